Source: an optimization exercise on an open RTL-to-GDS flow (aim: small area). Production flows keep margins and buffers that such runs may drop.
The RTL was checked by simulation tests, not by an equivalence proof against the original design.
Order is by start time. A run may have started before the one above it ended, and the first run may already hold edits.
Not every run is shown, and edits may drop behaviour that the tests do not exercise.

File: flow/run.sh
#!/bin/bash
# synth_recipe.tcl (not shown) runs the flow's synth.tcl, then flattens the netlist and writes it again
# the make line also repeats each setting of config.mk as NAME=value (left out here)
make -C /OpenROAD-flow-scripts/flow DESIGN_CONFIG=/design/flow/config.mk WORK_HOME=/design/flow/orfs CLKGATE_MAP_FILE= SYNTH_SCRIPT=/design/flow/synth_recipe.tcl finish
File: flow/config.mk
export PLATFORM = sky130hd
export DESIGN_NAME = orderBookDirectoryParser
export DESIGN_NICKNAME = orderBookDirectoryParser
export VERILOG_FILES = /design/flow/design.v
export SDC_FILE = /design/flow/constraint.sdc
export NUM_CORES = 4
export LEC_CHECK = 0
export CAP_MARGIN = 20
export CORE_MARGIN = 2
export CORE_UTILIZATION = 40
export SLEW_MARGIN = 20
File: flow/constraint.sdc
create_clock -name core_clock -period 5.0 [get_ports {clk}]
set_input_delay 1.0000 -clock core_clock [delete_from_list [all_inputs] [get_ports {clk}]]
set_output_delay 1.0000 -clock core_clock [all_outputs]
set_load 0.01 [all_outputs]
File: flow/design.v
`default_nettype none
package orderBookDirPkg;
    typedef enum logic {
        IDLE,
        RUN
    } alignState_t;
    typedef enum logic [2:0] {
        W_HEADER  = 3'd0,
        W_SYMBOL  = 3'd1,
        W_ISIN_LO = 3'd2,
        W_ISIN_HI = 3'd3,
        W_SIZES   = 3'd4,
        W_LOTS    = 3'd5,
        W_NOMINAL = 3'd6
    } dirWord_e;
    typedef struct packed {
        logic [31:0]             timeStamp;
        logic [31:0]             orderBookId;
        logic [(8 * 8)-1:0]   symbol;
        logic [95:0]             isin;
    } identityFields_t;
    typedef struct packed {
        logic [7:0]              financialProduct;
        logic [23:0]             tradingCurrency;
        logic [15:0]             decimalsInPrice;
        logic [15:0]             decimalsInNominalValue;
        logic [31:0]             oddLotSize;
        logic [31:0]             roundLotSize;
        logic [31:0]             blockLotSize;
        logic [(8 * 8)-1:0]   nominalValue;
    } tradingFields_t;
endpackage
`default_nettype wire
`timescale 1ns/1ps
`default_nettype none
module wordAligner
(
    input  wire logic                    clk,
    input  wire logic                    rst,
    input  wire logic [(8 * 8)-1:0]   dataIn,
    input  wire logic                    wordValid,
    input  wire logic                    start,
    input  wire logic [3-1:0] startOffset,
    output logic                         alignedValid,
    output logic [(8 * 8)-1:0]        alignedWord,
    output orderBookDirPkg::dirWord_e                     alignedIndex
);
    localparam orderBookDirPkg::dirWord_e lastWord = orderBookDirPkg::dirWord_e'(7 - 1);
    orderBookDirPkg::alignState_t state;
    orderBookDirPkg::dirWord_e wordIndex;
    logic [3-1:0] offset;
    logic [(8 * 8)-1:0] heldWord;
    logic [(8 * 8)-1:0] joinedWord;
    logic [5:0] lowShift;
    logic [6:0] highShift;
    logic loadFirst;
    logic emitFirst;
    logic runBeat;
    assign loadFirst = (state == orderBookDirPkg::IDLE) && start && wordValid;
    assign emitFirst = loadFirst && (startOffset == '0);
    assign runBeat = (state == orderBookDirPkg::RUN) && wordValid;
    always_comb begin
        lowShift = {offset, 3'b000};
        highShift = 7'((8 * 8)) - {1'b0, lowShift};
        if (offset == '0) begin
            joinedWord = dataIn;
        end else begin
            joinedWord = (heldWord >> lowShift) | (dataIn << highShift);
        end
    end
    always_ff @(posedge clk) begin
        if (rst) begin
            state <= orderBookDirPkg::IDLE;
            wordIndex <= orderBookDirPkg::W_HEADER;
            alignedValid <= 1'b0;
        end else begin
            alignedValid <= emitFirst || runBeat;
            if (loadFirst) begin
                state <= orderBookDirPkg::RUN;
                if (startOffset == '0) begin
                    wordIndex <= orderBookDirPkg::W_SYMBOL;
                end
            end else if (runBeat) begin
                if (wordIndex == lastWord) begin
                    state <= orderBookDirPkg::IDLE;
                    wordIndex <= orderBookDirPkg::W_HEADER;
                end else begin
                    wordIndex <= orderBookDirPkg::dirWord_e'(wordIndex + 3'd1);
                end
            end
        end
    end
    always_ff @(posedge clk) begin
        if (loadFirst) begin
            offset <= startOffset;
        end
        if (loadFirst || runBeat) begin
            heldWord <= dataIn;
        end
        if (emitFirst || runBeat) begin
            alignedWord <= emitFirst ? dataIn : joinedWord;
            alignedIndex <= wordIndex;
        end
    end
endmodule
`default_nettype wire
`timescale 1ns/1ps
`default_nettype none
module identityFieldCapture
(
    input  wire logic                  clk,
    input  wire logic                  rst,
    input  wire logic                  alignedValid,
    input  wire logic [(8 * 8)-1:0] alignedWord,
    input  wire orderBookDirPkg::dirWord_e              alignedIndex,
    output orderBookDirPkg::identityFields_t            fields,
    output logic                       complete
);
    always_ff @(posedge clk) begin
        if (rst) begin
            complete <= 1'b0;
        end else begin
            complete <= alignedValid && (alignedIndex == orderBookDirPkg::W_ISIN_HI);
        end
    end
    always_ff @(posedge clk) begin
        if (alignedValid) begin
            case (alignedIndex)
                orderBookDirPkg::W_HEADER: begin
                    fields.timeStamp <= alignedWord[31:0];
                    fields.orderBookId <= alignedWord[63:32];
                end
                orderBookDirPkg::W_SYMBOL: begin
                    fields.symbol <= alignedWord;
                end
                orderBookDirPkg::W_ISIN_LO: begin
                    fields.isin[63:0] <= alignedWord;
                end
                orderBookDirPkg::W_ISIN_HI: begin
                    fields.isin[95:64] <= alignedWord[31:0];
                end
                default: begin
                end
            endcase
        end
    end
endmodule
`default_nettype wire
`timescale 1ns/1ps
`default_nettype none
module tradingFieldCapture
(
    input  wire logic                  clk,
    input  wire logic                  rst,
    input  wire logic                  alignedValid,
    input  wire logic [(8 * 8)-1:0] alignedWord,
    input  wire orderBookDirPkg::dirWord_e              alignedIndex,
    output orderBookDirPkg::tradingFields_t             fields,
    output logic                       complete
);
    always_ff @(posedge clk) begin
        if (rst) begin
            complete <= 1'b0;
        end else begin
            complete <= alignedValid && (alignedIndex == orderBookDirPkg::W_NOMINAL);
        end
    end
    always_ff @(posedge clk) begin
        if (alignedValid) begin
            case (alignedIndex)
                orderBookDirPkg::W_ISIN_HI: begin
                    fields.financialProduct <= alignedWord[39:32];
                    fields.tradingCurrency <= alignedWord[63:40];
                end
                orderBookDirPkg::W_SIZES: begin
                    fields.decimalsInPrice <= alignedWord[15:0];
                    fields.decimalsInNominalValue <= alignedWord[31:16];
                    fields.oddLotSize <= alignedWord[63:32];
                end
                orderBookDirPkg::W_LOTS: begin
                    fields.roundLotSize <= alignedWord[31:0];
                    fields.blockLotSize <= alignedWord[63:32];
                end
                orderBookDirPkg::W_NOMINAL: begin
                    fields.nominalValue <= alignedWord;
                end
                default: begin
                end
            endcase
        end
    end
endmodule
`default_nettype wire
`timescale 1ns/1ps
`default_nettype none
module directoryRecordAssembler
(
    input  wire logic            clk,
    input  wire logic            rst,
    input  wire orderBookDirPkg::identityFields_t identity,
    input  wire logic            identityComplete,
    input  wire orderBookDirPkg::tradingFields_t  trading,
    input  wire logic            tradingComplete,
    output orderBookDirPkg::identityFields_t      identityOut,
    output orderBookDirPkg::tradingFields_t       tradingOut,
    output logic                 recordValid
);
    logic identityDone;
    logic loadRecord;
    assign loadRecord = tradingComplete && identityDone;
    always_ff @(posedge clk) begin
        if (rst) begin
            identityDone <= 1'b0;
            recordValid <= 1'b0;
            identityOut <= '0;
            tradingOut <= '0;
        end else begin
            recordValid <= loadRecord;
            if (identityComplete) begin
                identityDone <= 1'b1;
            end else if (loadRecord) begin
                identityDone <= 1'b0;
            end
            if (loadRecord) begin
                identityOut <= identity;
                tradingOut <= trading;
            end
        end
    end
endmodule
`default_nettype wire
`timescale 1ns/1ps
`default_nettype none
module orderBookDirectoryParser
(
    input  wire logic                    clk,
    input  wire logic                    rst,
    input  wire logic [(8 * 8)-1:0]   dataIn,
    input  wire logic                    wordValid,
    input  wire logic                    start,
    input  wire logic [3-1:0] startOffset,
    output logic                         recordValid,
    output logic [31:0]                  timeStamp,
    output logic [31:0]                  orderBookId,
    output logic [(8 * 8)-1:0]        symbol,
    output logic [95:0]                  isin,
    output logic [7:0]                   financialProduct,
    output logic [23:0]                  tradingCurrency,
    output logic [15:0]                  decimalsInPrice,
    output logic [15:0]                  decimalsInNominalValue,
    output logic [31:0]                  oddLotSize,
    output logic [31:0]                  roundLotSize,
    output logic [31:0]                  blockLotSize,
    output logic [(8 * 8)-1:0]        nominalValue
);
    logic alignedValid;
    logic [(8 * 8)-1:0] alignedWord;
    orderBookDirPkg::dirWord_e alignedIndex;
    orderBookDirPkg::identityFields_t identity;
    orderBookDirPkg::identityFields_t identityOut;
    orderBookDirPkg::tradingFields_t trading;
    orderBookDirPkg::tradingFields_t tradingOut;
    logic identityComplete;
    logic tradingComplete;
    wordAligner alignerInst (
        .clk          (clk),
        .rst          (rst),
        .dataIn       (dataIn),
        .wordValid    (wordValid),
        .start        (start),
        .startOffset  (startOffset),
        .alignedValid (alignedValid),
        .alignedWord  (alignedWord),
        .alignedIndex (alignedIndex)
    );
    identityFieldCapture identityInst (
        .clk          (clk),
        .rst          (rst),
        .alignedValid (alignedValid),
        .alignedWord  (alignedWord),
        .alignedIndex (alignedIndex),
        .fields       (identity),
        .complete     (identityComplete)
    );
    tradingFieldCapture tradingInst (
        .clk          (clk),
        .rst          (rst),
        .alignedValid (alignedValid),
        .alignedWord  (alignedWord),
        .alignedIndex (alignedIndex),
        .fields       (trading),
        .complete     (tradingComplete)
    );
    directoryRecordAssembler assemblerInst (
        .clk              (clk),
        .rst              (rst),
        .identity         (identity),
        .identityComplete (identityComplete),
        .trading          (trading),
        .tradingComplete  (tradingComplete),
        .identityOut      (identityOut),
        .tradingOut       (tradingOut),
        .recordValid      (recordValid)
    );
    assign timeStamp = identityOut.timeStamp;
    assign orderBookId = identityOut.orderBookId;
    assign symbol = identityOut.symbol;
    assign isin = identityOut.isin;
    assign financialProduct = tradingOut.financialProduct;
    assign tradingCurrency = tradingOut.tradingCurrency;
    assign decimalsInPrice = tradingOut.decimalsInPrice;
    assign decimalsInNominalValue = tradingOut.decimalsInNominalValue;
    assign oddLotSize = tradingOut.oddLotSize;
    assign roundLotSize = tradingOut.roundLotSize;
    assign blockLotSize = tradingOut.blockLotSize;
    assign nominalValue = tradingOut.nominalValue;
endmodule
`default_nettype wire
==> impl_metrics.toml, run 1 <==
[finish]
synthToLayoutAreaGrowth_pct = 26.5
final_net_count = 3700
final_common_cell = "nand2_1"
final_cell_mix = "nand2_1, edfxtp_1, clkdlybuf4s50_1"
drive_gt1_share_pct = 6.80

[synth]
syn-num-nets = 3250
synth_top_flop_cell = "edfxtp_1"
synthSimpleGateAreaFrac_pct = 11.2
yosysWarnings = 4
synthMuxAreaShare_pct = 4.65
synth_comb_area_leader = "simple AND/OR/NAND/NOR gates"
synth_area_mm2 = 0.0376
synthXorXnorAreaFrac_pct = 0
synth-seq-cells = 1039
syn_avg_cell_area_um2 = 11.8
synth_edf_count = 582
synth.yosys.seq_area_share_pct = 70.8
synth_cell_types = 55
async_flop_share_pct = 0
synth_fa_ha_area_share_pct = 0.0666
synth_compound_area_share_pct = 10.6
syn_inst = 3177

[timing]
maxSlewHeadroom_pct = 28.1
clock_skew_ns = 0.0311
grt_setup_unrepaired = "no"
min_period_ns = 3.70
setup_tns_ns = 0
max_slew.worst_pin.slew_ns = 1.07
hold_viol = 0
maxSlewViolCount = 0
timing.final.crit_share_pct = 74.0
fmax_ghz = 0.270
setup_viol = 0

[worst_setup_path]
required_ns = 5.56
crit_family = "buffers and inverters"
r2r_cells = 9
rr_endpoint = "alignerInst.alignedWord[11]"
worstSetupStartpoint = "alignerInst.offset[1]"
startpoint_type = "flip-flop"
crit_cells = 9
cpPeakStageDelay_ns = 0.81
critPathBufInv = 4
r2r_setup_slack_ns = 1.30
r2r_start = "alignerInst.offset[1]"
cp_slowest_cell = "o21ai_2"
crit_chain = "buf_4 -> inv_1 -> ha_4 -> ha_1 -> buf_4 -> inv_2 -> nand2_2 -> o21ai_2 -> a22o_1"
cp_max_fo = 49
crit_top_cell = "buf_4"
endpoint_kind = "flip-flop"
worstPathArrival_ns = 4.26
critical_path_class = "reg -> reg"

[clocking]
clk_pin_slew_ns = 0.06
worstSkewPairLatency_ns = 0.69
cts-root-buf = "clkbuf_16"
cts_max_level = 3
cts_tree = "built"
postCtsSetupRepairBufs = 0
cts_inserted_buffers = 106
cts_hold_buf = 0
cts_buffer_depth = 3
cts.sinks = 1039
cts_repair_resize_count = 0

[floorplanning]
start_util_pct = 40.3
die_area_mm2 = 0.0965
core_mm2 = 0.0932
die_x_um = 311
row_count = 112
ios = 520
dieHeight_um = 311

[min_path]
hold_path_class = "reg -> reg"
whs_path_depth = 2
worstHoldStart = "identityInst.complete"
min_to = "assemblerInst.identityDone"

[route]
vias = 26275
wire_per_inst_um = 24.3
viasPerCell = 5.28
first_pass_iters = 8
final_antenna_net_count = 0
drt_first_iter_violations = 2517
drc_errors = 0
drt_wl_total_mm = 121

[global_routing]
grt_overflow_total = 0
grt_pass1_vias = 24595
grt_pass1_wl_mm = 173
grt_max_degree = 161
grt_usage_pct = 24.3
antenna_found_initial = 13

[job]
maxCapViolCount = 0

[placement]
dpl.hpwl_mm = 80.0
portBuffers = 519
place_congestion = 0.910

[run_status]
run_status = "finished clean"
-- per-layer routing --
metal  up-vias  track usage [%]  routed length (um)
li1      12112                -                   -
met1     13036             32.3               50200
met2       947             40.1               58700
met3       178             4.29                8390
met4         2             8.74                3760
met5         -                0                   8
-- metrics by stage --
step                      hold WS [ns]  instance area (um^2)  setup slack (ns)  std cells  utilization [%]
after floorplan                  0.413                 37600              1.18       3177                -
after global placement           0.419                 43900              1.44       4773             47.1
after detailed placement         0.432                 43900              1.40       4773             47.1
after CTS                        0.446                 47500              1.37       4975             51.0
after global routing             0.461                 47500              1.15       4975             51.0
final                            0.438                 47500              1.30       4979             51.0
-- worst max path at each step --
stage,to,slack (ns)
after floorplan,tradingInst.fields[0],1.18
after CTS,alignerInst.alignedWord[11],1.37
final,alignerInst.alignedWord[11],1.30
after global placement,alignerInst.alignedWord[11],1.44
after global routing,alignerInst.alignedWord[8],1.15
after detailed placement,alignerInst.alignedWord[11],1.40
-- cells by family after synthesis --
group / after synthesis
buffers and inverters: 227
and+or+nand+nor: 1068
adders and majority gates: 2
AOI/OAI and AO/OA: 679
muxes: 162
DFF: 1039
-- synthesized netlist by cell type, types with 12 or more instances --
cell type  instances  share of area, %
nand2_1          934               9.3
edfxtp_1         582                46
a21oi_1          471               6.3
dfxtp_1          457                24
clkbuf_1         140               1.4
mux2i_1          114               3.0
nor2_1            57              0.57
buf_2             42              0.56
mux2_1            29              0.87
o2bb2ai_1         28              0.65
nor3_1            22              0.29
a221oi_1          21              0.49
o22ai_1           20              0.33
buf_4             18              0.36
a2bb2oi_1         17              0.40
a31oi_1           15              0.25
o21ai_0           14              0.19
mux2_2            13              0.39
o21ai_1           13              0.17
a22o_1            12              0.28
buf_1             12              0.12
nor2b_1           12              0.20
-- flip-flops by register name, indices dropped and copies added (netlist names) --
register / count
alignerInst.offset: 3
identityInst.complete: 1
assemblerInst.identityDone: 1
assemblerInst.tradingOut: 224
alignerInst.alignedIndex: 3
alignerInst.state: 1
alignerInst.alignedValid: 1
assemblerInst.recordValid: 1
tradingInst.fields: 224
assemblerInst.identityOut: 224
alignerInst.heldWord: 64
identityInst.fields: 224
alignerInst.alignedWord: 64
alignerInst.wordIndex: 3
tradingInst.complete: 1
-- final cells by class --
| type | count | area, um^2 |
|---|---|---|
| clock buffer | 147 | 3020 |
| antenna | 4 | 10.0 |
| multi-input combinational | 1911 | 10000 |
| timing repair buffer | 562 | 5660 |
| clock inverter | 55 | 576 |
| inverter | 7 | 26.3 |
| tap | 1254 | 1570 |
| sequential | 1039 | 26600 |
| fill | 8197 | 45700 |
-- tightest hold or removal path, delay by kind of cell (launching register included) --
kind,cells,cell delay [ns]
flip-flops,1,0.30
AND/OR/NAND/NOR,1,0.06
AO/OA/AOI/OAI,1,0.03
Power of run 1 is not shown: the default activity estimate is doubtful for this run.
==> run 2: changes to the inputs <==
==> flow/design.v (replaced) <==
`timescale 1ns/1ps
`default_nettype none
module orderBookDirectoryParser
(
    input  wire logic                    clk,
    input  wire logic                    rst,
    input  wire logic [(8 * 8)-1:0]   dataIn,
    input  wire logic                    wordValid,
    input  wire logic                    start,
    input  wire logic [3-1:0] startOffset,
    output logic                         recordValid,
    output logic [31:0]                  timeStamp,
    output logic [31:0]                  orderBookId,
    output logic [(8 * 8)-1:0]        symbol,
    output logic [95:0]                  isin,
    output logic [7:0]                   financialProduct,
    output logic [23:0]                  tradingCurrency,
    output logic [15:0]                  decimalsInPrice,
    output logic [15:0]                  decimalsInNominalValue,
    output logic [31:0]                  oddLotSize,
    output logic [31:0]                  roundLotSize,
    output logic [31:0]                  blockLotSize,
    output logic [(8 * 8)-1:0]        nominalValue
);
    localparam int MSG_BITS = 7 * (8 * 8);
    logic                    busy;        
    logic [2:0]              beat;        
    logic [3-1:0] offset;      
    logic                    pending;     
    logic [MSG_BITS-1:0]     msgBuf;      
    logic [MSG_BITS-1:0]     record;
    logic                    firstBeat;
    logic                    anyBeat;
    logic                    lastBeat;
    logic [3-1:0] shift;
    logic [(8 * 8)-1:0]   rotWord;
    assign firstBeat = !busy && wordValid && start;
    assign anyBeat = firstBeat || (busy && wordValid);
    assign lastBeat = busy && wordValid &&
                      ((beat == 3'd7) || ((beat == 3'd6) && (offset == '0)));
    assign shift = busy ? offset : startOffset;
    assign rotWord = {dataIn, dataIn} >> {shift, 3'b000};
    always_ff @(posedge clk) begin
        if (rst) begin
            busy <= 1'b0;
            beat <= 3'd0;
            pending <= 1'b0;
            recordValid <= 1'b0;
        end else begin
            pending <= lastBeat;
            recordValid <= pending;
            if (lastBeat) begin
                busy <= 1'b0;
                beat <= 3'd0;
            end else if (anyBeat) begin
                busy <= 1'b1;
                beat <= beat + 3'd1;
            end
        end
    end
    always_ff @(posedge clk) begin
        if (firstBeat) begin
            offset <= startOffset;
        end
    end
    logic [7*8-1:0] writeByte;
    logic [7*8-1:0] keepByte;
    logic loadRecord;
    logic holdRecord;
    always_comb begin
        for (int w = 0; w < 7; w++) begin
            for (int j = 0; j < 8; j++) begin
                writeByte[8 * w + j] = anyBeat &&
                    (beat == ((j + shift >= 8) ? w + 1 : w));
            end
        end
    end
    assign keepByte = ~writeByte;
    assign loadRecord = pending && !rst;
    assign holdRecord = !pending && !rst;
    logic [MSG_BITS-1:0] msgBufNext;
    logic [MSG_BITS-1:0] recordNext;
    for (genvar i = 0; i < MSG_BITS; i++) begin : g_bit
        selectBit bufSel (
            .a (rotWord[i % (8 * 8)]),
            .aSel (writeByte[i / 8]),
            .b (msgBuf[i]),
            .bSel (keepByte[i / 8]),
            .y (msgBufNext[i])
        );
        selectBit recordSel (
            .a (msgBuf[i]),
            .aSel (loadRecord),
            .b (record[i]),
            .bSel (holdRecord),
            .y (recordNext[i])
        );
    end
    always_ff @(posedge clk) begin
        msgBuf <= msgBufNext;
        record <= recordNext;
    end
    assign timeStamp = record[31:0];
    assign orderBookId = record[63:32];
    assign symbol = record[127:64];
    assign isin = record[223:128];
    assign financialProduct = record[231:224];
    assign tradingCurrency = record[255:232];
    assign decimalsInPrice = record[271:256];
    assign decimalsInNominalValue = record[287:272];
    assign oddLotSize = record[319:288];
    assign roundLotSize = record[351:320];
    assign blockLotSize = record[383:352];
    assign nominalValue = record[447:384];
endmodule
`default_nettype wire
`default_nettype none
module selectBit
(
    input  wire logic a,
    input  wire logic aSel,
    input  wire logic b,
    input  wire logic bSel,
    output logic      y
);
    assign y = (a & aSel) | (b & bSel);
endmodule
`default_nettype wire
--- a/flow/config.mk
+++ b/flow/config.mk
@@ -11 +11,2 @@
 export SLEW_MARGIN = 20
+export SYNTH_HIERARCHICAL = 1
==> impl_metrics.toml, run 2 <==
[route]
final_antenna_net_count = 0
drc_errors = 0
vias = 23129
first_pass_iters = 5
viasPerCell = 5.85
drt_wl_total_mm = 105
drt_first_iter_violations = 1926
wire_per_inst_um = 26.5

[run_status]
run_status = "finished clean"

[synth]
synth.yosys.seq_area_share_pct = 62.2
synth_cell_types = 37
synth_top_flop_cell = "dfxtp_1"
yosysTopAreaCellShare_pct = 61.9
synth_area_mm2 = 0.0292
synthSimpleGateAreaFrac_pct = 2.08
synth_area_leaders = "dfxtp_1, a22o_1, mux2i_1, a221oi_1, nand2_1"
syn_avg_cell_area_um2 = 12.9
synth-seq-cells = 905
synth_area_leader_cell = "dfxtp_1"
yosysWarnings = 7
synthTopCellsByCount = "a22o_1, dfxtp_1, mux2i_1, nand2_1, a221oi_1"
async_flop_share_pct = 0
syn_inst = 2260
synthXorXnorAreaFrac_pct = 0.420
synth_most_common_cell = "a22o_1"
syn-num-nets = 2337
synth_compound_area_share_pct = 31.3
synth_comb_area_leader = "compound AO/OA/AOI/OAI gates"
synth_fa_ha_area_share_pct = 0.257
synth_edf_count = 3
synthMuxAreaShare_pct = 2.86

[floorplanning]
ios = 520
core_mm2 = 0.0726
row_count = 99
die_area_mm2 = 0.0751
dieHeight_um = 274
die_x_um = 274
start_util_pct = 40.2

[finish]
final_common_cell = "a22o_1"
drive_gt1_share_pct = 8.78
synthToLayoutAreaGrowth_pct = 35.0
final_cell_mix = "a22o_1, dfxtp_1, clkdlybuf4s50_1"
reg_top3 = "msgBuf: 448 flops, record: 448 flops"
final_net_count = 2986

[clocking]
cts.sinks = 905
cts_buffer_depth = 3
cts_tree = "built"
postCtsSetupRepairBufs = 0
cts_inserted_buffers = 89
cts_repair_resize_count = 0
clk_pin_slew_ns = 0.06
cts-root-buf = "clkbuf_16"
cts_max_level = 3
cts_hold_buf = 0
worstSkewPairLatency_ns = 0.64

[worst_setup_path]
critPathBufInv = 1
startpoint_type = "input port"
critical_path_class = "in -> reg"
crit_family = "simple AND/OR/NAND/NOR gates"
endpoint_kind = "flip-flop"
cpPeakStageDelay_ns = 0.94
worstPathArrival_ns = 4.05
crit_chain = "clkdlybuf4s50_1 -> o21a_1 -> nand2_1 -> nor2_2 -> nand2_1 -> a22o_1"
cp_max_fo = 11
required_ns = 5.53
cp_slowest_cell = "nor2_2"
crit_top_cell = "nand2_1"

[timing]
maxSlewHeadroom_pct = 23.7
min_period_ns = 3.52
whs_ns = 0.463
hold_viol = 0
timing.final.crit_share_pct = 70.4
setup_viol = 0
max_slew.worst_pin.slew_ns = 1.14
fmax_ghz = 0.284
grt_setup_unrepaired = "no"
maxSlewViolCount = 0
clock_skew_ns = 0.0240

[global_routing]
grt_overflow_total = 0
grt_usage_pct = 26.7
antenna_found_initial = 12
grt_pass1_vias = 22382
grt_max_degree = 149
grt_pass1_wl_mm = 151

[min_path]
hold_path_class = "reg -> reg"

[placement]
dpl.hpwl_mm = 73.0
portBuffers = 519
place_congestion = 0.822

[job]
maxCapViolCount = 0
[run 2: cell types whose count changed after synthesis, moves of 43 or more]
cell / before / now
nand2_1: 934 / 70
dfxtp_1: 457 / 902
a22o_1: 12 / 960
a21oi_1: 471 / 5
edfxtp_1: 582 / 3
clkbuf_1: 140 / 28
a221oi_1: 21 / 64
[run 2: modules after synthesis (local to each module, per instance)]
module | flops+latches | cell area (um^2) | cells
orderBookDirectoryParser | 905 | 21300 | 1364
selectBit | 0 | 8.76 | 1
[run 2: routing by layer]
metal | GRT usage [%] | vias to the layer above | wire length, um
met5 | 0 | - | 35
met1 | 36.7 | 11561 | 46300
met2 | 41.7 | 935 | 47700
met3 | 4.90 | 182 | 7220
li1 | - | 10445 | -
met4 | 10.4 | 6 | 3470
[run 2: kinds of logic after synthesis]
| family | after synthesis |
|---|---|
| compound gates | 1045 |
| flops | 905 |
| simple gates | 149 |
| mux | 82 |
| buf+inv | 59 |
| xor+xnor | 14 |
| fa+ha+maj | 6 |
[run 2: cell type report]
type,count,area [um^2]
multi-input combinational,1296,10900
sequential,905,18100
clock inverter,40,483
antenna,9,22.5
fill,6107,33200
timing repair buffer,604,5980
inverter,13,48.8
tap,959,1200
clock buffer,125,2590
[run 2: stage by stage]
stage	worst slack [ns]	instances	utilization, %	area, um^2	TNS (ns)
after floorplan	-1.22	2260	-	29200	-546.46
after global placement	0.884	3770	49.9	36200	0
after detailed placement	0.888	3775	49.9	36300	0
after CTS	1.55	3940	54.2	39300	0
after global routing	1.45	3949	54.2	39400	0
final	1.48	3951	54.3	39400	0
[run 2: path summary, 6_finish.rpt]
path | depth (start not counted) | endpoint | slack (ns) | from
hold / removal | 1 | record[35] | 0.46 | msgBuf[35]
hold reg to reg | 1 | record[35] | 0.46 | msgBuf[35]
setup / recovery | 6 | msgBuf[288] | 1.48 | wordValid
setup reg to reg | 6 | msgBuf[288] | 1.80 | busy
Power of run 2 is not shown: the default activity estimate is doubtful for this run.
==> run 3: changes to the inputs <==
==> flow/flow/run.sh (new file) <==
#!/bin/bash
# The standard layout, with two changes: the port buffers are the smallest
# buffer cell, and clock tree synthesis adds no dummy loads.
set -euo pipefail
bash standard.sh synth > synth.log 2>&1
bash standard.sh \
    "BUFFER_PORTS_ARGS=-buffer_cell sky130_fd_sc_hd__buf_1" \
    "CTS_ARGS=-sink_clustering_enable -repair_clock_nets -dont_use_dummy_load" \
    finish > layout.log 2>&1
==> flow/standard.sh (new file) <==
#!/bin/bash
# synth_recipe.tcl (not shown) runs the flow's synth.tcl, then flattens the netlist and writes it again
# the make line also repeats each setting of config.mk as NAME=value (left out here)
make -C /OpenROAD-flow-scripts/flow DESIGN_CONFIG=/design/flow/config.mk WORK_HOME=/design/flow/orfs CLKGATE_MAP_FILE= SYNTH_SCRIPT=/design/flow/synth_recipe.tcl "${@:-finish}"
removed: flow/run.sh
==> impl_metrics.toml, run 3 <==
[run_status]
run_status = "finished clean"

[finish]
final_cell_mix = "a22o_1, dfxtp_1, buf_1"
reg_top3 = "msgBuf: 448 flops, record: 448 flops"
final_common_cell = "a22o_1"
final_net_count = 2990
layout.cells.non_filler = 3889
finish.utilization_pct = 48.7
drive_gt1_share_pct = 7.01
synthToLayoutAreaGrowth_pct = 21.2

[global_routing]
grt_usage_pct = 26.7
grt_max_degree = 88
grt_pass1_vias = 22219
antenna_found_initial = 18
grt_pass1_wl_mm = 150
grt_overflow_total = 0

[synth]
synth_top_flop_cell = "dfxtp_1"
synth.yosys.seq_area_share_pct = 62.2
synth_area_mm2 = 0.0292
synth_area_leader_cell = "dfxtp_1"
synthTopCellsByCount = "a22o_1, dfxtp_1, mux2i_1, nand2_1, a221oi_1"
synth-seq-cells = 905
synth_area_leaders = "dfxtp_1, a22o_1, mux2i_1, a221oi_1, nand2_1"
yosysTopAreaCellShare_pct = 61.9
syn_inst = 2260
yosysWarnings = 7
syn-num-nets = 2337
async_flop_share_pct = 0
synth_most_common_cell = "a22o_1"
syn_avg_cell_area_um2 = 12.9
synth_edf_count = 3
synth_cell_types = 37

[timing]
clock_skew_ns = 0.0430
final.setup.worst_slack_ns = 1.54
min_period_ns = 3.46
fmax_ghz = 0.289
setup_viol = 0
hold_viol = 0
grt_setup_unrepaired = "no"
max_slew.worst_pin.slew_ns = 1.22
setup_tns_ns = 0
maxSlewViolCount = 0
timing.final.crit_share_pct = 69.2
maxSlewHeadroom_pct = 18.7

[job]
maxCapViolCount = 0

[clocking]
cts_buffer_depth = 3
cts_repair_resize_count = 0
postCtsSetupRepairBufs = 0
cts_inserted_buffers = 92
cts-root-buf = "clkbuf_16"
cts.sinks = 905
worstSkewPairLatency_ns = 0.64
cts_max_level = 3
cts_hold_buf = 0
cts_tree = "built"
clk_pin_slew_ns = 0.06

[floorplanning]
core_mm2 = 0.0726
die_area_mm2 = 0.0751
row_count = 99
ios = 520
start_util_pct = 40.2
dieHeight_um = 274
die_x_um = 274

[worst_setup_path]
worstPathArrival_ns = 4.01
worstSetupStartpoint = "busy"
r2r_start = "busy"
required_ns = 5.55
cp_slowest_cell = "mux2i_4"
endpoint_kind = "flip-flop"
cp_max_fo = 25
cpPeakStageDelay_ns = 0.78
critical_path_class = "reg -> reg"
startpoint_type = "flip-flop"
crit_chain = "buf_4 -> mux2i_4 -> buf_4 -> mux2i_1 -> a22o_1 -> a221oi_2 -> a22o_1"

[route]
vias = 23322
wire_per_inst_um = 26.9
viasPerCell = 6.00
final_antenna_net_count = 0
drc_errors = 0
drt_wl_total_mm = 105
first_pass_iters = 6
drt_first_iter_violations = 1951

[min_path]
hold_path_class = "reg -> reg"
worstHoldStart = "msgBuf[232]"

[placement]
dpl.hpwl_mm = 73.5
place_inst = 3778
place_congestion = 0.924
portBuffers = 519
pre_cts_ws_ns = 1.13
-- run 3: final timing paths --
check	endpoint	cells after the start	slack (ns)
max	msgBuf[130]	7	1.54
min	record[232]	1	0.45
max reg2reg	msgBuf[130]	7	1.54
min reg2reg	record[232]	1	0.45
-- run 3: modules after synthesis, one instance, submodules excluded --
module                    flip-flops and latches  area (um^2)  copies in the design  cells inside
orderBookDirectoryParser                     905        21300                     1          1364
selectBit                                      0         8.76                   896             1
-- run 3: area by class of cell --
| cell class | count | area (um^2) |
|---|---|---|
| repair buffers | 605 | 2720 |
| well taps | 959 | 1200 |
| multi-input cells | 1296 | 10900 |
| flip-flops and latches | 905 | 18100 |
| clock buffers | 92 | 2300 |
| fillers | 6635 | 37200 |
| diodes | 19 | 47.5 |
| inverters | 13 | 48.8 |
-- run 3: routing by layer --
| layer | global-route usage (%) | wire, um |
|---|---|---|
| met5 | 0 | 55 |
| met4 | 10.2 | 3680 |
| met3 | 6.39 | 8570 |
| met2 | 41.2 | 47300 |
| met1 | 36.3 | 45100 |
-- run 3: kinds of logic after synthesis --
group                    Yosys count  share of synthesized area (%)
multiplexers                      82                           2.86
AND/OR/NAND/NOR                  149                           2.08
flip-flops                       905                           62.2
adder cells (fa/ha/maj)            6                          0.257
AO/OA/AOI/OAI                   1045                           31.3
buffers and inverters             59                          0.888
XOR/XNOR                          14                          0.420
-- run 3: per-stage QoR --
step | hold slack [ns] | cell area (um^2)
after global placement | 0.454 | 33000
after global routing | 0.467 | 35300
after CTS | 0.445 | 35300
final | 0.449 | 35400
after floorplan | 0.444 | 29200
after detailed placement | 0.452 | 33000
-- run 3: worst max-delay path: cells and delay by family, from the launching register on --
family          cells  cell delay, ns
buf+inv             2            0.78
flops               1            0.30
compound gates      3            1.28
mux                 2            1.00
Power of run 3 is not shown: the default activity estimate is doubtful for this run.
==> run 4: changes to the inputs <==
==> flow/flow/run.sh (replaced) <==
#!/bin/bash
# The standard layout, with two changes: the port buffers are the smallest
# buffer cell, and clock tree synthesis is tuned for area.
set -euo pipefail
bash standard.sh synth > synth.log 2>&1
bash standard.sh \
    "BUFFER_PORTS_ARGS=-buffer_cell sky130_fd_sc_hd__buf_1" \
    "CTS_ARGS=-sink_clustering_enable -repair_clock_nets -dont_use_dummy_load -buf_list sky130_fd_sc_hd__clkbuf_16 -sink_clustering_size 28 -sink_clustering_max_diameter 80" \
    finish > layout.log 2>&1
--- a/flow/config.mk
+++ b/flow/config.mk
@@ -9,3 +9,3 @@
 export CORE_MARGIN = 2
-export CORE_UTILIZATION = 40
+export CORE_UTILIZATION = 60
 export SLEW_MARGIN = 20
==> impl_metrics.toml, run 4 <==
[run_status]
run_status = "finished clean"

[synth]
syn_avg_cell_area_um2 = 12.9
synth_area_leader_cell = "dfxtp_1"
synth_most_common_cell = "a22o_1"
synth_edf_count = 3
synthTopCellsByCount = "a22o_1, dfxtp_1, mux2i_1, nand2_1, a221oi_1"
synth_top_flop_cell = "dfxtp_1"
synth_cell_types = 37
synth.yosys.seq_area_share_pct = 62.2
synth_area_leaders = "dfxtp_1, a22o_1, mux2i_1, a221oi_1, nand2_1"
synth-seq-cells = 905
yosysTopAreaCellShare_pct = 61.9
synth_area_mm2 = 0.0292
syn-num-nets = 2337
async_flop_share_pct = 0
yosysWarnings = 7
syn_inst = 2260

[route]
drc_errors = 0
first_pass_iters = 6
drt_first_iter_violations = 2352
vias = 23230
drt_wl_total_mm = 93.1
final_antenna_net_count = 0
viasPerCell = 6.64
wire_per_inst_um = 26.6

[worst_setup_path]
startpoint_type = "flip-flop"
r2r_start = "busy"
endpoint_kind = "flip-flop"
critical_path_class = "reg -> reg"
worstPathArrival_ns = 4.06
cp_max_fo = 66
worstSetupStartpoint = "busy"
required_ns = 5.54

[global_routing]
grt_overflow_total = 0
grt_max_degree = 133
grt_usage_pct = 35.3
antenna_found_initial = 34
grt_pass1_wl_mm = 136
grt_pass1_vias = 21423

[placement]
place_inst = 3431
dpl.hpwl_mm = 64.8
portBuffers = 519
post_dp_cell_area_mm2 = 0.0325
place_congestion = 0.906

[timing]
max_slew.worst_pin.slew_ns = 1.20
setup_tns_ns = 0
maxSlewViolCount = 0
fmax_ghz = 0.284
maxSlewHeadroom_pct = 19.7
grt_setup_unrepaired = "no"
clock_skew_ns = 0.0443
min_period_ns = 3.52
hold_viol = 0
timing.final.crit_share_pct = 70.4
setup_viol = 0

[clocking]
cts_repair_resize_count = 0
cts_inserted_buffers = 39
cts.sinks = 905
cts-root-buf = "clkbuf_16"
cts_buffer_depth = 3
cts_hold_buf = 0
cts_max_level = 2
clk_pin_slew_ns = 0.11
cts_tree = "built"
postCtsSetupRepairBufs = 0
worstSkewPairLatency_ns = 0.61

[min_path]
worstHoldStart = "msgBuf[92]"
hold_path_class = "reg -> reg"

[finish]
reg_top3 = "msgBuf: 448 flops, record: 448 flops"
synthToLayoutAreaGrowth_pct = 15.1
num-fill-cells = 3588
final_net_count = 2935
final_cell_mix = "a22o_1, dfxtp_1, buf_1"
drive_gt1_share_pct = 5.11
layout.cells.non_filler = 3496
final_common_cell = "a22o_1"
fin_area_mm2 = 0.0336

[floorplanning]
die_x_um = 225
ios = 520
dieHeight_um = 225
start_util_pct = 61.0
core_mm2 = 0.0478
row_count = 80
die_area_mm2 = 0.0504

[job]
maxCapViolCount = 0
==> run 4: final cells by class <==
class                   count  area [um^2]  area share (%)
well taps                 615          769            2.29
inverters                  13         48.8           0.145
diodes                     25         62.6           0.186
clock buffers              39          976            2.90
repair buffers            603         2720            8.10
multi-input cells        1296        10900            32.4
flip-flops and latches    905        18100            54.0
==> run 4: cells by family (layout without fill, tap and decap cells) <==
family                     count (synthesis)  count (layout)  synth area share, %
xor gates and xnor gates                  14              14                0.420
and+or+nand+nor                          149             149                 2.08
AOI/OAI and AO/OA                       1045            1045                 31.3
buffers and inverters                     59             655                0.888
adders and majority gates                  6               6                0.257
DFF                                      905             905                 62.2
other                                      0              25                    0
muxes                                     82              82                 2.86
==> run 4: routing by layer <==
| layer | track usage (%) | routed length [um] | part of all wire (%) | up-vias |
|---|---|---|---|---|
| li1 | - | - | - | 10280 |
| met1 | 49.2 | 39200 | 42 | 11530 |
| met2 | 53.2 | 41600 | 45 | 1202 |
| met3 | 7.76 | 8330 | 8.9 | 202 |
| met4 | 15.0 | 3890 | 4.2 | 16 |
| met5 | 0 | 110 | 0.12 | - |
==> run 4: worst max-delay path, cell delays in order, from the launching register on <==
cell	delay (ns)
dfxtp_1	0.95
mux2i_4	0.37
buf_12	0.39
mux2i_1	0.25
a22o_1	0.29
a221oi_2	0.87
a22o_1	0.28
==> run 4: final timing paths <==
kind | cells after the start | to | slack, ns
hold reg to reg | 1 | record[92] | 0.45
setup reg to reg | 6 | msgBuf[16] | 1.48
hold / removal | 1 | record[92] | 0.45
setup / recovery | 6 | msgBuf[16] | 1.48
==> run 4: Yosys stat by module (local to each module, per instance) <==
module                    times used  cell area (um^2)
selectBit                        896              8.76
orderBookDirectoryParser           1             21300
==> run 4: through the flow <==
stage / hold WS, ns / setup slack [ns] / util, %
floorplan: 0.444 / -1.22 / -
global placement: 0.454 / 1.34 / 68.0
detailed placement: 0.452 / 1.30 / 68.0
CTS: 0.447 / 1.51 / 70.0
global route: 0.471 / 1.35 / 70.2
finish: 0.445 / 1.48 / 70.2
Power of run 4 is not shown: the default activity estimate is doubtful for this run.
==> run 5: changes to the inputs <==
==> flow/flow/run.sh (replaced) <==
#!/bin/bash
# The standard layout, with two changes: the port buffers are the smallest
# buffer cell, and clock tree synthesis is tuned for area.
set -euo pipefail
bash standard.sh synth > synth.log 2>&1
bash standard.sh \
    "BUFFER_PORTS_ARGS=-buffer_cell sky130_fd_sc_hd__buf_1" \
    "CTS_ARGS=-sink_clustering_enable -repair_clock_nets -dont_use_dummy_load -buf_list sky130_fd_sc_hd__clkbuf_8 -sink_clustering_size 16 -sink_clustering_max_diameter 60" \
    finish > layout.log 2>&1
==> impl_metrics.toml, run 5 <==
[run_status]
run_status = "finished clean"

[clocking]
cts_tree = "built"
worstSkewPairLatency_ns = 0.68
clk_pin_slew_ns = 0.10
cts_repair_resize_count = 0
cts.sinks = 905
cts_hold_buf = 0
cts_max_level = 3
postCtsSetupRepairBufs = 0
cts-root-buf = "clkbuf_8"
cts_inserted_buffers = 67
cts_buffer_depth = 3

[worst_setup_path]
cp_slowest_cell = "dfxtp_1"
r2r_cells = 6
worstPathArrival_ns = 4.12
cp_max_fo = 66
startpoint_type = "flip-flop"
r2r_setup_slack_ns = 1.49
endpoint_kind = "flip-flop"
rr_endpoint = "msgBuf[277]"
r2r_start = "busy"
cpPeakStageDelay_ns = 0.94
crit_top_cell = "a22o_1"
crit_chain = "mux2i_4 -> buf_12 -> mux2i_1 -> a22o_1 -> a221oi_2 -> a22o_1"
required_ns = 5.61
critical_path_class = "reg -> reg"
worstSetupStartpoint = "busy"

[synth]
synth.yosys.seq_area_share_pct = 62.2
synth_cell_types = 37
synth_area_leaders = "dfxtp_1, a22o_1, mux2i_1, a221oi_1, nand2_1"
synth_area_mm2 = 0.0292
async_flop_share_pct = 0
synth_most_common_cell = "a22o_1"
syn-num-nets = 2337
synth_edf_count = 3
synth_area_leader_cell = "dfxtp_1"
synthTopCellsByCount = "a22o_1, dfxtp_1, mux2i_1, nand2_1, a221oi_1"
yosysWarnings = 7
synth-seq-cells = 905
yosysTopAreaCellShare_pct = 61.9
synth_top_flop_cell = "dfxtp_1"
syn_avg_cell_area_um2 = 12.9
syn_inst = 2260

[placement]
dpl.hpwl_mm = 64.8
place_congestion = 0.906
pre_cts_ws_ns = 1.30
portBuffers = 519

[floorplanning]
start_util_pct = 61.0
die_area_mm2 = 0.0504
row_count = 80
dieHeight_um = 225
die_x_um = 225
core_mm2 = 0.0478
ios = 520

[route]
drt_first_iter_violations = 2537
final_antenna_net_count = 0
wire_per_inst_um = 26.6
drc_errors = 0
viasPerCell = 6.62
vias = 23339
first_pass_iters = 5
drt_wl_total_mm = 93.9

[job]
maxCapViolCount = 0

[timing]
max_slew.worst_pin.slew_ns = 1.23
maxSlewViolCount = 0
final.setup.worst_slack_ns = 1.49
timing.final.crit_share_pct = 70.2
hold_viol = 0
maxSlewHeadroom_pct = 17.7
fmax_ghz = 0.285
grt_setup_unrepaired = "no"
min_period_ns = 3.51
clock_skew_ns = 0.0544
setup_viol = 0

[global_routing]
grt_usage_pct = 35.7
grt_max_degree = 133
grt_overflow_total = 0
grt_pass1_wl_mm = 137
grt_pass1_vias = 21621
antenna_found_initial = 31

[finish]
reg_top3 = "msgBuf: 448 flops, record: 448 flops"
synthToLayoutAreaGrowth_pct = 15.0
num-fill-cells = 3613
final_common_cell = "a22o_1"
drive_gt1_share_pct = 6.03
final_net_count = 2963
final_cell_mix = "a22o_1, dfxtp_1, buf_1"

[min_path]
min_to = "record[218]"
worstHoldStart = "msgBuf[218]"
hold_path_class = "reg -> reg"
whs_path_depth = 1
## run 5: cell counts after synthesis
Identical to the previous run, type by type.
## run 5: through the flow
| stage | util, % | area (um^2) | hold slack, ns | cells | TNS, ns |
|---|---|---|---|---|---|
| floorplan | - | 29200 | 0.444 | 2260 | -546.46 |
| CTS | 69.9 | 33500 | 0.466 | 3498 | 0 |
| finish | 70.1 | 33500 | 0.461 | 3526 | 0 |
| global placement | 68.0 | 32500 | 0.454 | 3430 | 0 |
| detailed placement | 68.0 | 32500 | 0.452 | 3431 | 0 |
| global route | 70.1 | 33500 | 0.493 | 3521 | 0 |
## run 5: logic make-up (layout without fill, tap and decap cells)
logic type	Yosys count	count (layout)	share of synthesized area [%]
AOI/OAI and AO/OA	1045	1045	31.3
xor gates and xnor gates	14	14	0.420
adders and majority gates	6	6	0.257
buffers and inverters	59	683	0.888
DFF	905	905	62.2
muxes	82	82	2.86
other	0	27	0
and+or+nand+nor	149	149	2.08
## run 5: cell type report
type / instances / area [um^2] / share of cell area [%]
antenna: 27 / 67.6 / 0.201
clock buffer: 67 / 922 / 2.75
inverter: 13 / 48.8 / 0.145
multi-input combinational: 1296 / 10900 / 32.4
sequential: 905 / 18100 / 54.1
tap: 615 / 769 / 2.29
timing repair buffer: 603 / 2720 / 8.11
## run 5: Yosys stat by module (local to each module, per instance)
module | copies in the design | cells
orderBookDirectoryParser | 1 | 1364
selectBit | 896 | 1
## run 5: worst max-delay path by stage
stage	endpoint	slack, ns	cells past startpoint
after detailed placement	msgBuf[210]	1.30	7
final	msgBuf[277]	1.49	6
after global placement	msgBuf[211]	1.34	7
after global routing	msgBuf[305]	1.38	5
after floorplan	record[0]	-1.22	2
after CTS	msgBuf[272]	1.52	6
## run 5: layer usage
layer  track usage [%]  share of wire, %
met1              49.5                42
met5                 0             0.085
met4              16.0               4.4
met2              53.1                44
met3              8.54               8.9
## run 5: critical path: cells and delay by family, from the launching register on
kind | cells | cell delay [ns]
flops | 1 | 0.94
compound gates | 3 | 1.47
buf+inv | 1 | 0.41
mux | 2 | 0.60
Power of run 5 is not shown: the default activity estimate is doubtful for this run.
==> run 6: changes to the inputs <==
--- a/flow/config.mk
+++ b/flow/config.mk
@@ -7,6 +7,7 @@
 export LEC_CHECK = 0
-export CAP_MARGIN = 20
+export CAP_MARGIN = 0
 export CORE_MARGIN = 2
 export CORE_UTILIZATION = 60
-export SLEW_MARGIN = 20
+export GPL_TIMING_DRIVEN = 0
+export SLEW_MARGIN = 0
 export SYNTH_HIERARCHICAL = 1
==> impl_metrics.toml, run 6 <==
[worst_setup_path]
worstPathArrival_ns = 3.92
startpoint_type = "flip-flop"
r2r_setup_slack_ns = 1.70
required_ns = 5.62
critical_path_class = "reg -> reg"
r2r_cells = 7
r2r_start = "offset[2]"
cp_max_fo = 10
endpoint_kind = "flip-flop"
rr_endpoint = "msgBuf[58]"

[timing]
maxSlewViolCount = 7
grt_setup_unrepaired = "no"
maxSlewHeadroom_pct = -3.57
clock_skew_ns = 0.0375
min_period_ns = 3.30
whs_ns = 0.477
max_slew.worst_pin.slew_ns = 1.55
hold_viol = 0
setup_viol = 0
timing.final.crit_share_pct = 66.1
fmax_ghz = 0.303

[finish]
final_common_cell = "a22o_1"
reg_top3 = "msgBuf: 448 flops, record: 448 flops"
regArea_mm2 = 0.0181
final_net_count = 3011
multi_input_area_mm2 = 0.0109
layout.cells.non_filler = 3577
drive_gt1_share_pct = 6.75
final_cell_mix = "a22o_1, dfxtp_1, buf_1"
finish.utilization_pct = 70.9
num-fill-cells = 3600
synthToLayoutAreaGrowth_pct = 16.2

[route]
drt_first_iter_violations = 2440
wire_per_inst_um = 27.6
first_pass_iters = 6
vias = 23784
viasPerCell = 6.65
drc_errors = 0
final_antenna_net_count = 0
drt_wl_total_mm = 98.9

[synth]
yosysTopAreaCellShare_pct = 61.9
synth_edf_count = 3
syn_avg_cell_area_um2 = 12.9
yosysWarnings = 7
synthTopCellsByCount = "a22o_1, dfxtp_1, mux2i_1, nand2_1, a221oi_1"
synth_area_leader_cell = "dfxtp_1"
synth-seq-cells = 905
synth_top_flop_cell = "dfxtp_1"
synth_most_common_cell = "a22o_1"
syn_inst = 2260
async_flop_share_pct = 0
synth.yosys.seq_area_share_pct = 62.2
synth_area_leaders = "dfxtp_1, a22o_1, mux2i_1, a221oi_1, nand2_1"
synth_cell_types = 37
synth_area_mm2 = 0.0292
syn-num-nets = 2337

[run_status]
violations = "slew limit"
run_status = "complete, but fails checks"

[placement]
place_inst = 3477
place_congestion = 0.927
portBuffers = 519
dpl.hpwl_mm = 69.6

[floorplanning]
core_mm2 = 0.0478
die_area_mm2 = 0.0504
row_count = 80
ios = 520
dieHeight_um = 225
die_x_um = 225
start_util_pct = 61.0

[min_path]
min_to = "record[93]"
hold_path_class = "reg -> reg"
worstHoldStart = "msgBuf[93]"
whs_path_depth = 1

[global_routing]
grt_overflow_total = 0
grt_pass1_vias = 22265
grt_pass1_wl_mm = 143
grt_usage_pct = 37.5
grt_max_degree = 51
antenna_found_initial = 32

[clocking]
cts_repair_resize_count = 0
cts_inserted_buffers = 66
cts-root-buf = "clkbuf_8"
postCtsSetupRepairBufs = 0
clk_pin_slew_ns = 0.10
cts_hold_buf = 0
cts_buffer_depth = 3
worstSkewPairLatency_ns = 0.70
cts_max_level = 3
cts.sinks = 905
cts_tree = "built"

[job]
maxCapViolCount = 0
[run 6: cell count changes in the layout (fill, tap and decap cells not counted), moves of 3 or more]
| cell | change |
|---|---|
| buf_2 | +37 |
| buf_4 | -36 |
| clkbuf_1 | +28 |
| a221oi_1 | -13 |
| a221oi_2 | +13 |
| buf_12 | +10 |
| buf_6 | +4 |
| diode_2 | +3 |
| nor2_1 | +3 |
| nor2_2 | -3 |
[run 6: how the worst max path moves through the flow]
stage | startpoint | end | cells after the start
floorplan | rst | record[0] | 2
global placement | rst | record[21] | 3
detailed placement | wordValid | msgBuf[17] | 6
CTS | busy | msgBuf[17] | 7
global route | offset[0] | msgBuf[442] | 7
finish | offset[2] | msgBuf[58] | 7
[run 6: area by class of cell]
type                       count  area share [%]
clock buffer                  66            2.68
timing repair buffer         606            8.37
sequential                   905            53.5
multi-input combinational   1296            32.2
tap                          615            2.27
buffer                        46           0.620
antenna                       30           0.221
inverter                      13           0.144
[run 6: kinds of logic (layout without fill, tap and decap cells)]
family	count (synthesis)	count (layout)	synth area share [%]
AO/OA/AOI/OAI	1045	1045	31.3
XOR/XNOR	14	14	0.420
adder cells (fa/ha/maj)	6	6	0.257
buffers and inverters	59	731	0.888
flip-flops	905	905	62.2
multiplexers	82	82	2.86
other	0	30	0
AND/OR/NAND/NOR	149	149	2.08
[run 6: layer usage]
layer,wire length (um),GRT usage (%),vias to the layer above
met1,39800,49.1,11751
met3,10400,11.3,296
li1,-,-,10418
met2,43200,55.8,1307
met4,5350,20.8,12
met5,79,0,-
[run 6: per-module statistics from Yosys, one instance, submodules excluded]
module | area [um^2] | cells | flip-flops and latches | copies in the design
selectBit | 8.76 | 1 | 0 | 896
orderBookDirectoryParser | 21300 | 1364 | 905 | 1
[run 6: critical path, stage by stage (launching register included)]
cell and delay [ns]:
edfxtp_1 0.39, clkbuf_1 0.21, a32o_1 0.30, clkbuf_1 0.25, clkbuf_1 0.37, a22o_1 0.29
a221oi_1 1.13, a22o_1 0.30
[run 6: stage by stage]
stage	setup slack, ns	area, um^2	setup TNS, ns
after floorplan	-1.22	29200	-546.46
after global placement	-4.07	31900	-1799.51
after detailed placement	1.06	32900	0
after CTS	1.42	33800	0
after global routing	1.65	33900	0
final	1.70	33900	0
Power of run 6 is not shown: the default activity estimate is doubtful for this run.
==> run 7: changes to the inputs <==
--- a/flow/design.v
+++ b/flow/design.v
@@ -24,4 +24,4 @@
 );
-    localparam int MSG_BITS = 7 * (8 * 8);
-    logic                    busy;        
+    localparam int MSG_BYTES = 7 * 8;
+    localparam int MSG_BITS = MSG_BYTES * 8;
     logic [2:0]              beat;        
@@ -31,2 +31,3 @@
     logic [MSG_BITS-1:0]     record;
+    logic                    busy;
     logic                    firstBeat;
@@ -36,2 +37,9 @@
     logic [(8 * 8)-1:0]   rotWord;
+    logic [7:0]              beatIs;      
+    logic [7:0]              wraps;       
+    logic [MSG_BYTES-1:0]    writeByte;
+    logic [MSG_BYTES-1:0]    keepByte;
+    logic                    loadRecord;
+    logic                    holdRecord;
+    assign busy = (beat != 3'd0);
     assign firstBeat = !busy && wordValid && start;
@@ -41,6 +49,4 @@
     assign shift = busy ? offset : startOffset;
-    assign rotWord = {dataIn, dataIn} >> {shift, 3'b000};
     always_ff @(posedge clk) begin
         if (rst) begin
-            busy <= 1'b0;
             beat <= 3'd0;
@@ -52,6 +58,4 @@
             if (lastBeat) begin
-                busy <= 1'b0;
                 beat <= 3'd0;
             end else if (anyBeat) begin
-                busy <= 1'b1;
                 beat <= beat + 3'd1;
@@ -65,15 +69,30 @@
     end
-    logic [7*8-1:0] writeByte;
-    logic [7*8-1:0] keepByte;
-    logic loadRecord;
-    logic holdRecord;
+    byteRotator rotatorInst (
+        .word  (dataIn),
+        .shift (shift),
+        .shiftN (~shift),
+        .y     (rotWord)
+    );
     always_comb begin
-        for (int w = 0; w < 7; w++) begin
-            for (int j = 0; j < 8; j++) begin
-                writeByte[8 * w + j] = anyBeat &&
-                    (beat == ((j + shift >= 8) ? w + 1 : w));
-            end
+        for (int b = 0; b < 8; b++) begin
+            beatIs[b] = anyBeat && (beat == 3'(b));
+        end
+        for (int j = 0; j < 8; j++) begin
+            wraps[j] = (j > 0) && (shift >= 3'(8 - j));
         end
     end
-    assign keepByte = ~writeByte;
+    for (genvar w = 0; w < 7; w++) begin : g_word
+        assign writeByte[8 * w] = beatIs[w];
+        assign keepByte[8 * w] = !beatIs[w];
+        for (genvar j = 1; j < 8; j++) begin : g_byte
+            byteEnable enableInst (
+                .wraps  (wraps[j]),
+                .wrapsN (!wraps[j]),
+                .now    (beatIs[w]),
+                .next   (beatIs[w + 1]),
+                .write  (writeByte[8 * w + j]),
+                .keep   (keepByte[8 * w + j])
+            );
+        end
+    end
     assign loadRecord = pending && !rst;
@@ -84,14 +103,14 @@
         selectBit bufSel (
-            .a (rotWord[i % (8 * 8)]),
+            .a    (rotWord[i % (8 * 8)]),
             .aSel (writeByte[i / 8]),
-            .b (msgBuf[i]),
+            .b    (msgBuf[i]),
             .bSel (keepByte[i / 8]),
-            .y (msgBufNext[i])
+            .y    (msgBufNext[i])
         );
         selectBit recordSel (
-            .a (msgBuf[i]),
+            .a    (msgBuf[i]),
             .aSel (loadRecord),
-            .b (record[i]),
+            .b    (record[i]),
             .bSel (holdRecord),
-            .y (recordNext[i])
+            .y    (recordNext[i])
         );
@@ -115,4 +134,2 @@
 endmodule
-`default_nettype wire
-`default_nettype none
 module selectBit
@@ -127,2 +144,53 @@
 endmodule
+module byteEnable
+(
+    input  wire logic wraps,
+    input  wire logic wrapsN,
+    input  wire logic now,
+    input  wire logic next,
+    output logic      write,
+    output logic      keep
+);
+    selectBit writeInst (
+        .a    (next),
+        .aSel (wraps),
+        .b    (now),
+        .bSel (wrapsN),
+        .y    (write)
+    );
+    assign keep = !write;
+endmodule
+module byteRotator
+(
+    input  wire logic [(8 * 8)-1:0]   word,
+    input  wire logic [3-1:0] shift,
+    input  wire logic [3-1:0] shiftN,
+    output logic [(8 * 8)-1:0]        y
+);
+    logic [(8 * 8)-1:0] by1;     
+    logic [(8 * 8)-1:0] by2;     
+    for (genvar i = 0; i < (8 * 8); i++) begin : g_bit
+        selectBit stage1 (
+            .a    (word[(i + 8) % (8 * 8)]),
+            .aSel (shift[0]),
+            .b    (word[i]),
+            .bSel (shiftN[0]),
+            .y    (by1[i])
+        );
+        selectBit stage2 (
+            .a    (by1[(i + 16) % (8 * 8)]),
+            .aSel (shift[1]),
+            .b    (by1[i]),
+            .bSel (shiftN[1]),
+            .y    (by2[i])
+        );
+        selectBit stage3 (
+            .a    (by2[(i + 32) % (8 * 8)]),
+            .aSel (shift[2]),
+            .b    (by2[i]),
+            .bSel (shiftN[2]),
+            .y    (y[i])
+        );
+    end
+endmodule
 `default_nettype wire
--- a/flow/config.mk
+++ b/flow/config.mk
@@ -7,7 +7,6 @@
 export LEC_CHECK = 0
-export CAP_MARGIN = 0
+export CAP_MARGIN = 20
 export CORE_MARGIN = 2
 export CORE_UTILIZATION = 60
-export GPL_TIMING_DRIVEN = 0
-export SLEW_MARGIN = 0
+export SLEW_MARGIN = 20
 export SYNTH_HIERARCHICAL = 1
==> impl_metrics.toml, run 7 <==
[run_status]
run_status = "finished clean"

[finish]
synthToLayoutAreaGrowth_pct = 13.8
reg_top3 = "msgBuf: 448 flops, record: 448 flops"
final_cell_mix = "a22o_1, dfxtp_1, buf_1"
layout.cells.non_filler = 3415
finish.utilization_pct = 69.0
final_common_cell = "a22o_1"
drive_gt1_share_pct = 4.07
final_net_count = 2855
fin_area_mm2 = 0.0328

[synth]
yosysWarnings = 7
synth_area_mm2 = 0.0288
synth_cell_types = 36
synth_area_leader_cell = "dfxtp_1"
yosysTopAreaCellShare_pct = 62.6
syn_avg_cell_area_um2 = 13.3
syn-num-nets = 2246
synth.yosys.seq_area_share_pct = 62.9
synth-seq-cells = 904
synth_edf_count = 3
synth_top_flop_cell = "dfxtp_1"
syn_inst = 2169
async_flop_share_pct = 0
synthTopCellsByCount = "a22o_1, dfxtp_1, inv_1, nand3_1, nor2_1"
synth_most_common_cell = "a22o_1"
synth_area_leaders = "dfxtp_1, a22o_1, inv_1, edfxtp_1, ha_1"

[worst_setup_path]
required_ns = 5.58
r2r_cells = 8
worstPathArrival_ns = 4.14
critical_path_class = "reg -> reg"
cp_max_fo = 65
crit_end = "msgBuf[29]"
crit_chain = "inv_1 -> ha_1 -> nand2b_4 -> mux2_4 -> inv_2 -> buf_4 -> a22o_1 -> a22o_1"
r2r_start = "beat[0]"
rr_endpoint = "msgBuf[29]"
cp_slowest_cell = "inv_2"
cpPeakStageDelay_ns = 0.59
startpoint_type = "flip-flop"
endpoint_kind = "flip-flop"
r2r_setup_slack_ns = 1.44
crit_top_cell = "a22o_1"
worstSetupStartpoint = "beat[0]"

[clocking]
postCtsSetupRepairBufs = 0
cts-root-buf = "clkbuf_8"
cts_repair_resize_count = 0
cts_inserted_buffers = 66
cts_max_level = 3
cts_buffer_depth = 3
cts.sinks = 904
cts_tree = "built"
clk_pin_slew_ns = 0.10
worstSkewPairLatency_ns = 0.68
cts_hold_buf = 0

[global_routing]
grt_max_degree = 145
grt_busiest_layer = "met2"
use_met3_pct = 9.68
antenna_found_initial = 37
use_met2_pct = 52.2
grt_usage_pct = 34.3
grt_overflow_total = 0
grtUsageMet1_pct = 46.2
grt_pass1_vias = 20881
grt_pass1_wl_mm = 131

[min_path]
hold_path_class = "reg -> reg"

[placement]
post_dp_cell_area_mm2 = 0.0318
place_congestion = 0.866
portBuffers = 519
place_inst = 3325
dpl.hpwl_mm = 61.9

[timing]
maxSlewHeadroom_pct = 20.1
maxSlewViolCount = 0
max_slew.worst_pin.slew_ns = 1.20
grt_setup_unrepaired = "no"
min_period_ns = 3.56
setup_viol = 0
hold_viol = 0
setup_tns_ns = 0
clock_skew_ns = 0.0389
fmax_ghz = 0.281
timing.final.crit_share_pct = 71.2

[route]
wire_per_inst_um = 26.3
drc_errors = 0
drt_first_iter_violations = 2407
final_antenna_net_count = 0
drt_wl_total_mm = 89.7
viasPerCell = 6.61
vias = 22564
first_pass_iters = 5

[floorplanning]
start_util_pct = 60.6
die_area_mm2 = 0.0498
core_mm2 = 0.0475
ios = 520
die_x_um = 223
row_count = 80
dieHeight_um = 223

[job]
maxCapViolCount = 0
[run 7: cells by family (layout without fill, tap and decap cells)]
| group | Yosys count | in the layout | synth area share [%] |
|---|---|---|---|
| compound gates | 1150 | 1150 | 34.9 |
| flops | 904 | 904 | 62.9 |
| simple gates | 36 | 36 | 0.712 |
| other cells | 0 | 24 | 0 |
| buf+inv | 67 | 674 | 0.946 |
| fa+ha+maj | 6 | 6 | 0.260 |
| mux | 6 | 6 | 0.308 |
[run 7: area by class of cell]
class / count / area (um^2)
Sequential cell: 904 / 18100
Fill cell: 3592 / 14700
Multi-Input combinational cell: 1198 / 10500
Timing Repair Buffer: 544 / 2240
Clock buffer: 66 / 908
Tap cell: 615 / 769
Inverter: 64 / 245
Antenna cell: 24 / 60.1
[run 7: metrics by stage]
step                      hold WS, ns  setup WS, ns
final                           0.477          1.44
after global routing            0.496          1.28
after CTS                       0.480          1.53
after detailed placement        0.453          1.41
after global placement          0.453          1.46
after floorplan                 0.444         -1.22
[run 7: how the worst min path moves through the flow]
stage | startpoint | endpoint | slack [ns] | cells after the start
2_1_floorplan | msgBuf[0] | msgBuf[0] | 0.44 | 1
3_3_place_gp | record[191] | record[191] | 0.45 | 1
3_5_place_dp | record[390] | record[390] | 0.45 | 1
4_1_cts | record[155] | record[155] | 0.48 | 1
5_1_grt | record[380] | record[380] | 0.50 | 1
6_report | record[155] | record[155] | 0.48 | 1
[run 7: critical path: cells and delay by family, from the launching register on]
kind                     cells  cell delay, ns
AO/OA/AOI/OAI                2            0.83
flip-flops                   1            0.40
multiplexers                 1            0.55
buffers and inverters        3            1.13
adder cells (fa/ha/maj)      1            0.31
AND/OR/NAND/NOR              1            0.20
[run 7: per-module statistics from Yosys (local to each module, per instance), a selection]
module | cells | flops+latches | cell area [um^2] | copies in the design
byteEnable | 1 | 0 | 3.75 | 49
orderBookDirectoryParser | 983 | 904 | 18700 | 1
selectBit | 1 | 0 | 8.76 | 1137
[run 7: metal layers]
| layer | wire length [um] | up-vias |
|---|---|---|
| met1 | 37400 | 11273 |
| met4 | 3270 | 30 |
| li1 | - | 10058 |
| met3 | 8130 | 197 |
| met2 | 40700 | 1006 |
| met5 | 207 | - |
Power of run 7 is not shown: the default activity estimate is doubtful for this run.
==> run 8: changes to the inputs <==
--- a/flow/config.mk
+++ b/flow/config.mk
@@ -9,3 +9,3 @@
 export CORE_MARGIN = 2
-export CORE_UTILIZATION = 60
+export CORE_UTILIZATION = 75
 export SLEW_MARGIN = 20
==> impl_metrics.toml, run 8 <==
[worst_setup_path]
worstPathArrival_ns = 4.16
endpoint_kind = "flip-flop"
cp_max_fo = 65
critical_path_class = "reg -> reg"
startpoint_type = "flip-flop"
required_ns = 5.58

[placement]
dpl.hpwl_mm = 60.6
place_inst = 3211
place_congestion = 0.916
portBuffers = 519

[clocking]
cts_max_level = 3
cts_hold_buf = 0
cts-root-buf = "clkbuf_8"
cts_tree = "built"
cts_inserted_buffers = 66
cts.sinks = 904
postCtsSetupRepairBufs = 0
worstSkewPairLatency_ns = 0.66
clk_pin_slew_ns = 0.11
cts_repair_resize_count = 0
cts_buffer_depth = 3

[timing]
timing.final.crit_share_pct = 71.6
fmax_ghz = 0.279
max_slew.worst_pin.slew_ns = 1.12
min_period_ns = 3.58
clock_skew_ns = 0.0378
maxSlewViolCount = 0
grt_setup_unrepaired = "no"
hold_viol = 0
maxSlewHeadroom_pct = 25.6
setup_viol = 0

[floorplanning]
start_util_pct = 76.4
row_count = 71
dieHeight_um = 200
die_x_um = 200
core_mm2 = 0.0378
die_area_mm2 = 0.0400
ios = 520

[finish]
final_net_count = 2846
layout.cells.non_filler = 3310
multi_input_area_mm2 = 0.0105
final_cell_mix = "a22o_1, dfxtp_1, buf_1"
regArea_mm2 = 0.0181
reg_top3 = "msgBuf: 448 flops, record: 448 flops"
drive_gt1_share_pct = 3.76
synthToLayoutAreaGrowth_pct = 13.1
final_common_cell = "a22o_1"
num-fill-cells = 1933

[global_routing]
grt_max_degree = 289
grt_pass1_vias = 21608
grt_pass1_wl_mm = 131
grt_overflow_total = 0
antenna_found_initial = 40
grt_usage_pct = 43.2

[synth]
syn-num-nets = 2246
synthTopCellsByCount = "a22o_1, dfxtp_1, inv_1, nand3_1, nor2_1"
synth_compound_area_share_pct = 34.9
synth_top_flop_cell = "dfxtp_1"
yosysTopAreaCellShare_pct = 62.6
synth.yosys.seq_area_share_pct = 62.9
synth_comb_area_leader = "compound AO/OA/AOI/OAI gates"
synth_area_mm2 = 0.0288
synth_area_leaders = "dfxtp_1, a22o_1, inv_1, edfxtp_1, ha_1"
synth_most_common_cell = "a22o_1"
syn_inst = 2169
synthMuxAreaShare_pct = 0.308
async_flop_share_pct = 0
yosysWarnings = 7
synth_area_leader_cell = "dfxtp_1"
synth_edf_count = 3
synthXorXnorAreaFrac_pct = 0
syn_avg_cell_area_um2 = 13.3
synth_fa_ha_area_share_pct = 0.260
synth_cell_types = 36
synthSimpleGateAreaFrac_pct = 0.712
synth-seq-cells = 904

[route]
first_pass_iters = 6
drt_wl_total_mm = 91.0
wire_per_inst_um = 27.5
drc_errors = 0
drt_first_iter_violations = 3260
final_antenna_net_count = 0
vias = 23683
viasPerCell = 7.15

[run_status]
run_status = "finished clean"

[job]
maxCapViolCount = 0

[min_path]
hold_path_class = "reg -> reg"
-- run 8: critical path, cell delays in order, from the launching register on --
cell and delay (ns):
dfxtp_1 0.40, inv_1 0.11, ha_1 0.31, nand2b_4 0.20, mux2_4 0.56, inv_2 0.78, buf_4 0.38, a22o_1 0.51
a22o_1 0.24
-- run 8: final cells by class --
type | instances | area share, %
multi-input combinational | 1198 | 32.1
tap | 511 | 1.96
timing repair buffer | 535 | 6.56
inverter | 64 | 0.752
clock buffer | 66 | 2.79
antenna | 32 | 0.246
sequential | 904 | 55.6
-- run 8: Yosys stat by module (local to each module, per instance), excerpt --
module,area [um^2],flops+latches
orderBookDirectoryParser,18700,904
byteEnable,3.75,0
selectBit,8.76,0
-- run 8: logic make-up (layout without fill, tap and decap cells) --
kind of cell               after synthesis  after routing
adders and majority gates                6              6
muxes                                    6              6
and+or+nand+nor                         36             36
DFF                                    904            904
buffers and inverters                   67            665
AOI/OAI and AO/OA                     1150           1150
other                                    0             32
-- run 8: metal layers --
layer	GRT usage [%]	routed length [um]
met4	24.5	5040
met5	0	146
met2	65.1	40600
met3	13.9	11900
met1	55.2	33400
-- run 8: worst paths after layout --
path / start / end / slack [ns] / cells after the start
min reg2reg: record[399] / record[399] / 0.48 / 1
max reg2reg: beat[0] / msgBuf[164] / 1.42 / 8
min: record[399] / record[399] / 0.48 / 1
max: beat[0] / msgBuf[164] / 1.42 / 8
-- run 8: per-stage QoR --
| step | TNS, ns | cell area, um^2 | setup slack [ns] | utilization [%] | hold WS [ns] |
|---|---|---|---|---|---|
| 2_1_floorplan | -546.46 | 28800 | -1.22 | - | 0.444 |
| 3_3_place_gp | 0 | 31600 | 1.47 | 83.6 | 0.453 |
| 3_5_place_dp | 0 | 31600 | 1.40 | 83.6 | 0.452 |
| 4_1_cts | 0 | 32500 | 1.54 | 86.1 | 0.476 |
| 5_1_grt | 0 | 32600 | 1.32 | 86.3 | 0.494 |
| 6_report | 0 | 32600 | 1.42 | 86.3 | 0.480 |
Power of run 8 is not shown: the default activity estimate is doubtful for this run.
==> run 9: changes to the inputs <==
==> flow/flow/run.sh (replaced) <==
#!/bin/bash
# The standard layout, with two changes: the port buffers are the smallest
# buffer cell, and clock tree synthesis is tuned for area.
set -euo pipefail
bash standard.sh synth > synth.log 2>&1
bash standard.sh \
    "BUFFER_PORTS_ARGS=-buffer_cell sky130_fd_sc_hd__buf_1" \
    "CTS_ARGS=-sink_clustering_enable -repair_clock_nets -dont_use_dummy_load -buf_list sky130_fd_sc_hd__clkbuf_8 -sink_clustering_size 20 -sink_clustering_max_diameter 60" \
    finish > layout.log 2>&1
--- a/flow/config.mk
+++ b/flow/config.mk
@@ -9,3 +9,3 @@
 export CORE_MARGIN = 2
-export CORE_UTILIZATION = 75
+export CORE_UTILIZATION = 60
 export SLEW_MARGIN = 20
==> impl_metrics.toml, run 9 <==
[run_status]
run_status = "finished clean"

[finish]
drive_gt1_share_pct = 3.58
reg_top3 = "msgBuf: 448 flops, record: 448 flops"
regArea_mm2 = 0.0181
synthToLayoutAreaGrowth_pct = 13.1
final_common_cell = "a22o_1"
fin_area_mm2 = 0.0326
final_net_count = 2841
multi_input_area_mm2 = 0.0105
final_cell_mix = "a22o_1, dfxtp_1, buf_1"
num-fill-cells = 3610

[worst_setup_path]
worstSetupStartpoint = "beat[0]"
crit_chain = "inv_1 -> ha_1 -> nand2b_4 -> mux2_4 -> inv_2 -> buf_4 -> a22o_1 -> a22o_1"
startpoint_type = "flip-flop"
worstPathArrival_ns = 4.14
r2r_start = "beat[0]"
cp_slowest_cell = "inv_2"
rr_endpoint = "msgBuf[29]"
required_ns = 5.58
cp_max_fo = 65
endpoint_kind = "flip-flop"
critical_path_class = "reg -> reg"
crit_end = "msgBuf[29]"
crit_top_cell = "a22o_1"
cpPeakStageDelay_ns = 0.58
r2r_setup_slack_ns = 1.45
r2r_cells = 8

[floorplanning]
core_mm2 = 0.0475
row_count = 80
dieHeight_um = 223
ios = 520
die_x_um = 223
die_area_mm2 = 0.0498
start_util_pct = 60.6

[synth]
synth.yosys.seq_area_share_pct = 62.9
yosysTopAreaCellShare_pct = 62.6
synth_edf_count = 3
syn_avg_cell_area_um2 = 13.3
synth_area_mm2 = 0.0288
syn_inst = 2169
syn-num-nets = 2246
synth_cell_types = 36
synth_top_flop_cell = "dfxtp_1"
synth_most_common_cell = "a22o_1"
yosysWarnings = 7
synth_area_leader_cell = "dfxtp_1"
async_flop_share_pct = 0
synth-seq-cells = 904
synthTopCellsByCount = "a22o_1, dfxtp_1, inv_1, nand3_1, nor2_1"
synth_area_leaders = "dfxtp_1, a22o_1, inv_1, edfxtp_1, ha_1"

[route]
drt_wl_total_mm = 89.1
final_antenna_net_count = 0
first_pass_iters = 5
viasPerCell = 6.60
wire_per_inst_um = 26.2
vias = 22443
drt_first_iter_violations = 2258
drc_errors = 0

[clocking]
postCtsSetupRepairBufs = 0
cts_inserted_buffers = 52
clk_pin_slew_ns = 0.12
cts_max_level = 2
cts_repair_resize_count = 0
cts_tree = "built"
cts.sinks = 904
cts-root-buf = "clkbuf_8"
cts_buffer_depth = 3
cts_hold_buf = 0
worstSkewPairLatency_ns = 0.70

[timing]
max_slew.worst_pin.slew_ns = 1.21
maxSlewViolCount = 0
maxSlewHeadroom_pct = 19.3
fmax_ghz = 0.281
setup_viol = 0
min_period_ns = 3.55
timing.final.crit_share_pct = 71.1
hold_viol = 0
clock_skew_ns = 0.0678
grt_setup_unrepaired = "no"

[global_routing]
antenna_found_initial = 36
grt_overflow_total = 0
grt_usage_pct = 34.1
grt_pass1_wl_mm = 130
grt_max_degree = 145
grt_pass1_vias = 20696

[job]
maxCapViolCount = 0

[placement]
dpl.hpwl_mm = 61.9
post_dp_cell_area_mm2 = 0.0318
portBuffers = 519
place_congestion = 0.866

[min_path]
hold_path_class = "reg -> reg"
run 9: cell counts after synthesis:
No cell type changed its count.
run 9: cell families (layout without fill, tap and decap cells):
logic type                 Yosys count  count (layout)  synth area share, %
buffers and inverters               67             660                0.946
muxes                                6               6                0.308
DFF                                904             904                 62.9
other                                0              26                    0
AOI/OAI and AO/OA                 1150            1150                 34.9
and+or+nand+nor                     36              36                0.712
adders and majority gates            6               6                0.260
run 9: stage by stage:
stage                     hold slack, ns  worst slack [ns]  setup TNS [ns]  std cells  util (%)
after floorplan                    0.444             -1.22         -546.46       2169         -
after global placement             0.453              1.46               0       3325      67.0
after detailed placement           0.453              1.41               0       3325      67.0
after CTS                          0.466              1.50               0       3377      68.5
after global routing               0.490              1.28               0       3394      68.6
final                              0.471              1.45               0       3403      68.6
run 9: cell type report:
class,count,area share [%]
Antenna cell,26,0.199
Clock buffer,52,2.19
Inverter,64,0.752
Multi-Input combinational cell,1198,32.1
Sequential cell,904,55.6
Tap cell,615,2.36
Timing Repair Buffer,544,6.86
run 9: worst min path at each step:
| stage | from | endpoint | slack, ns | cells after the start |
|---|---|---|---|---|
| finish | msgBuf[152] | record[152] | 0.47 | 1 |
| global route | msgBuf[27] | record[27] | 0.49 | 1 |
| CTS | msgBuf[24] | record[24] | 0.47 | 1 |
| detailed placement | record[390] | record[390] | 0.45 | 1 |
| global placement | record[191] | record[191] | 0.45 | 1 |
| floorplan | msgBuf[0] | msgBuf[0] | 0.44 | 1 |
run 9: critical path, delay by kind of cell (launching register included):
| kind | cells | cell delay [ns] |
|---|---|---|
| AOI/OAI and AO/OA | 2 | 0.81 |
| adders and majority gates | 1 | 0.31 |
| buffers and inverters | 3 | 1.12 |
| DFF | 1 | 0.41 |
| muxes | 1 | 0.56 |
| and+or+nand+nor | 1 | 0.19 |
run 9: layer usage:
metal	global-route usage (%)	wire length [um]	vias to the layer above
li1	-	-	10044
met1	46.8	37300	11195
met2	52.2	40600	984
met3	8.43	7860	192
met4	12.8	3200	28
met5	0	175	-
run 9: per-module statistics from Yosys, one instance, submodules excluded, excerpt:
module / times used / flops+latches / cells
orderBookDirectoryParser: 1 / 904 / 983
selectBit: 1137 / 0 / 1
byteEnable: 49 / 0 / 1
Power of run 9 is not shown: the default activity estimate is doubtful for this run.
==> run 10: changes to the inputs <==
==> flow/flow/run.sh (replaced) <==
#!/bin/bash
# The standard layout, with two changes: the port buffers are the smallest
# buffer cell, and clock tree synthesis is tuned for area.
set -euo pipefail
bash standard.sh synth > synth.log 2>&1
bash standard.sh \
    "BUFFER_PORTS_ARGS=-buffer_cell sky130_fd_sc_hd__buf_1" \
    "CTS_ARGS=-sink_clustering_enable -repair_clock_nets -dont_use_dummy_load -buf_list sky130_fd_sc_hd__clkbuf_16 -sink_clustering_size 36 -sink_clustering_max_diameter 50" \
    finish > layout.log 2>&1
--- a/flow/config.mk
+++ b/flow/config.mk
@@ -9,3 +9,3 @@
 export CORE_MARGIN = 2
-export CORE_UTILIZATION = 60
+export CORE_UTILIZATION = 75
 export SLEW_MARGIN = 20
==> impl_metrics.toml, run 10 <==
[clocking]
cts_max_level = 2
worstSkewPairLatency_ns = 0.62
cts_tree = "built"
clk_pin_slew_ns = 0.10
cts_buffer_depth = 3
cts-root-buf = "clkbuf_16"
cts.sinks = 904
cts_inserted_buffers = 48
postCtsSetupRepairBufs = 0
cts_repair_resize_count = 0
cts_hold_buf = 0

[synth]
synth_area_mm2 = 0.0288
syn_avg_cell_area_um2 = 13.3
synth_cell_types = 36
yosysTopAreaCellShare_pct = 62.6
synth_most_common_cell = "a22o_1"
syn-num-nets = 2246
synthTopCellsByCount = "a22o_1, dfxtp_1, inv_1, nand3_1, nor2_1"
synth-seq-cells = 904
yosysWarnings = 7
synth_area_leaders = "dfxtp_1, a22o_1, inv_1, edfxtp_1, ha_1"
synth_edf_count = 3
synth_area_leader_cell = "dfxtp_1"
synth_top_flop_cell = "dfxtp_1"
syn_inst = 2169
synth.yosys.seq_area_share_pct = 62.9
async_flop_share_pct = 0

[finish]
final_cell_mix = "a22o_1, dfxtp_1, buf_1"
reg_top3 = "msgBuf: 448 flops, record: 448 flops"
final_net_count = 2828
synthToLayoutAreaGrowth_pct = 14.1
final_common_cell = "a22o_1"
drive_gt1_share_pct = 3.13
num-fill-cells = 1852

[global_routing]
antenna_found_initial = 37
grt_usage_pct = 43.6
grt_overflow_total = 0
grt_max_degree = 289
grt_pass1_vias = 21776
use_met2_pct = 66.8
use_met3_pct = 13.2
grt_pass1_wl_mm = 132
grt_busiest_layer = "met2"
grtUsageMet1_pct = 55.2

[floorplanning]
row_count = 71
die_x_um = 200
start_util_pct = 76.4
die_area_mm2 = 0.0400
dieHeight_um = 200
core_mm2 = 0.0378
ios = 520

[timing]
max_slew.worst_pin.slew_ns = 1.12
maxSlewViolCount = 0
setup_viol = 0
grt_setup_unrepaired = "no"
timing.final.crit_share_pct = 71.4
hold_viol = 0
min_period_ns = 3.57
maxSlewHeadroom_pct = 25.2
setup_tns_ns = 0
clock_skew_ns = 0.0327
fmax_ghz = 0.280

[route]
wire_per_inst_um = 28.1
drt_first_iter_violations = 3093
drc_errors = 0
vias = 23864
drt_wl_total_mm = 92.6
viasPerCell = 7.24
final_antenna_net_count = 0
first_pass_iters = 6

[run_status]
run_status = "finished clean"

[worst_setup_path]
r2r_setup_slack_ns = 1.43
r2r_cells = 8
endpoint_kind = "flip-flop"
worstPathArrival_ns = 4.11
r2r_start = "beat[0]"
cp_max_fo = 65
startpoint_type = "flip-flop"
required_ns = 5.54
crit_end = "msgBuf[220]"
rr_endpoint = "msgBuf[220]"
critical_path_class = "reg -> reg"
worstSetupStartpoint = "beat[0]"

[placement]
place_congestion = 0.916
portBuffers = 519
dpl.hpwl_mm = 60.6

[job]
maxCapViolCount = 0

[min_path]
hold_path_class = "reg -> reg"
==> run 10: changes by cell type in the layout (fill, tap and decap cells not counted), sizes merged <==
cell / previous run / this run
buf: 544 / 535
clkbuf: 52 / 48
diode: 26 / 34
==> run 10: cells by family (layout without fill, tap and decap cells) <==
| family | Yosys count | count (layout) | share of synthesized area [%] |
|---|---|---|---|
| compound gates | 1150 | 1150 | 34.9 |
| other cells | 0 | 34 | 0 |
| mux | 6 | 6 | 0.308 |
| flops | 904 | 904 | 62.9 |
| buf+inv | 67 | 647 | 0.946 |
| simple gates | 36 | 36 | 0.712 |
| fa+ha+maj | 6 | 6 | 0.260 |
==> run 10: per-module statistics from Yosys (local to each module, per instance), a selection <==
module	copies in the design	cells	cell area (um^2)
byteEnable	49	1	3.75
orderBookDirectoryParser	1	983	18700
selectBit	1137	1	8.76
==> run 10: area by class of cell <==
type / instances / area (um^2) / area share [%]
Clock buffer: 48 / 1200 / 3.65
Tap cell: 511 / 639 / 1.94
Multi-Input combinational cell: 1198 / 10500 / 31.8
Antenna cell: 34 / 85.1 / 0.259
Sequential cell: 904 / 18100 / 55.1
Inverter: 64 / 245 / 0.746
Timing Repair Buffer: 535 / 2140 / 6.50
==> run 10: worst max-delay path, stage by stage, from the launching register on <==
cell,delay (ns)
dfxtp_1,0.39
inv_1,0.10
ha_1,0.31
nand2b_4,0.20
mux2_4,0.56
inv_2,0.77
buf_4,0.37
a22o_1,0.51
a22o_1,0.26
==> run 10: stage by stage <==
step | area (um^2) | instances | hold slack, ns | util [%] | setup WS (ns)
floorplan | 28800 | 2169 | 0.444 | - | -1.22
global placement | 31600 | 3211 | 0.453 | 83.6 | 1.47
detailed placement | 31600 | 3211 | 0.452 | 83.6 | 1.40
CTS | 32800 | 3259 | 0.466 | 86.8 | 1.56
global route | 32900 | 3284 | 0.488 | 87.1 | 1.30
finish | 32900 | 3294 | 0.466 | 87.1 | 1.43
==> run 10: worst min path at each step <==
| stage | start | depth (start not counted) | slack (ns) | endpoint |
|---|---|---|---|---|
| after global placement | record[141] | 1 | 0.45 | record[141] |
| final | msgBuf[75] | 1 | 0.47 | record[75] |
| after floorplan | msgBuf[0] | 1 | 0.44 | msgBuf[0] |
| after CTS | msgBuf[75] | 1 | 0.47 | record[75] |
| after global routing | msgBuf[209] | 1 | 0.49 | record[209] |
| after detailed placement | record[220] | 1 | 0.45 | record[220] |
==> run 10: per-layer routing <==
layer  routed length [um]  up-vias
met4                 5100       14
li1                     -    10044
met2                41800     1862
met1                33400    11614
met5                   95        -
met3                12200      330
Power of run 10 is not shown: the default activity estimate is doubtful for this run.
==> run 11: changes to the inputs <==
==> flow/flow/run.sh (replaced) <==
#!/bin/bash
# The standard layout, with two changes: the port buffers are the smallest
# buffer cell, and clock tree synthesis is tuned for area.
set -euo pipefail
bash standard.sh synth > synth.log 2>&1
bash standard.sh \
    "BUFFER_PORTS_ARGS=-buffer_cell sky130_fd_sc_hd__buf_1" \
    "CTS_ARGS=-sink_clustering_enable -repair_clock_nets -dont_use_dummy_load -buf_list sky130_fd_sc_hd__clkbuf_8 -sink_clustering_size 18 -sink_clustering_max_diameter 50" \
    finish > layout.log 2>&1
==> impl_metrics.toml, run 11 <==
[synth]
syn-num-nets = 2246
synth_area_mm2 = 0.0288
synthTopCellsByCount = "a22o_1, dfxtp_1, inv_1, nand3_1, nor2_1"
synth-seq-cells = 904
synth_cell_types = 36
synth_edf_count = 3
yosysWarnings = 7
synth_most_common_cell = "a22o_1"
yosysTopAreaCellShare_pct = 62.6
async_flop_share_pct = 0
synth.yosys.seq_area_share_pct = 62.9
synth_area_leaders = "dfxtp_1, a22o_1, inv_1, edfxtp_1, ha_1"
synth_top_flop_cell = "dfxtp_1"
syn_avg_cell_area_um2 = 13.3
syn_inst = 2169
synth_area_leader_cell = "dfxtp_1"

[timing]
timing.final.crit_share_pct = 71.9
maxSlewViolCount = 0
fmax_ghz = 0.278
grt_setup_unrepaired = "no"
setup_tns_ns = 0
clock_skew_ns = 0.0519
maxSlewHeadroom_pct = 23.2
setup_viol = 0
max_slew.worst_pin.slew_ns = 1.15
min_period_ns = 3.60
hold_viol = 0
whs_ns = 0.476

[floorplanning]
dieHeight_um = 200
ios = 520
row_count = 71
die_x_um = 200
core_mm2 = 0.0378
die_area_mm2 = 0.0400
start_util_pct = 76.4

[worst_setup_path]
startpoint_type = "flip-flop"
critical_path_class = "reg -> reg"
worstPathArrival_ns = 4.17
required_ns = 5.58
cp_max_fo = 65
endpoint_kind = "flip-flop"

[placement]
portBuffers = 519
dpl.hpwl_mm = 60.6
place_congestion = 0.916
place_inst = 3211

[clocking]
cts_repair_resize_count = 0
cts_buffer_depth = 3
postCtsSetupRepairBufs = 0
cts-root-buf = "clkbuf_8"
clk_pin_slew_ns = 0.11
cts_tree = "built"
cts_inserted_buffers = 57
cts_max_level = 2
worstSkewPairLatency_ns = 0.72
cts.sinks = 904
cts_hold_buf = 0

[global_routing]
grt_max_degree = 289
grt_pass1_vias = 21392
grt_usage_pct = 42.8
antenna_found_initial = 44
grt_overflow_total = 0
grt_pass1_wl_mm = 130

[route]
vias = 23645
drc_errors = 0
final_antenna_net_count = 0
viasPerCell = 7.15
wire_per_inst_um = 27.7
drt_first_iter_violations = 3167
drt_wl_total_mm = 91.5
first_pass_iters = 6

[finish]
final_common_cell = "a22o_1"
final_cell_mix = "a22o_1, dfxtp_1, buf_1"
num-fill-cells = 1949
final_net_count = 2837
reg_top3 = "msgBuf: 448 flops, record: 448 flops"
finish.utilization_pct = 86.0
layout.cells.non_filler = 3305
drive_gt1_share_pct = 3.44
synthToLayoutAreaGrowth_pct = 12.7

[min_path]
hold_path_class = "reg -> reg"

[job]
maxCapViolCount = 0

[run_status]
run_status = "finished clean"
run 11: cell counts after synthesis:
No cell type changed its count.
run 11: kinds of logic (layout without fill, tap and decap cells):
logic type / after synthesis / after routing / share of synthesized area (%)
AND/OR/NAND/NOR: 36 / 36 / 0.712
multiplexers: 6 / 6 / 0.308
AO/OA/AOI/OAI: 1150 / 1150 / 34.9
buffers and inverters: 67 / 656 / 0.946
other: 0 / 36 / 0
flip-flops: 904 / 904 / 62.9
adder cells (fa/ha/maj): 6 / 6 / 0.260
run 11: area by class of cell:
class / instances / area [um^2] / area share, %
sequential: 904 / 18100 / 55.8
inverter: 64 / 245 / 0.755
clock buffer: 57 / 785 / 2.42
antenna: 36 / 90.1 / 0.277
tap: 511 / 639 / 1.97
multi-input combinational: 1198 / 10500 / 32.2
timing repair buffer: 535 / 2140 / 6.58
run 11: worst paths after layout:
kind	cells after the start	from	end	slack, ns
setup / recovery	8	beat[0]	msgBuf[162]	1.40
hold reg to reg	1	record[399]	record[399]	0.48
setup reg to reg	8	beat[0]	msgBuf[162]	1.40
hold / removal	1	record[399]	record[399]	0.48
run 11: through the flow:
step	instance area (um^2)	setup WS, ns
5_1_grt	32500	1.29
3_3_place_gp	31600	1.47
3_5_place_dp	31600	1.40
2_1_floorplan	28800	-1.22
4_1_cts	32400	1.53
6_report	32500	1.40
run 11: per-layer routing:
layer	global-route usage, %	part of all wire (%)	up-vias
met5	0	0.18	-
met4	24.9	5.5	24
met3	12.9	13	339
met2	64.6	45	1719
met1	54.9	37	11508
li1	-	-	10055
run 11: worst max-delay path: stages (launching register included):
cell	delay, ns
dfxtp_1	0.40
inv_1	0.10
ha_1	0.31
nand2b_4	0.19
mux2_4	0.56
inv_2	0.78
a22o_1	0.57
inv_1	0.28
a22o_1	0.25
run 11: modules after synthesis (local to each module, per instance), a selection:
module                    cells  cell area, um^2  flops+latches
orderBookDirectoryParser    983            18700            904
selectBit                     1             8.76              0
byteEnable                    1             3.75              0
Power of run 11 is not shown: the default activity estimate is doubtful for this run.
==> run 12: changes to the inputs <==
--- a/flow/config.mk
+++ b/flow/config.mk
@@ -9,3 +9,3 @@
 export CORE_MARGIN = 2
-export CORE_UTILIZATION = 75
+export CORE_UTILIZATION = 85
 export SLEW_MARGIN = 20
==> impl_metrics.toml, run 12 <==
[run_status]
run_status = "did not finish"
lastStage = "global placement (3_3_place_gp)"
error_line = "[ERROR GPL-0301] Utilization 101.769 % exceeds 100%."

[synth]
synth_area_mm2 = 0.0288
synth_comb_area_leader = "compound AO/OA/AOI/OAI gates"
synthMuxAreaShare_pct = 0.308
synth_edf_count = 3
synth_area_leader_cell = "dfxtp_1"
syn-num-nets = 2246
synth_compound_area_share_pct = 34.9
synth-seq-cells = 904
synth_top_flop_cell = "dfxtp_1"
syn_avg_cell_area_um2 = 13.3
synthSimpleGateAreaFrac_pct = 0.712
async_flop_share_pct = 0
yosysTopAreaCellShare_pct = 62.6
syn_inst = 2169
synthTopCellsByCount = "a22o_1, dfxtp_1, inv_1, nand3_1, nor2_1"
yosysWarnings = 7
synth_most_common_cell = "a22o_1"
synth_cell_types = 36
synth.yosys.seq_area_share_pct = 62.9
synthXorXnorAreaFrac_pct = 0
synth_area_leaders = "dfxtp_1, a22o_1, inv_1, edfxtp_1, ha_1"
synth_fa_ha_area_share_pct = 0.260

[floorplanning]
dieHeight_um = 188
start_util_pct = 86.2
row_count = 67
die_x_um = 188
ios = 520

[placement]
portBuffers = 519
run 12: cell counts after synthesis:
No cell type changed its count.
run 12: cell families after synthesis:
| group | Yosys count |
|---|---|
| and+or+nand+nor | 36 |
| muxes | 6 |
| AOI/OAI and AO/OA | 1150 |
| buffers and inverters | 67 |
| adders and majority gates | 6 |
| DFF | 904 |
run 12: modules after synthesis, one instance, submodules excluded, a selection:
| module | times used | flops+latches |
|---|---|---|
| orderBookDirectoryParser | 1 | 904 |
| selectBit | 1137 | 0 |
| byteEnable | 49 | 0 |
==> run 13: changes to the inputs <==
--- a/flow/config.mk
+++ b/flow/config.mk
@@ -9,3 +9,4 @@
 export CORE_MARGIN = 2
-export CORE_UTILIZATION = 85
+export CORE_UTILIZATION = 75
+export PLACE_DENSITY = 0.85
 export SLEW_MARGIN = 20
==> impl_metrics.toml, run 13 <==
[global_routing]
grt_usage_pct = 42.8
antenna_found_initial = 44
grt_pass1_vias = 21392
grt_max_degree = 289
grt_pass1_wl_mm = 130
grt_overflow_total = 0

[worst_setup_path]
critical_path_class = "reg -> reg"
cp_max_fo = 65
startpoint_type = "flip-flop"
cpPeakStageDelay_ns = 0.78
worstPathArrival_ns = 4.17
cp_slowest_cell = "inv_2"
required_ns = 5.58
crit_chain = "inv_1 -> ha_1 -> nand2b_4 -> mux2_4 -> inv_2 -> a22o_1 -> inv_1 -> a22o_1"
endpoint_kind = "flip-flop"

[synth]
synth_area_leaders = "dfxtp_1, a22o_1, inv_1, edfxtp_1, ha_1"
synth_cell_types = 36
synth_edf_count = 3
synth.yosys.seq_area_share_pct = 62.9
synth_most_common_cell = "a22o_1"
syn_avg_cell_area_um2 = 13.3
synth-seq-cells = 904
syn_inst = 2169
yosysTopAreaCellShare_pct = 62.6
synth_area_leader_cell = "dfxtp_1"
yosysWarnings = 7
synth_area_mm2 = 0.0288
synth_top_flop_cell = "dfxtp_1"
syn-num-nets = 2246
synthTopCellsByCount = "a22o_1, dfxtp_1, inv_1, nand3_1, nor2_1"
async_flop_share_pct = 0

[finish]
synthToLayoutAreaGrowth_pct = 12.7
finish.utilization_pct = 86.0
reg_top3 = "msgBuf: 448 flops, record: 448 flops"
drive_gt1_share_pct = 3.44
final_cell_mix = "a22o_1, dfxtp_1, buf_1"
layout.cells.non_filler = 3305
final_net_count = 2837
final_common_cell = "a22o_1"
fin_area_mm2 = 0.0325

[route]
viasPerCell = 7.15
first_pass_iters = 6
wire_per_inst_um = 27.7
vias = 23645
drt_wl_total_mm = 91.5
drt_first_iter_violations = 3167
final_antenna_net_count = 0
drc_errors = 0

[run_status]
run_status = "finished clean"

[timing]
maxSlewHeadroom_pct = 23.2
maxSlewViolCount = 0
timing.final.crit_share_pct = 71.9
grt_setup_unrepaired = "no"
clock_skew_ns = 0.0519
hold_viol = 0
setup_viol = 0
fmax_ghz = 0.278
min_period_ns = 3.60
max_slew.worst_pin.slew_ns = 1.15

[clocking]
clk_pin_slew_ns = 0.11
cts_hold_buf = 0
cts-root-buf = "clkbuf_8"
postCtsSetupRepairBufs = 0
cts_repair_resize_count = 0
cts_tree = "built"
cts_max_level = 2
worstSkewPairLatency_ns = 0.72
cts.sinks = 904
cts_buffer_depth = 3
cts_inserted_buffers = 57

[placement]
post_dp_cell_area_mm2 = 0.0316
place_congestion = 0.916
place_inst = 3211
portBuffers = 519
dpl.hpwl_mm = 60.6

[floorplanning]
dieHeight_um = 200
row_count = 71
core_mm2 = 0.0378
die_area_mm2 = 0.0400
ios = 520
die_x_um = 200
start_util_pct = 76.4

[min_path]
hold_path_class = "reg -> reg"

[job]
maxCapViolCount = 0
[run 13: cell counts after synthesis]
No cell type changed its count.
[run 13: layout make-up]
cell class              count  area [um^2]
well taps                 511          639
inverters                  64          245
multi-input cells        1198        10500
flip-flops and latches    904        18100
repair buffers            535         2140
clock buffers              57          785
diodes                     36         90.1
fillers                  1949         5270
[run 13: logic make-up after synthesis]
logic type      synth area share (%)
compound gates                  34.9
fa+ha+maj                      0.260
buf+inv                        0.946
flops                           62.9
mux                            0.308
simple gates                   0.712
[run 13: Yosys stat by module, one instance, submodules excluded, excerpt]
module                    area, um^2  flops+latches
byteEnable                      3.75              0
orderBookDirectoryParser       18700            904
selectBit                       8.76              0
[run 13: critical path: cells and delay by family, from the launching register on]
kind	cells	cell delay (ns)
AND/OR/NAND/NOR	1	0.19
AO/OA/AOI/OAI	2	0.82
adder cells (fa/ha/maj)	1	0.31
flip-flops	1	0.40
multiplexers	1	0.56
buffers and inverters	3	1.16
[run 13: through the flow]
stage               TNS [ns]  hold slack [ns]  setup slack (ns)
finish                     0            0.476              1.40
CTS                        0            0.478              1.53
floorplan            -546.46            0.444             -1.22
global placement           0            0.453              1.47
global route               0            0.491              1.29
detailed placement         0            0.452              1.40
[run 13: path summary, 6_finish.rpt]
path                             startpoint     endpoint  slack (ns)  cells past startpoint
worst max-delay path                beat[0]  msgBuf[162]        1.40                      8
worst min-delay path            record[399]  record[399]        0.48                      1
worst max register to register      beat[0]  msgBuf[162]        1.40                      8
worst min register to register  record[399]  record[399]        0.48                      1
[run 13: metal layers]
metal | part of all wire (%) | vias up | track usage (%)
met2 | 45 | 1719 | 64.6
li1 | - | 10055 | -
met4 | 5.5 | 24 | 24.9
met1 | 37 | 11508 | 54.9
met3 | 13 | 339 | 12.9
met5 | 0.18 | - | 0
Power of run 13 is not shown: the default activity estimate is doubtful for this run.
==> run 14: changes to the inputs <==
--- a/flow/design.v
+++ b/flow/design.v
@@ -43,2 +43,17 @@
     logic                    holdRecord;
+    function automatic logic [2:0] gray(input logic [2:0] n);
+        gray = n ^ (n >> 1);
+    endfunction
+    function automatic logic [2:0] grayNext(input logic [2:0] g);
+        case (g)
+            3'b000: grayNext = 3'b001;
+            3'b001: grayNext = 3'b011;
+            3'b011: grayNext = 3'b010;
+            3'b010: grayNext = 3'b110;
+            3'b110: grayNext = 3'b111;
+            3'b111: grayNext = 3'b101;
+            3'b101: grayNext = 3'b100;
+            default: grayNext = 3'b000;
+        endcase
+    endfunction
     assign busy = (beat != 3'd0);
@@ -47,4 +62,12 @@
     assign lastBeat = busy && wordValid &&
-                      ((beat == 3'd7) || ((beat == 3'd6) && (offset == '0)));
-    assign shift = busy ? offset : startOffset;
+                      ((beat == gray(3'd7)) || ((beat == gray(3'd6)) && (offset == '0)));
+    for (genvar i = 0; i < 3; i++) begin : g_shift
+        selectBit shiftSel (
+            .a    (offset[i]),
+            .aSel (busy),
+            .b    (startOffset[i]),
+            .bSel (!busy),
+            .y    (shift[i])
+        );
+    end
     always_ff @(posedge clk) begin
@@ -60,3 +83,3 @@
             end else if (anyBeat) begin
-                beat <= beat + 3'd1;
+                beat <= grayNext(beat);
             end
@@ -77,3 +100,3 @@
         for (int b = 0; b < 8; b++) begin
-            beatIs[b] = anyBeat && (beat == 3'(b));
+            beatIs[b] = anyBeat && (beat == gray(3'(b)));
         end
--- a/flow/config.mk
+++ b/flow/config.mk
@@ -10,3 +10,2 @@
 export CORE_UTILIZATION = 75
-export PLACE_DENSITY = 0.85
 export SLEW_MARGIN = 20
==> impl_metrics.toml, run 14 <==
[synth]
synthTopCellsByCount = "a22o_1, dfxtp_1, inv_1"
yosysWarnings = 7
synth_edf_count = 3
synth_most_common_cell = "a22o_1"
synth.yosys.seq_area_share_pct = 63.3
syn-num-nets = 2222
syn_inst = 2151
synth_area_leaders = "dfxtp_1, a22o_1, inv_1, edfxtp_1, and3_1"
syn_avg_cell_area_um2 = 13.3
async_flop_share_pct = 0
synth_area_leader_cell = "dfxtp_1"
yosysTopAreaCellShare_pct = 63.0
synth-seq-cells = 904
synth_area_mm2 = 0.0286
synth_cell_types = 31
synth_top_flop_cell = "dfxtp_1"

[timing]
setup_viol = 0
hold_viol = 0
grt_setup_unrepaired = "no"
maxSlewHeadroom_pct = 20.0
final.setup.worst_slack_ns = 1.16
min_period_ns = 3.84
setup_tns_ns = 0
timing.final.crit_share_pct = 76.7
maxSlewViolCount = 0
clock_skew_ns = 0.0244
fmax_ghz = 0.261
max_slew.worst_pin.slew_ns = 1.20

[route]
viasPerCell = 7.13
routed.top_layer = "met5"
met1Wirelength_mm = 32.9
wire_per_inst_um = 26.9
final_antenna_net_count = 0
dr_wl_met2_mm = 40.0
vias = 23410
met3_length_mm = 10.7
first_pass_iters = 5
drc_errors = 0
drt_wl_total_mm = 88.4
drt_first_iter_violations = 3128

[floorplanning]
die_area_mm2 = 0.0398
start_util_pct = 76.0
row_count = 71
ios = 520
dieHeight_um = 199
die_x_um = 199
core_mm2 = 0.0377

[clocking]
cts_inserted_buffers = 57
cts_hold_buf = 0
cts.sinks = 904
clk_pin_slew_ns = 0.10
worstSkewPairLatency_ns = 0.71
cts_repair_resize_count = 0
cts_max_level = 2
cts_tree = "built"
cts_buffer_depth = 3
postCtsSetupRepairBufs = 0
cts-root-buf = "clkbuf_8"

[worst_setup_path]
cp_max_fo = 24
critPathBufInv = 3
r2r_setup_slack_ns = 1.16
cpPeakStageDelay_ns = 0.68
worstPathArrival_ns = 4.42
r2r_cells = 9
crit_chain = "nor3_2 -> inv_1 -> a22o_2 -> and2_1 -> inv_1 -> nor2_1 -> a22o_1 -> inv_1 -> a22o_1"
startpoint_type = "flip-flop"
r2r_start = "beat[0]"
crit_top_cell = "inv_1"
cp_slowest_cell = "dfxtp_1"
endpoint_kind = "flip-flop"
required_ns = 5.59
rr_endpoint = "msgBuf[395]"
crit_family = "compound AO/OA/AOI/OAI gates"
critical_path_class = "reg -> reg"

[job]
maxCapViolCount = 0

[global_routing]
grt_overflow_total = 0
grt_pass1_wl_mm = 129
antenna_found_initial = 36
grt_usage_pct = 42.6
grt_max_degree = 189
grt_pass1_vias = 21484

[finish]
num-fill-cells = 2078
final_common_cell = "a22o_1"
finish.utilization_pct = 85.7
reg_top3 = "msgBuf: 448 flops, record: 448 flops, offset: 3 flops"
final_net_count = 2814
multi_input_area_mm2 = 0.0103
final_cell_mix = "a22o_1, dfxtp_1, buf_1"
drive_gt1_share_pct = 3.39
regArea_mm2 = 0.0181
synthToLayoutAreaGrowth_pct = 12.8

[placement]
pre_cts_ws_ns = 1.26
dpl.hpwl_mm = 59.3
place_congestion = 0.896
portBuffers = 519

[min_path]
whs_path_depth = 1
hold_path_class = "reg -> reg"
min_to = "record[151]"
worstHoldStart = "record[151]"

[run_status]
run_status = "finished clean"
run 14: how the worst max path moves through the flow:
stage                   start          end  cells past startpoint  slack [ns]
2_1_floorplan             rst    record[0]                      2       -1.22
3_3_place_gp   startOffset[1]   msgBuf[42]                      8        1.40
3_5_place_dp   startOffset[1]  msgBuf[137]                      8        1.26
4_1_cts               beat[0]  msgBuf[108]                      9        1.32
5_1_grt               beat[0]  msgBuf[395]                      9         1.0
6_report              beat[0]  msgBuf[395]                      9        1.16
run 14: routing by layer:
layer / vias to the layer above / GRT usage [%]
met4: 10 / 26.2
li1: 10002 / -
met2: 1661 / 64.5
met3: 317 / 11.7
met5: - / 0
met1: 11420 / 54.4
run 14: Yosys stat by module, one instance, submodules excluded, excerpt:
module	cell area [um^2]	copies in the design	cells inside	flip-flops and latches
selectBit	8.76	1140	1	0
byteEnable	3.75	49	1	0
orderBookDirectoryParser	18500	1	962	904
run 14: worst register-to-register path, stage by stage, from the launching register on:
cell	delay (ns)
dfxtp_1	0.68
nor3_2	0.18
inv_1	0.15
a22o_2	0.46
and2_1	0.38
inv_1	0.27
nor2_1	0.62
a22o_1	0.49
inv_1	0.24
a22o_1	0.25
run 14: cell families after synthesis:
group           synth area share, %
compound gates                 35.2
simple gates                  0.633
flops                          63.3
buf+inv                       0.887
run 14: area by class of cell:
class,count,share of cell area [%]
clock buffers,57,2.43
diodes,32,0.248
multi-input cells,1182,31.9
repair buffers,538,6.63
well taps,511,1.98
inverters,60,0.697
flip-flops and latches,904,56.1
run 14: through the flow:
| stage | hold slack, ns | std cells | instance area [um^2] |
|---|---|---|---|
| finish | 0.479 | 3284 | 32300 |
| global route | 0.493 | 3277 | 32300 |
| CTS | 0.478 | 3252 | 32200 |
| detailed placement | 0.454 | 3195 | 31400 |
| global placement | 0.453 | 3195 | 31400 |
| floorplan | 0.444 | 2151 | 28700 |
Power of run 14 is not shown: the default activity estimate is doubtful for this run.
==> run 15: changes to the inputs <==
--- a/flow/config.mk
+++ b/flow/config.mk
@@ -9,3 +9,3 @@
 export CORE_MARGIN = 2
-export CORE_UTILIZATION = 75
+export CORE_UTILIZATION = 80
 export SLEW_MARGIN = 20
==> impl_metrics.toml, run 15 <==
[placement]
place_congestion = 0.933
portBuffers = 519
dpl.hpwl_mm = 63.8

[global_routing]
grtUsageMet1_pct = 60.1
grt_max_degree = 209
grt_pass1_vias = 23735
use_met3_pct = 16.5
antenna_found_initial = 53
grt_usage_pct = 51.6
grt_pass1_wl_mm = 146
grt_overflow_total = 0
grt_busiest_layer = "met2"
use_met2_pct = 78.1

[worst_setup_path]
worstSetupStartpoint = "beat[0]"
crit_end = "msgBuf[14]"
endpoint_kind = "flip-flop"
r2r_setup_slack_ns = 0.91
critical_path_class = "reg -> reg"
startpoint_type = "flip-flop"
worstPathArrival_ns = 4.69
rr_endpoint = "msgBuf[14]"
required_ns = 5.59
r2r_start = "beat[0]"
r2r_cells = 9
cp_max_fo = 53

[clocking]
cts_repair_resize_count = 0
cts_max_level = 2
clk_pin_slew_ns = 0.12
cts_hold_buf = 0
cts_tree = "built"
cts-root-buf = "clkbuf_8"
cts_buffer_depth = 3
cts_inserted_buffers = 56
cts.sinks = 904
worstSkewPairLatency_ns = 0.72
postCtsSetupRepairBufs = 0

[finish]
regArea_mm2 = 0.0181
final_net_count = 2816
final_cell_mix = "a22o_1, dfxtp_1, buf_1"
final_common_cell = "a22o_1"
num-fill-cells = 1270
drive_gt1_share_pct = 3.46
multi_input_area_mm2 = 0.0103
reg_top3 = "msgBuf: 448 flops, record: 448 flops, offset: 3 flops"
synthToLayoutAreaGrowth_pct = 12.7

[timing]
fmax_ghz = 0.244
hold_viol = 0
max_slew.worst_pin.slew_ns = 1.24
setup_viol = 0
maxSlewViolCount = 0
timing.final.crit_share_pct = 81.9
clock_skew_ns = 0.0445
grt_setup_unrepaired = "no"
min_period_ns = 4.09
maxSlewHeadroom_pct = 16.2
setup_tns_ns = 0

[synth]
yosysWarnings = 7
synth_top_flop_cell = "dfxtp_1"
synth-seq-cells = 904
synthTopCellsByCount = "a22o_1, dfxtp_1, inv_1"
yosysTopAreaCellShare_pct = 63.0
synth_area_mm2 = 0.0286
syn_avg_cell_area_um2 = 13.3
async_flop_share_pct = 0
synth_cell_types = 31
synth_most_common_cell = "a22o_1"
synth_edf_count = 3
synth_area_leader_cell = "dfxtp_1"
synth_area_leaders = "dfxtp_1, a22o_1, inv_1, edfxtp_1, and3_1"
syn_inst = 2151
syn-num-nets = 2222
synth.yosys.seq_area_share_pct = 63.3

[route]
drt_wl_total_mm = 101
first_pass_iters = 9
viasPerCell = 7.77
drt_first_iter_violations = 4104
wire_per_inst_um = 31.1
drc_errors = 0
final_antenna_net_count = 0
vias = 25269

[floorplanning]
die_x_um = 193
die_area_mm2 = 0.0373
core_mm2 = 0.0354
start_util_pct = 80.9
ios = 520
dieHeight_um = 193
row_count = 69

[min_path]
hold_path_class = "reg -> reg"

[job]
maxCapViolCount = 0

[run_status]
run_status = "finished clean"
run 15: cell count changes in the layout (fill, tap and decap cells not counted), sizes merged:
cell and change:
buf +3, clkbuf -1, diode +17
run 15: cell type report:
class | count | share of cell area [%]
inverters | 60 | 0.698
clock buffers | 56 | 2.39
well taps | 461 | 1.79
multi-input cells | 1182 | 31.9
repair buffers | 541 | 6.70
flip-flops and latches | 904 | 56.2
diodes | 49 | 0.380
run 15: worst min-delay path by stage:
stage / start / endpoint / slack (ns) / cells after the start
2_1_floorplan: msgBuf[0] / msgBuf[0] / 0.44 / 1
3_3_place_gp: record[254] / record[254] / 0.45 / 1
3_5_place_dp: record[99] / record[99] / 0.45 / 1
4_1_cts: msgBuf[2] / record[2] / 0.48 / 1
5_1_grt: msgBuf[134] / record[134] / 0.50 / 1
6_report: msgBuf[2] / record[2] / 0.48 / 1
run 15: cell families (layout without fill, tap and decap cells):
family | after synthesis | in the layout | synth area share, %
simple gates | 32 | 32 | 0.633
compound gates | 1150 | 1150 | 35.2
buf+inv | 65 | 657 | 0.887
other cells | 0 | 49 | 0
flops | 904 | 904 | 63.3
run 15: worst max-delay path, cell delays in order, from the launching register on:
cell and delay (ns):
dfxtp_1 0.70, nor3_2 0.18, inv_1 0.14, a22o_4 0.49, and2_1 0.39, inv_1 0.21, nor2_1 0.82, a22o_1 0.53
inv_1 0.26, a22o_1 0.27
run 15: per-layer routing:
layer / up-vias / part of all wire (%)
met2: 2600 / 44
met5: - / 0.079
li1: 10012 / -
met4: 12 / 9.1
met1: 11980 / 33
met3: 665 / 14
run 15: stage by stage:
stage | instance area, um^2 | utilization, % | hold slack [ns] | instances | worst slack, ns
global route | 32300 | 91.2 | 0.498 | 3248 | 0.797
CTS | 32200 | 90.8 | 0.479 | 3204 | 1.07
finish | 32300 | 91.2 | 0.477 | 3253 | 0.905
global placement | 31400 | 88.7 | 0.453 | 3148 | 1.31
detailed placement | 31400 | 88.7 | 0.452 | 3148 | 1.09
floorplan | 28700 | - | 0.444 | 2151 | -1.22
run 15: Yosys stat by module (local to each module, per instance), excerpt:
module,cells,cell area (um^2),times used
selectBit,1,8.76,1140
orderBookDirectoryParser,962,18500,1
byteEnable,1,3.75,49
Power of run 15 is not shown: the default activity estimate is doubtful for this run.
==> run 16: changes to the inputs <==
==> flow/flow/run.sh (replaced) <==
#!/bin/bash
# The standard layout, with two changes: the port buffers are the smallest
# buffer cell, and clock tree synthesis is tuned for area.
set -euo pipefail
bash standard.sh synth > synth.log 2>&1
bash standard.sh \
    "BUFFER_PORTS_ARGS=-buffer_cell sky130_fd_sc_hd__buf_1" \
    "CTS_ARGS=-sink_clustering_enable -repair_clock_nets -dont_use_dummy_load -buf_list sky130_fd_sc_hd__clkbuf_8 -sink_clustering_size 24 -sink_clustering_max_diameter 40" \
    finish > layout.log 2>&1
--- a/flow/config.mk
+++ b/flow/config.mk
@@ -9,3 +9,3 @@
 export CORE_MARGIN = 2
-export CORE_UTILIZATION = 80
+export CORE_UTILIZATION = 75
 export SLEW_MARGIN = 20
==> impl_metrics.toml, run 16 <==
[run_status]
run_status = "finished clean"

[route]
drt_first_iter_violations = 2979
met3_length_mm = 11.1
met1Wirelength_mm = 32.6
viasPerCell = 7.15
drt_wl_total_mm = 89.6
wire_per_inst_um = 27.1
dr_wl_met2_mm = 40.2
first_pass_iters = 6
routed.top_layer = "met5"
drc_errors = 0
final_antenna_net_count = 0
vias = 23640

[finish]
num-fill-cells = 2008
reg_top3 = "msgBuf: 448 flops, record: 448 flops, offset: 3 flops"
final_cell_mix = "a22o_1, dfxtp_1, buf_1"
drive_gt1_share_pct = 3.99
final_net_count = 2831
synthToLayoutAreaGrowth_pct = 13.6
final_common_cell = "a22o_1"

[synth]
synth_fa_ha_area_share_pct = 0
yosysWarnings = 7
synth_most_common_cell = "a22o_1"
synth-seq-cells = 904
synthXorXnorAreaFrac_pct = 0
synthSimpleGateAreaFrac_pct = 0.634
synth_area_leaders = "dfxtp_1, a22o_1, inv_1, edfxtp_1, and3_1"
synth_top_flop_cell = "dfxtp_1"
synth_edf_count = 3
synth_cell_types = 31
synth_area_leader_cell = "dfxtp_1"
async_flop_share_pct = 0
syn_avg_cell_area_um2 = 13.3
synthTopCellsByCount = "a22o_1, dfxtp_1, inv_1"
synth.yosys.seq_area_share_pct = 63.3
synth_compound_area_share_pct = 35.2
synth_area_mm2 = 0.0286
syn-num-nets = 2222
yosysTopAreaCellShare_pct = 63.0
syn_inst = 2151
synth_comb_area_leader = "compound AO/OA/AOI/OAI gates"
synthMuxAreaShare_pct = 0

[floorplanning]
row_count = 71
ios = 520
start_util_pct = 76.0
die_x_um = 199
dieHeight_um = 199
die_area_mm2 = 0.0398
core_mm2 = 0.0377

[clocking]
postCtsSetupRepairBufs = 0
cts_repair_resize_count = 0
cts_max_level = 3
cts_tree = "built"
cts_inserted_buffers = 74
cts_buffer_depth = 3
cts.sinks = 904
worstSkewPairLatency_ns = 0.68
cts-root-buf = "clkbuf_8"
cts_hold_buf = 0
clk_pin_slew_ns = 0.11

[worst_setup_path]
required_ns = 5.57
cpPeakStageDelay_ns = 0.68
startpoint_type = "flip-flop"
critical_path_class = "reg -> reg"
crit_chain = "nor3_2 -> inv_1 -> a22o_2 -> buf_4 -> a21oi_1 -> inv_1 -> a22o_1 -> inv_1 -> a22o_1"
endpoint_kind = "flip-flop"
crit_family = "compound AO/OA/AOI/OAI gates"
r2r_setup_slack_ns = 1.14
crit_top_cell = "inv_1"
r2r_cells = 9
r2r_start = "beat[0]"
rr_endpoint = "msgBuf[426]"
cp_max_fo = 46
critPathBufInv = 4
cp_slowest_cell = "a21oi_1"
worstPathArrival_ns = 4.43

[global_routing]
grt_max_degree = 189
grt_pass1_wl_mm = 131
grt_usage_pct = 43.3
antenna_found_initial = 41
grt_pass1_vias = 21764
grt_overflow_total = 0

[timing]
fmax_ghz = 0.259
maxSlewViolCount = 0
maxSlewHeadroom_pct = 22.4
grt_setup_unrepaired = "no"
setup_tns_ns = 0
min_period_ns = 3.86
final.setup.worst_slack_ns = 1.14
hold_viol = 0
setup_viol = 0
timing.final.crit_share_pct = 77.2
max_slew.worst_pin.slew_ns = 1.16
whs_ns = 0.453
clock_skew_ns = 0.0665

[placement]
place_congestion = 0.896
pre_cts_ws_ns = 1.26
portBuffers = 519
dpl.hpwl_mm = 59.3

[min_path]
min_to = "record[38]"
whs_path_depth = 1
worstHoldStart = "msgBuf[38]"
hold_path_class = "reg -> reg"

[job]
maxCapViolCount = 0
run 16: changes by cell type in the layout (fill, tap and decap cells not counted):
cell      previous run  this run
buf_4               18        15
clkbuf_8            56        74
diode_2             49        36
run 16: layer usage:
layer / up-vias / track usage [%]
met4: 14 / 29.1
met1: 11501 / 54.7
met3: 344 / 11.9
met2: 1754 / 65.1
met5: - / 0
li1: 10027 / -
run 16: worst max path at each step:
stage | startpoint | end | slack [ns] | cells after the start
finish | beat[0] | msgBuf[426] | 1.14 | 9
global route | beat[0] | msgBuf[426] | 0.97 | 9
CTS | beat[0] | msgBuf[395] | 1.28 | 9
detailed placement | startOffset[1] | msgBuf[137] | 1.26 | 8
global placement | startOffset[1] | msgBuf[42] | 1.40 | 8
floorplan | rst | record[0] | -1.22 | 2
run 16: per-module statistics from Yosys (local to each module, per instance), a selection:
module	area, um^2	times used	flops+latches
orderBookDirectoryParser	18500	1	904
selectBit	8.76	1140	0
byteEnable	3.75	49	0
run 16: layout make-up:
type	instances	area, um^2	area share, %
inverter	60	225	0.692
antenna	36	90.1	0.277
tap	511	639	1.97
timing repair buffer	538	2140	6.58
multi-input combinational	1182	10300	31.6
clock buffer	74	1020	3.13
sequential	904	18100	55.7
run 16: kinds of logic (layout without fill, tap and decap cells):
logic type / after synthesis / after routing
AO/OA/AOI/OAI: 1150 / 1150
buffers and inverters: 65 / 672
other: 0 / 36
AND/OR/NAND/NOR: 32 / 32
flip-flops: 904 / 904
run 16: per-stage QoR:
stage,utilization (%),area [um^2],instances
3_5_place_dp,83.4,31400,3195
4_1_cts,86.1,32400,3269
5_1_grt,86.3,32500,3298
6_report,86.4,32500,3305
3_3_place_gp,83.4,31400,3195
2_1_floorplan,-,28700,2151
Power of run 16 is not shown: the default activity estimate is doubtful for this run.
==> run 17: changes to the inputs <==
--- a/flow/design.v
+++ b/flow/design.v
@@ -110,10 +110,15 @@
         for (genvar j = 1; j < 8; j++) begin : g_byte
-            byteEnable enableInst (
-                .wraps  (wraps[j]),
-                .wrapsN (!wraps[j]),
-                .now    (beatIs[w]),
-                .next   (beatIs[w + 1]),
-                .write  (writeByte[8 * w + j]),
-                .keep   (keepByte[8 * w + j])
-            );
+            if (8 * w + j == MSG_BYTES - 1) begin : g_last
+                assign writeByte[8 * w + j] = 1'b1;
+                assign keepByte[8 * w + j] = 1'b0;
+            end else begin : g_enable
+                byteEnable enableInst (
+                    .wraps  (wraps[j]),
+                    .wrapsN (!wraps[j]),
+                    .now    (beatIs[w]),
+                    .next   (beatIs[w + 1]),
+                    .write  (writeByte[8 * w + j]),
+                    .keep   (keepByte[8 * w + j])
+                );
+            end
         end
@@ -125,9 +130,13 @@
     for (genvar i = 0; i < MSG_BITS; i++) begin : g_bit
-        selectBit bufSel (
-            .a    (rotWord[i % (8 * 8)]),
-            .aSel (writeByte[i / 8]),
-            .b    (msgBuf[i]),
-            .bSel (keepByte[i / 8]),
-            .y    (msgBufNext[i])
-        );
+        if (i / 8 == MSG_BYTES - 1) begin : g_last
+            assign msgBufNext[i] = rotWord[i % (8 * 8)];
+        end else begin : g_held
+            selectBit bufSel (
+                .a    (rotWord[i % (8 * 8)]),
+                .aSel (writeByte[i / 8]),
+                .b    (msgBuf[i]),
+                .bSel (keepByte[i / 8]),
+                .y    (msgBufNext[i])
+            );
+        end
         selectBit recordSel (
==> flow/flow/run.sh (replaced) <==
#!/bin/bash
# The standard layout, with two changes: the port buffers are the smallest
# buffer cell, and clock tree synthesis is tuned for area.
set -euo pipefail
bash standard.sh synth > synth.log 2>&1
bash standard.sh \
    "BUFFER_PORTS_ARGS=-buffer_cell sky130_fd_sc_hd__buf_1" \
    "CTS_ARGS=-sink_clustering_enable -repair_clock_nets -dont_use_dummy_load -buf_list sky130_fd_sc_hd__clkbuf_8 -sink_clustering_size 18 -sink_clustering_max_diameter 50" \
    finish > layout.log 2>&1
==> impl_metrics.toml, run 17 <==
[timing]
final.setup.worst_slack_ns = 1.13
maxSlewHeadroom_pct = 21.7
setup_viol = 0
timing.final.crit_share_pct = 77.4
maxSlewViolCount = 0
fmax_ghz = 0.258
max_slew.worst_pin.slew_ns = 1.17
whs_ns = 0.469
grt_setup_unrepaired = "no"
min_period_ns = 3.87
hold_viol = 0
clock_skew_ns = 0.0464

[synth]
synth_area_mm2 = 0.0286
synth-seq-cells = 904
syn_avg_cell_area_um2 = 13.3
syn-num-nets = 2212
async_flop_share_pct = 0
syn_inst = 2141
synth_edf_count = 3
yosysWarnings = 7
synth.yosys.seq_area_share_pct = 63.5
yosysTopAreaCellShare_pct = 63.2
synth_area_leaders = "dfxtp_1, a22o_1, inv_1, edfxtp_1, and3_1"
synth_most_common_cell = "a22o_1"
synthTopCellsByCount = "a22o_1, dfxtp_1, inv_1"
synth_top_flop_cell = "dfxtp_1"
synth_area_leader_cell = "dfxtp_1"
synth_cell_types = 31

[worst_setup_path]
crit_cells = 10
crit_family = "simple AND/OR/NAND/NOR gates"
rr_endpoint = "msgBuf[184]"
crit_chain = "nor3_2 -> inv_1 -> a22o_2 -> buf_4 -> or2_2 -> inv_1 -> nand2_1 -> a22o_1 -> inv_1 -> a22o_1"
critPathBufInv = 4
required_ns = 5.65
critical_path_class = "reg -> reg"
crit_top_cell = "inv_1"
endpoint_kind = "flip-flop"
r2r_setup_slack_ns = 1.13
r2r_start = "beat[2]"
startpoint_type = "flip-flop"
worstPathArrival_ns = 4.52
cp_max_fo = 36
cpPeakStageDelay_ns = 0.49
r2r_cells = 10
cp_slowest_cell = "a22o_2"

[clocking]
cts_repair_resize_count = 0
postCtsSetupRepairBufs = 0
clk_pin_slew_ns = 0.11
cts_inserted_buffers = 57
cts_hold_buf = 0
cts_max_level = 2
cts_buffer_depth = 3
cts_tree = "built"
cts-root-buf = "clkbuf_8"
cts.sinks = 904
worstSkewPairLatency_ns = 0.71

[floorplanning]
start_util_pct = 76.0
dieHeight_um = 199
ios = 520
die_area_mm2 = 0.0396
row_count = 71
die_x_um = 199
core_mm2 = 0.0376

[job]
maxCapViolCount = 0

[run_status]
run_status = "finished clean"

[min_path]
hold_path_class = "reg -> reg"
min_to = "record[443]"
whs_path_depth = 1
worstHoldStart = "msgBuf[443]"

[route]
wire_per_inst_um = 26.8
final_antenna_net_count = 0
vias = 23233
drt_first_iter_violations = 2837
first_pass_iters = 6
viasPerCell = 7.09
drc_errors = 0
drt_wl_total_mm = 87.9

[finish]
synthToLayoutAreaGrowth_pct = 13.0
layout.cells.non_filler = 3276
multi_input_area_mm2 = 0.0102
num-fill-cells = 2031
final_common_cell = "a22o_1"
final_cell_mix = "a22o_1, dfxtp_1, buf_1"
reg_top3 = "msgBuf: 448 flops, record: 448 flops, offset: 3 flops"
regArea_mm2 = 0.0181
final_net_count = 2804
fin_area_mm2 = 0.0323
drive_gt1_share_pct = 3.37

[global_routing]
grt_pass1_vias = 21276
antenna_found_initial = 34
grt_pass1_wl_mm = 128
grt_usage_pct = 42.1
grt_overflow_total = 0
grt_max_degree = 143

[placement]
pre_cts_ws_ns = 1.24
dpl.hpwl_mm = 59.6
portBuffers = 519
post_dp_cell_area_mm2 = 0.0314
place_inst = 3185
place_congestion = 0.924
==> run 17: cell count changes after synthesis, sizes merged <==
cell and delta:
a22o -9, inv -1
==> run 17: final cells by class <==
class / instances / area share, %
antenna: 34 / 0.264
inverter: 59 / 0.686
sequential: 904 / 56.2
multi-input combinational: 1173 / 31.7
clock buffer: 57 / 2.43
timing repair buffer: 538 / 6.79
tap: 511 / 1.98
==> run 17: modules after synthesis, one instance, submodules excluded, excerpt <==
module,cells,times used,area [um^2]
selectBit,1,1131,8.76
orderBookDirectoryParser,962,1,18500
byteEnable,1,48,3.75
==> run 17: stage by stage <==
step	TNS, ns	util, %
floorplan	-546.46	-
global placement	0	83.5
detailed placement	0	83.5
CTS	0	85.6
global route	0	85.8
finish	0	85.9
==> run 17: how the worst max path moves through the flow <==
stage / startpoint / end / slack (ns)
2_1_floorplan: rst / record[0] / -1.22
4_1_cts: beat[0] / msgBuf[184] / 1.29
3_3_place_gp: startOffset[1] / msgBuf[253] / 1.40
6_report: beat[2] / msgBuf[184] / 1.13
5_1_grt: beat[0] / msgBuf[184] / 0.98
3_5_place_dp: startOffset[1] / msgBuf[329] / 1.24
==> run 17: per-layer routing <==
layer	track usage (%)	share of wire, %	up-vias
li1	-	-	9955
met1	54.8	37	11310
met2	62.9	45	1623
met3	11.9	12	333
met4	25.3	6.1	12
met5	0	0.094	-
==> run 17: logic make-up (layout without fill, tap and decap cells) <==
logic type	count (synthesis)	after routing	synth area share [%]
AOI/OAI and AO/OA	1141	1141	35.0
DFF	904	904	63.5
buffers and inverters	64	654	0.876
and+or+nand+nor	32	32	0.635
other	0	34	0
Power of run 17 is not shown: the default activity estimate is doubtful for this run.
==> run 18: changes to the inputs <==
--- a/flow/design.v
+++ b/flow/design.v
@@ -88,5 +88,3 @@
     always_ff @(posedge clk) begin
-        if (firstBeat) begin
-            offset <= startOffset;
-        end
+        offset <= shift;
     end
==> impl_metrics.toml, run 18 <==
[run_status]
run_status = "finished clean"

[synth]
synth_top_flop_cell = "dfxtp_1"
synth_area_leaders = "dfxtp_1, a22o_1, inv_1, nor2b_1, and3_1"
synth_cell_types = 30
syn-num-nets = 2211
synth_edf_count = 0
syn_avg_cell_area_um2 = 13.3
synth_most_common_cell = "a22o_1"
synth-seq-cells = 904
synth.yosys.seq_area_share_pct = 63.5
yosysTopAreaCellShare_pct = 63.5
synth_area_leader_cell = "dfxtp_1"
syn_inst = 2140
async_flop_share_pct = 0
synth_area_mm2 = 0.0285
synthTopCellsByCount = "a22o_1, dfxtp_1, inv_1"
yosysWarnings = 7

[timing]
clock_skew_ns = 0.0460
min_period_ns = 3.89
hold_viol = 0
fmax_ghz = 0.257
maxSlewViolCount = 0
max_slew.worst_pin.slew_ns = 1.16
maxSlewHeadroom_pct = 22.6
whs_ns = 0.467
setup_viol = 0
timing.final.crit_share_pct = 77.8
grt_setup_unrepaired = "no"

[finish]
synthToLayoutAreaGrowth_pct = 12.8
final_cell_mix = "a22o_1, dfxtp_1, buf_1"
regArea_mm2 = 0.0181
num-fill-cells = 1934
final_net_count = 2800
final_common_cell = "a22o_1"
multi_input_area_mm2 = 0.0102
drive_gt1_share_pct = 3.26
reg_top3 = "msgBuf: 448 flops, record: 448 flops, offset: 3 flops"

[placement]
portBuffers = 519
dpl.hpwl_mm = 59.4
place_congestion = 0.936

[worst_setup_path]
startpoint_type = "flip-flop"
crit_family = "buffers and inverters"
critPathBufInv = 3
cpPeakStageDelay_ns = 0.85
crit_chain = "nor3_2 -> inv_1 -> a22o_2 -> inv_2 -> nand2_1 -> a22o_1 -> inv_1 -> a22o_1"
critical_path_class = "reg -> reg"
cp_max_fo = 66
required_ns = 5.65
cp_slowest_cell = "inv_2"
endpoint_kind = "flip-flop"
worstPathArrival_ns = 4.53

[route]
final_antenna_net_count = 0
drt_wl_total_mm = 89.9
viasPerCell = 7.09
drc_errors = 0
drt_first_iter_violations = 2633
vias = 23217
wire_per_inst_um = 27.5
first_pass_iters = 5

[clocking]
cts_buffer_depth = 3
cts_tree = "built"
cts_inserted_buffers = 57
cts-root-buf = "clkbuf_8"
postCtsSetupRepairBufs = 0
cts_repair_resize_count = 0
cts_max_level = 2
cts_hold_buf = 0
cts.sinks = 904
worstSkewPairLatency_ns = 0.71
clk_pin_slew_ns = 0.10

[floorplanning]
row_count = 71
core_mm2 = 0.0376
start_util_pct = 75.9
die_area_mm2 = 0.0396
dieHeight_um = 199
ios = 520
die_x_um = 199

[global_routing]
grt_usage_pct = 43.5
grt_max_degree = 226
grt_pass1_vias = 21445
grt_pass1_wl_mm = 131
antenna_found_initial = 37
grt_overflow_total = 0

[min_path]
hold_path_class = "reg -> reg"

[job]
maxCapViolCount = 0
-- run 18: cell types whose count changed after synthesis, sizes merged --
cell    delta
and3       -1
dfxtp      +3
edfxtp     -3
-- run 18: cell families (layout without fill, tap and decap cells) --
family,after synthesis,after routing,synth area share [%]
buffers and inverters,64,651,0.878
and+or+nand+nor,31,31,0.614
AOI/OAI and AO/OA,1141,1141,35.0
DFF,904,904,63.5
other,0,35,0
-- run 18: layout make-up --
type,count,share of cell area [%]
Clock buffer,57,2.44
Inverter,59,0.689
Sequential cell,904,56.3
Tap cell,511,1.99
Timing Repair Buffer,535,6.59
Multi-Input combinational cell,1172,31.7
Antenna cell,35,0.272
-- run 18: worst paths after layout --
check / slack, ns / depth (start not counted) / endpoint / from
setup / recovery: 1.11 / 8 / msgBuf[252] / beat[0]
hold / removal: 0.47 / 1 / record[85] / msgBuf[85]
setup reg to reg: 1.11 / 8 / msgBuf[252] / beat[0]
hold reg to reg: 0.47 / 1 / record[85] / msgBuf[85]
-- run 18: per-module statistics from Yosys (local to each module, per instance), a selection --
module	area, um^2	flip-flops and latches	copies in the design
byteEnable	3.75	0	48
orderBookDirectoryParser	18400	904	1
selectBit	8.76	0	1131
-- run 18: per-stage QoR --
stage / setup TNS (ns) / cells / setup WS [ns] / cell area, um^2 / utilization, %
after floorplan: -546.46 / 2140 / -1.22 / 28500 / -
after global placement: 0 / 3181 / 1.24 / 31300 / 83.2
after detailed placement: 0 / 3181 / 1.10 / 31300 / 83.2
after CTS: 0 / 3238 / 1.29 / 32100 / 85.3
after global routing: 0 / 3262 / 0.915 / 32100 / 85.5
final: 0 / 3273 / 1.11 / 32200 / 85.6
-- run 18: layer usage --
| layer | wire [um] | track usage [%] | vias to the layer above | part of all wire, % |
|---|---|---|---|---|
| met2 | 39800 | 65.5 | 1715 | 44 |
| met5 | 71 | 0 | - | 0.079 |
| met1 | 33300 | 55.1 | 11244 | 37 |
| met4 | 5490 | 25.7 | 12 | 6.1 |
| li1 | - | - | 9929 | - |
| met3 | 11200 | 13.7 | 317 | 13 |
Power of run 18 is not shown: the default activity estimate is doubtful for this run.
==> run 19: changes to the inputs <==
--- a/flow/config.mk
+++ b/flow/config.mk
@@ -10,2 +10,3 @@
 export CORE_UTILIZATION = 75
+export GPL_ROUTABILITY_DRIVEN = 0
 export SLEW_MARGIN = 20
==> impl_metrics.toml, run 19 <==
[run_status]
run_status = "finished clean"

[worst_setup_path]
r2r_setup_slack_ns = 0.99
required_ns = 5.58
rr_endpoint = "msgBuf[11]"
critical_path_class = "reg -> reg"
cp_max_fo = 38
startpoint_type = "flip-flop"
worstPathArrival_ns = 4.59
r2r_start = "beat[0]"
endpoint_kind = "flip-flop"
r2r_cells = 9

[synth]
synth.yosys.seq_area_share_pct = 63.5
async_flop_share_pct = 0
synth_top_flop_cell = "dfxtp_1"
synth_area_leaders = "dfxtp_1, a22o_1, inv_1, nor2b_1, and3_1"
synth_edf_count = 0
synth-seq-cells = 904
syn_avg_cell_area_um2 = 13.3
synth_area_mm2 = 0.0285
synth_most_common_cell = "a22o_1"
synthTopCellsByCount = "a22o_1, dfxtp_1, inv_1"
synth_area_leader_cell = "dfxtp_1"
syn-num-nets = 2211
synth_cell_types = 30
yosysWarnings = 7
yosysTopAreaCellShare_pct = 63.5
syn_inst = 2140

[timing]
timing.final.crit_share_pct = 80.2
fmax_ghz = 0.249
maxSlewViolCount = 0
setup_viol = 0
hold_viol = 0
maxSlewHeadroom_pct = 19.9
grt_setup_unrepaired = "no"
final.setup.worst_slack_ns = 0.988
clock_skew_ns = 0.0448
max_slew.worst_pin.slew_ns = 1.20
min_period_ns = 4.01

[route]
viasPerCell = 7.08
drt_wl_total_mm = 89.4
drc_errors = 0
drt_first_iter_violations = 2910
wire_per_inst_um = 27.3
vias = 23209
first_pass_iters = 8
final_antenna_net_count = 0

[floorplanning]
ios = 520
core_mm2 = 0.0376
row_count = 71
dieHeight_um = 199
die_x_um = 199
start_util_pct = 75.9
die_area_mm2 = 0.0396

[placement]
dpl.hpwl_mm = 60.1
portBuffers = 519
place_inst = 3187
pre_cts_ws_ns = 1.12

[clocking]
postCtsSetupRepairBufs = 0
cts_max_level = 2
cts_inserted_buffers = 56
cts-root-buf = "clkbuf_8"
cts_tree = "built"
cts.sinks = 904
worstSkewPairLatency_ns = 0.69
cts_hold_buf = 0
cts_buffer_depth = 3
clk_pin_slew_ns = 0.11
cts_repair_resize_count = 0

[global_routing]
grt_pass1_wl_mm = 129
antenna_found_initial = 37
grt_overflow_total = 0
grt_max_degree = 148
grt_usage_pct = 43.0
grt_pass1_vias = 21400

[finish]
reg_top3 = "msgBuf: 448 flops, record: 448 flops, offset: 3 flops"
final_net_count = 2805
drive_gt1_share_pct = 3.44
synthToLayoutAreaGrowth_pct = 12.9
final_common_cell = "a22o_1"
layout.cells.non_filler = 3277
num-fill-cells = 2001
final_cell_mix = "a22o_1, dfxtp_1, buf_1"

[min_path]
whs_path_depth = 1
min_to = "record[441]"
hold_path_class = "reg -> reg"
worstHoldStart = "msgBuf[441]"

[job]
maxCapViolCount = 0
## run 19: per-module statistics from Yosys, one instance, submodules excluded, a selection
module / cells / copies in the design / flops+latches / area (um^2)
selectBit: 1 / 1131 / 0 / 8.76
byteEnable: 1 / 48 / 0 / 3.75
orderBookDirectoryParser: 961 / 1 / 904 / 18400
## run 19: cell families after synthesis
family	count (synthesis)	synth area share, %
compound gates	1141	35.0
flops	904	63.5
buf+inv	64	0.878
simple gates	31	0.614
## run 19: critical path, cell delays in order, from the launching register on
cell and delay [ns]:
dfxtp_1 0.67, nor3_2 0.17, inv_1 0.14, a22o_2 0.59, and2_1 0.41, inv_1 0.23
nor2_1 0.71, a22o_1 0.48, inv_1 0.23, a22o_1 0.25
## run 19: metal layers
metal | global-route usage, % | part of all wire (%)
met1 | 55.1 | 37
met2 | 65.2 | 45
met3 | 12.1 | 12
met4 | 25.7 | 5.9
met5 | 0 | 0.11
## run 19: area by class of cell
class	instances	area, um^2	area share (%)
Clock buffer	56	771	2.39
Sequential cell	904	18100	56.2
Inverter	59	221	0.688
Tap cell	511	639	1.99
Multi-Input combinational cell	1172	10200	31.7
Antenna cell	34	85.1	0.264
Timing Repair Buffer	541	2190	6.80
## run 19: worst max-delay path by stage
stage / from / endpoint / slack (ns) / cells after the start
after CTS: beat[0] / msgBuf[269] / 1.16 / 9
final: beat[0] / msgBuf[11] / 0.99 / 9
after global routing: beat[0] / msgBuf[79] / 0.85 / 9
after global placement: startOffset[1] / msgBuf[72] / 1.33 / 8
after detailed placement: startOffset[1] / msgBuf[268] / 1.12 / 8
after floorplan: rst / record[0] / -1.22 / 2
## run 19: stage by stage
step	utilization, %	TNS [ns]	hold slack (ns)	area, um^2
5_1_grt	85.6	0	0.482	32200
3_3_place_gp	83.4	0	0.439	31300
6_report	85.7	0	0.465	32200
4_1_cts	85.5	0	0.465	32100
2_1_floorplan	-	-546.46	0.433	28500
3_5_place_dp	83.4	0	0.443	31300
Power of run 19 is not shown: the default activity estimate is doubtful for this run.
==> run 20: changes to the inputs <==
==> flow/flow/run.sh (replaced) <==
#!/bin/bash
# The standard layout, with two changes: the port buffers are the smallest
# buffer cell, and clock tree synthesis is tuned for area.
set -euo pipefail
bash standard.sh synth > synth.log 2>&1
bash standard.sh \
    "BUFFER_PORTS_ARGS=-buffer_cell sky130_fd_sc_hd__buf_1" \
    "CTS_ARGS=-sink_clustering_enable -repair_clock_nets -dont_use_dummy_load -buf_list sky130_fd_sc_hd__clkbuf_8 -sink_clustering_size 20 -sink_clustering_max_diameter 55" \
    finish > layout.log 2>&1
--- a/flow/config.mk
+++ b/flow/config.mk
@@ -10,3 +10,2 @@
 export CORE_UTILIZATION = 75
-export GPL_ROUTABILITY_DRIVEN = 0
 export SLEW_MARGIN = 20
==> impl_metrics.toml, run 20 <==
[global_routing]
grt_max_degree = 226
grt_pass1_wl_mm = 130
grt_pass1_vias = 21125
antenna_found_initial = 39
grt_usage_pct = 43.2
grt_overflow_total = 0

[placement]
dpl.hpwl_mm = 59.4
place_congestion = 0.936
post_dp_cell_area_mm2 = 0.0313
portBuffers = 519

[synth]
synth_edf_count = 0
synth_area_leaders = "dfxtp_1, a22o_1, inv_1, nor2b_1, and3_1"
async_flop_share_pct = 0
synth_most_common_cell = "a22o_1"
synthTopCellsByCount = "a22o_1, dfxtp_1, inv_1"
syn_inst = 2140
synth.yosys.seq_area_share_pct = 63.5
synth_area_mm2 = 0.0285
syn_avg_cell_area_um2 = 13.3
synth_cell_types = 30
yosysWarnings = 7
synth_area_leader_cell = "dfxtp_1"
synth_top_flop_cell = "dfxtp_1"
syn-num-nets = 2211
synth-seq-cells = 904
yosysTopAreaCellShare_pct = 63.5

[worst_setup_path]
r2r_cells = 9
required_ns = 5.67
startpoint_type = "flip-flop"
endpoint_kind = "flip-flop"
cp_max_fo = 43
worstPathArrival_ns = 4.48
critical_path_class = "reg -> reg"

[finish]
num-fill-cells = 1938
drive_gt1_share_pct = 3.12
fin_area_mm2 = 0.0321
final_net_count = 2796
reg_top3 = "msgBuf: 448 flops, record: 448 flops, offset: 3 flops"
synthToLayoutAreaGrowth_pct = 12.6
final_cell_mix = "a22o_1, dfxtp_1, buf_1"
final_common_cell = "a22o_1"

[route]
final_antenna_net_count = 0
vias = 23198
viasPerCell = 7.09
drt_wl_total_mm = 89.5
drt_first_iter_violations = 2702
drc_errors = 0
first_pass_iters = 6
wire_per_inst_um = 27.4

[clocking]
cts_inserted_buffers = 52
cts_buffer_depth = 3
worstSkewPairLatency_ns = 0.72
cts_hold_buf = 0
cts_repair_resize_count = 0
postCtsSetupRepairBufs = 0
cts_max_level = 2
cts.sinks = 904
cts_tree = "built"
cts-root-buf = "clkbuf_8"
clk_pin_slew_ns = 0.11

[timing]
min_period_ns = 3.82
clock_skew_ns = 0.0641
timing.final.crit_share_pct = 76.3
hold_viol = 0
setup_viol = 0
grt_setup_unrepaired = "no"
fmax_ghz = 0.262
max_slew.worst_pin.slew_ns = 1.23
maxSlewViolCount = 0
maxSlewHeadroom_pct = 18.2

[floorplanning]
start_util_pct = 75.9
ios = 520
dieHeight_um = 199
core_mm2 = 0.0376
row_count = 71
die_area_mm2 = 0.0396
die_x_um = 199

[job]
maxCapViolCount = 0

[min_path]
hold_path_class = "reg -> reg"
whs_path_depth = 1

[run_status]
run_status = "finished clean"
-- run 20: cell types whose count changed in the layout (fill, tap and decap cells not counted) --
| cell | before | now |
|---|---|---|
| clkbuf_8 | 56 | 53 |
| diode_2 | 34 | 36 |
| buf_4 | 16 | 12 |
| buf_12 | 6 | 4 |
-- run 20: kinds of logic after synthesis --
| logic type | count (synthesis) | synth area share [%] |
|---|---|---|
| AO/OA/AOI/OAI | 1141 | 35.0 |
| flip-flops | 904 | 63.5 |
| buffers and inverters | 64 | 0.878 |
| AND/OR/NAND/NOR | 31 | 0.614 |
-- run 20: cell type report --
class / count / area [um^2] / area share (%)
inverters: 59 / 221 / 0.690
clock buffers: 52 / 716 / 2.23
flip-flops and latches: 904 / 18100 / 56.4
repair buffers: 536 / 2130 / 6.64
multi-input cells: 1172 / 10200 / 31.8
well taps: 511 / 639 / 1.99
diodes: 36 / 90.1 / 0.281
-- run 20: final timing paths --
check | slack [ns] | end | startpoint
setup / recovery | 1.18 | msgBuf[367] | beat[0]
hold / removal | 0.46 | record[327] | msgBuf[327]
setup reg to reg | 1.18 | msgBuf[367] | beat[0]
hold reg to reg | 0.46 | record[327] | msgBuf[327]
-- run 20: routing by layer --
layer  GRT usage [%]  up-vias  part of all wire (%)
met4            25.9       18                   6.0
met3            13.4      302                    12
met2            64.4     1598                    44
met5               0        -                  0.12
met1            55.5    11364                    38
li1                -     9916                     -
-- run 20: per-module statistics from Yosys (local to each module, per instance), a selection --
module | cell area (um^2) | flops+latches | copies in the design | cells inside
selectBit | 8.76 | 0 | 1131 | 1
orderBookDirectoryParser | 18400 | 904 | 1 | 961
byteEnable | 3.75 | 0 | 48 | 1
-- run 20: metrics by stage --
stage          TNS, ns  setup slack (ns)  instances  utilization [%]  hold WS (ns)
2_1_floorplan  -546.46             -1.22       2140                -         0.433
3_3_place_gp         0              1.24       3181             83.2         0.438
3_5_place_dp         0              1.10       3181             83.2         0.445
4_1_cts              0              1.36       3233             85.1         0.461
5_1_grt              0              1.00       3260             85.3         0.468
6_report             0              1.18       3270             85.4         0.462
-- run 20: worst max-delay path: stages, from the launching register on --
cell     delay (ns)
dfxtp_1        0.46
nor3_2         0.46
inv_1          0.18
a22o_2         0.46
buf_4          0.35
a21oi_1        0.66
inv_1          0.32
a22o_1         0.43
inv_1          0.28
a22o_1         0.19
Power of run 20 is not shown: the default activity estimate is doubtful for this run.

## port drivers added, routing unchanged
Ports are ideal in the flow. The routed layouts listed here were re-timed in OpenROAD.
Step 1: set_driving_cell puts a clkbuf_16 on clk and a buf_2 on each other input, an assumption about the parent block.
Step 2 adds t to the input delays and takes it off the output delays; t is the mean of the earliest and latest rising clock arrival at the registers after step 1. Input paths then give back, and output paths get back, about the clock's delay inside the block.
Slacks: no drivers / after step 1 / after step 2; pairs: no drivers / after step 1.
run	shift t [ns]	setup slack, ns	worst setup path after step 2	worst slew at a driven data input, ns
run 1	0.745	1.300 / 1.300 / 1.300	register to register	0.10
run 2	0.696	1.481 / 1.447 / 0.751	input to register	0.13
run 3	0.687	1.542 / 1.541 / 1.019	input to register	0.14
run 4	0.647	1.482 / 1.482 / 1.297	input to register	0.12
run 5	0.715	1.490 / 1.490 / 1.243	input to register	0.13
run 6	0.742	1.695 / 1.695 / 0.990	input to register	0.14
run 7	0.716	1.440 / 1.440 / 1.230	input to register	0.14
run 8	0.697	1.418 / 1.418 / 1.120	input to register	0.15
run 9	0.730	1.447 / 1.447 / 1.250	input to register	0.13
run 10	0.663	1.431 / 1.431 / 1.104	input to register	0.15
run 11	0.742	1.403 / 1.403 / 1.118	input to register	0.16
run 13	0.742	1.403 / 1.403 / 1.118	input to register	0.16
run 14	0.748	1.164 / 1.164 / 0.993	input to register	0.15
run 15	0.748	0.905 / 0.905 / 0.717	input to register	0.19
run 16	0.699	1.139 / 1.139 / 1.017	input to register	0.15
run 17	0.744	1.130 / 1.130 / 1.003	input to register	0.18
run 18	0.740	1.112 / 1.112 / 0.991	input to register	0.15
run 19	0.726	0.988 / 0.988 / 0.864	input to register	0.15
run 20	0.744	1.183 / 1.183 / 0.968	input to register	0.16
For run 2, which loses most, drivers alone change the setup slack by -0.034 ns; drivers and shift together by -0.730 ns.
